What follows belongs to an exercise in optimizing a design on an open flow for small area, a short achievable clock period and few clock cycles per item; a production flow would make more cautious choices. Function was checked by simulation only, so behaviour that the tests miss may differ from the original. Order is by start time. A run may have started before the one above it ended, and the first run may already hold edits. Some runs may be left out. An edit can pass the tests and still lose a function that they never use. No activity file was given, so power comes from the tool's default toggle rates.

[flow/run.sh]
#!/bin/bash
# synth_recipe.tcl (not shown) runs the flow's synth.tcl, then flattens the netlist and writes it again
# the make line also repeats each setting of config.mk as NAME=value (left out here)
make -C /OpenROAD-flow-scripts/flow DESIGN_CONFIG=/design/flow/config.mk WORK_HOME=/design/flow/orfs CLKGATE_MAP_FILE= SYNTH_SCRIPT=/design/flow/synth_recipe.tcl finish
[flow/config.mk]
export PLATFORM = sky130hd
export DESIGN_NAME = sorted_two_list_merge_top
export DESIGN_NICKNAME = sorted_two_list_merge_top
export VERILOG_FILES = /design/flow/design.v
export SDC_FILE = /design/flow/constraint.sdc
export NUM_CORES = 4
export LEC_CHECK = 0
export CAP_MARGIN = 20
export CORE_MARGIN = 2
export CORE_UTILIZATION = 40
export SLEW_MARGIN = 20
[flow/constraint.sdc]
create_clock -name core_clock -period 8.0 [get_ports {clk}]
set_input_delay 1.6000 -clock core_clock [delete_from_list [all_inputs] [get_ports {clk}]]
set_output_delay 1.6000 -clock core_clock [all_outputs]
set_load 0.01 [all_outputs]
[flow/design.v]
`default_nettype none
package stlm_pkg;
  localparam int LIST_DEPTH_DEF  = 32;
  localparam int VALUE_WIDTH_DEF = 32;
  localparam int ITEM_W          = 32;
  localparam logic [1:0] ACT_LOAD_A = 2'd0;
  localparam logic [1:0] ACT_LOAD_B = 2'd1;
  localparam logic [1:0] ACT_MERGE  = 2'd2;
  localparam logic [1:0] ST_SUCCESS  = 2'd0;
  localparam logic [1:0] ST_UNSORTED = 2'd1;
  localparam logic [1:0] ST_EMPTY    = 2'd2;
  localparam logic [1:0] ST_OVERFLOW = 2'd3;
  localparam logic [1:0] OP_NOP      = 2'd0;
  localparam logic [1:0] OP_ACCEPT   = 2'd1;
  localparam logic [1:0] OP_EMIT_ERR = 2'd2;
  localparam logic [1:0] OP_EMIT_MRG = 2'd3;
  localparam logic [1:0] JC_DISPATCH = 2'd0;
  localparam logic [1:0] JC_CHECK    = 2'd1;
  localparam logic [1:0] JC_DONE     = 2'd2;
  localparam logic [1:0] JC_ALWAYS   = 2'd3;
  localparam int          STEP_W   = 3;
  localparam logic [2:0]  S_IDLE   = 3'd0;
  localparam logic [2:0]  S_CHECK  = 3'd1;
  localparam logic [2:0]  S_MERGE  = 3'd2;
  localparam logic [2:0]  S_OVF    = 3'd3;
  localparam logic [2:0]  S_EMPTY  = 3'd4;
  localparam logic [2:0]  S_UNSORT = 3'd5;
  typedef struct packed {
    logic [1:0]        op;
    logic [1:0]        status;
    logic              clr;
    logic [1:0]        jcond;
    logic [STEP_W-1:0] target;
  } ctrl_t;
  typedef struct packed {
    logic       in_fire;
    logic [1:0] action;
    logic       full_a;
    logic       full_b;
    logic       empty;
    logic       unsorted;
    logic       emit_done;
  } cond_t;
  function automatic ctrl_t ucode(input logic [STEP_W-1:0] step);
    ctrl_t w;
    w.op = OP_NOP; w.status = ST_SUCCESS; w.clr = 1'b0; w.jcond = JC_ALWAYS; w.target = S_IDLE;
    case (step)
      S_IDLE: begin
        w.op = OP_ACCEPT; w.status = ST_SUCCESS; w.clr = 1'b0; w.jcond = JC_DISPATCH;
        w.target = S_IDLE;
      end
      S_CHECK: begin
        w.op = OP_NOP; w.status = ST_SUCCESS; w.clr = 1'b0; w.jcond = JC_CHECK;
        w.target = S_MERGE;
      end
      S_MERGE: begin
        w.op = OP_EMIT_MRG; w.status = ST_SUCCESS; w.clr = 1'b1; w.jcond = JC_DONE;
        w.target = S_IDLE;
      end
      S_OVF: begin
        w.op = OP_EMIT_ERR; w.status = ST_OVERFLOW; w.clr = 1'b0; w.jcond = JC_DONE;
        w.target = S_IDLE;
      end
      S_EMPTY: begin
        w.op = OP_EMIT_ERR; w.status = ST_EMPTY; w.clr = 1'b1; w.jcond = JC_DONE;
        w.target = S_IDLE;
      end
      S_UNSORT: begin
        w.op = OP_EMIT_ERR; w.status = ST_UNSORTED; w.clr = 1'b1; w.jcond = JC_DONE;
        w.target = S_IDLE;
      end
      default: begin
        w.op = OP_NOP; w.status = ST_SUCCESS; w.clr = 1'b0; w.jcond = JC_ALWAYS;
        w.target = S_IDLE;
      end
    endcase
    ucode = w;
  endfunction
endpackage
`default_nettype wire
`default_nettype none
module stlm_seq (
  input  wire logic            clk,
  input  wire logic            rst,
  input  wire stlm_pkg::cond_t cond,
  output stlm_pkg::ctrl_t      ctrl
);
  logic [stlm_pkg::STEP_W-1:0] step;
  logic [stlm_pkg::STEP_W-1:0] step_next;
  assign ctrl = stlm_pkg::ucode(step);
  always_comb begin
    step_next = step;
    case (ctrl.jcond)
      stlm_pkg::JC_DISPATCH: begin
        if (cond.in_fire) begin
          case (cond.action)
            stlm_pkg::ACT_LOAD_A: step_next = cond.full_a ? stlm_pkg::S_OVF : ctrl.target;
            stlm_pkg::ACT_LOAD_B: step_next = cond.full_b ? stlm_pkg::S_OVF : ctrl.target;
            stlm_pkg::ACT_MERGE:  step_next = stlm_pkg::S_CHECK;
            default:              step_next = ctrl.target;
          endcase
        end
      end
      stlm_pkg::JC_CHECK: begin
        if (cond.empty) begin
          step_next = stlm_pkg::S_EMPTY;
        end else if (cond.unsorted) begin
          step_next = stlm_pkg::S_UNSORT;
        end else begin
          step_next = ctrl.target;
        end
      end
      stlm_pkg::JC_DONE: begin
        if (cond.emit_done) step_next = ctrl.target;
      end
      default: step_next = ctrl.target;
    endcase
  end
  always_ff @(posedge clk) begin
    if (rst) begin
      step <= stlm_pkg::S_IDLE;
    end else begin
      step <= step_next;
    end
  end
endmodule
`default_nettype wire
`default_nettype none
module sorted_two_list_merge_top #(
  parameter int LIST_DEPTH  = stlm_pkg::LIST_DEPTH_DEF,
  parameter int VALUE_WIDTH = stlm_pkg::VALUE_WIDTH_DEF
) (
  input  wire logic                                clk,
  input  wire logic                                rst,
  input  wire logic                                in_valid,
  output      logic                                in_ready,
  input  wire logic [1:0]                          action,
  input  wire logic signed [stlm_pkg::ITEM_W-1:0]  item_value,
  output      logic                                out_valid,
  input  wire logic                                out_ready,
  output      logic signed [stlm_pkg::ITEM_W-1:0]  merged_value,
  output      logic [1:0]                          status,
  output      logic                                last
);
  localparam int CW = $clog2(LIST_DEPTH + 1);
  localparam int AW = (LIST_DEPTH > 1) ? $clog2(LIST_DEPTH) : 1;
  localparam int SW = CW + 1;
  stlm_pkg::ctrl_t ctrl;
  stlm_pkg::cond_t cond;
  logic signed [VALUE_WIDTH-1:0] mem_a [LIST_DEPTH];
  logic signed [VALUE_WIDTH-1:0] mem_b [LIST_DEPTH];
  logic signed [VALUE_WIDTH-1:0] rd_a;
  logic signed [VALUE_WIDTH-1:0] rd_b;
  logic signed [VALUE_WIDTH-1:0] last_a;
  logic signed [VALUE_WIDTH-1:0] last_b;
  logic [CW-1:0] count_a;
  logic [CW-1:0] count_b;
  logic          sorted_a;
  logic          sorted_b;
  logic [CW-1:0] ia;
  logic [CW-1:0] ib;
  logic [CW-1:0] ia_next;
  logic [CW-1:0] ib_next;
  logic signed [63:0]            in_wide;
  logic signed [VALUE_WIDTH-1:0] load_val;
  logic signed [VALUE_WIDTH-1:0] pick_val;
  logic signed [63:0]            pick_wide;
  logic in_fire;
  logic load_a;
  logic load_b;
  logic full_a;
  logic full_b;
  logic a_avail;
  logic b_avail;
  logic take_a;
  logic last_elem;
  logic slot_free;
  logic emit_fire;
  logic emit_last;
  logic clear_now;
  stlm_seq u_seq (
    .clk  (clk),
    .rst  (rst),
    .cond (cond),
    .ctrl (ctrl)
  );
  assign in_ready = (ctrl.op == stlm_pkg::OP_ACCEPT);
  assign in_fire  = in_valid && in_ready;
  assign in_wide  = 64'(item_value);
  assign load_val = in_wide[VALUE_WIDTH-1:0];
  assign full_a = (count_a == CW'(LIST_DEPTH));
  assign full_b = (count_b == CW'(LIST_DEPTH));
  assign load_a = in_fire && (action == stlm_pkg::ACT_LOAD_A) && !full_a;
  assign load_b = in_fire && (action == stlm_pkg::ACT_LOAD_B) && !full_b;
  assign a_avail   = (ia < count_a);
  assign b_avail   = (ib < count_b);
  assign take_a    = a_avail && (!b_avail || (rd_a < rd_b));
  assign pick_val  = take_a ? rd_a : rd_b;
  assign pick_wide = 64'(pick_val);
  assign last_elem = (SW'(ia) + SW'(ib) + SW'(1)) == (SW'(count_a) + SW'(count_b));
  assign slot_free = !out_valid || out_ready;
  assign emit_fire = slot_free &&
                     ((ctrl.op == stlm_pkg::OP_EMIT_ERR) ||
                      (ctrl.op == stlm_pkg::OP_EMIT_MRG));
  assign emit_last = (ctrl.op == stlm_pkg::OP_EMIT_ERR) || last_elem;
  assign clear_now = emit_fire && emit_last && ctrl.clr;
  assign cond.in_fire   = in_fire;
  assign cond.action    = action;
  assign cond.full_a    = full_a;
  assign cond.full_b    = full_b;
  assign cond.empty     = (count_a == '0) || (count_b == '0);
  assign cond.unsorted  = !sorted_a || !sorted_b;
  assign cond.emit_done = emit_fire && emit_last;
  always_comb begin
    ia_next = ia;
    ib_next = ib;
    if (clear_now) begin
      ia_next = '0;
      ib_next = '0;
    end else if (emit_fire && (ctrl.op == stlm_pkg::OP_EMIT_MRG)) begin
      if (take_a) begin
        ia_next = ia + CW'(1);
      end else begin
        ib_next = ib + CW'(1);
      end
    end
  end
  always_ff @(posedge clk) begin
    if (load_a) mem_a[count_a[AW-1:0]] <= load_val;
    rd_a <= mem_a[ia_next[AW-1:0]];
  end
  always_ff @(posedge clk) begin
    if (load_b) mem_b[count_b[AW-1:0]] <= load_val;
    rd_b <= mem_b[ib_next[AW-1:0]];
  end
  always_ff @(posedge clk) begin
    if (rst) begin
      count_a  <= '0;
      count_b  <= '0;
      sorted_a <= 1'b1;
      sorted_b <= 1'b1;
      ia       <= '0;
      ib       <= '0;
    end else begin
      ia <= ia_next;
      ib <= ib_next;
      if (clear_now) begin
        count_a  <= '0;
        count_b  <= '0;
        sorted_a <= 1'b1;
        sorted_b <= 1'b1;
      end else begin
        if (load_a) begin
          count_a <= count_a + CW'(1);
          if ((count_a != '0) && (load_val < last_a)) sorted_a <= 1'b0;
        end
        if (load_b) begin
          count_b <= count_b + CW'(1);
          if ((count_b != '0) && (load_val < last_b)) sorted_b <= 1'b0;
        end
      end
    end
  end
  always_ff @(posedge clk) begin
    if (load_a) last_a <= load_val;
    if (load_b) last_b <= load_val;
  end
  always_ff @(posedge clk) begin
    if (rst) begin
      out_valid <= 1'b0;
    end else if (emit_fire) begin
      out_valid <= 1'b1;
    end else if (out_ready) begin
      out_valid <= 1'b0;
    end
  end
  always_ff @(posedge clk) begin
    if (emit_fire) begin
      status <= ctrl.status;
      last   <= emit_last;
      if (ctrl.op == stlm_pkg::OP_EMIT_MRG) begin
        merged_value <= pick_wide[stlm_pkg::ITEM_W-1:0];
      end else begin
        merged_value <= '0;
      end
    end
  end
endmodule
`default_nettype wire
==> results of run 1 <==
-- logic make-up after synthesis --
family                   after synthesis  share of synthesized area [%]
buffers and inverters                552                           2.53
XOR/XNOR                              24                          0.263
AO/OA/AOI/OAI                       1844                           13.2
adder cells (fa/ha/maj)              127                           1.77
AND/OR/NAND/NOR                     1304                           6.46
flip-flops                          2241                           73.3
multiplexers                         217                           2.43
-- critical path: stages, from the launching register on --
cell,delay (ns)
dfxtp_1,0.53
inv_1,0.08
ha_1,0.58
nand4_1,0.22
or4_1,0.74
or4_1,0.47
o22ai_2,0.26
o2bb2ai_1,0.34
o31ai_1,0.25
a21oi_4,0.84
buf_12,0.31
buf_4,0.26
buf_4,0.19
a21oi_1,0.07
a22oi_1,0.25
o22ai_1,0.15
nor4_1,0.32
buf_4,0.21
-- Yosys cell counts (7+ instances only) --
library cell	n
mux2i_1	197
xnor2_1	18
o221ai_1	32
nor4_1	83
a222oi_1	29
buf_4	18
ha_1	125
a2111oi_0	12
a221o_1	21
nor2_1	144
a21oi_1	609
nand3_1	47
buf_2	99
a31o_2	29
o211ai_1	76
dfxtp_1	94
o2111ai_1	47
o32ai_1	7
a22oi_1	209
o21ai_0	188
clkbuf_1	291
edfxtp_1	2147
nor2b_1	55
nand2b_1	17
a21o_1	35
buf_1	30
a221oi_1	45
nor3_1	17
nand4_1	32
a32oi_1	16
a31oi_1	43
nand2_1	774
a32o_1	17
inv_1	106
and3_1	100
mux2_2	18
a311oi_1	55
a211oi_1	46
o21ai_1	13
o22ai_1	271
-- per-stage QoR --
| stage | utilization (%) | cell area [µm²] | hold slack [ns] | worst slack [ns] |
|---|---|---|---|---|
| floorplan | - | 90500 | 0.447 | 1.89 |
| global placement | 42.6 | 95800 | 0.463 | 1.66 |
| detailed placement | 42.6 | 95800 | 0.472 | 1.67 |
| CTS | 45.8 | 103000 | 0.479 | 1.92 |
| global route | 45.8 | 103000 | 0.507 | 1.60 |
| finish | 45.8 | 103000 | 0.477 | 1.85 |
-- cells in the final DEF (no fill, tap or decap), types with 83 or more instances in the layout --
cell type	n
edfxtp_1	2147
nand2_1	768
a21oi_1	608
o22ai_1	271
clkbuf_16	224
buf_4	210
a22oi_1	209
mux2i_1	195
o21ai_0	188
ha_1	125
inv_1	106
and3_1	99
dfxtp_1	93
nor4_1	83
-- power breakdown --
group / internal, mW / switching [mW] / leakage (nW)
registers: 13.0 / 0.173 / 20.1
logic: 0.569 / 1.42 / 10.4
clock network: 5.98 / 4.54 / 3.59
total: 19.6 / 6.14 / 34.1
-- final timing paths --
check	slack, ns	cells after the start	end
setup reg to reg	1.85	17	rd_a[31]
hold reg to reg	0.48	2	sorted_a
hold / removal	0.48	2	sorted_a
setup / recovery	1.85	17	rd_a[31]
-- area by class of cell --
type	instances	area [µm²]
inverters	111	417
fillers	19500	122000
flip-flops and latches	2241	66400
clock buffers	283	5990
repair buffers	311	2700
multi-input cells	3516	22500
clock inverters	132	1360
diodes	3	7.51
well taps	2992	3740
-- routing by layer --
| metal | global-route usage [%] | wire length (µm) | vias up |
|---|---|---|---|
| li1 | - | - | 25000 |
| met1 | 32.4 | 112000 | 29500 |
| met2 | 37.3 | 130000 | 2808 |
| met3 | 3.52 | 23100 | 464 |
| met4 | 8.55 | 10300 | 2 |
| met5 | 0 | 9 | - |
-- registers in the layout, indices dropped and copies added, names as in the netlist, 32 cells and up --
signal	count
last_a	32
last_b	32
mem_a	1024
mem_b	1024
merged_value	32
rd_a	32
rd_b	32
==> summary.txt, run 1 <==
Status
  • Status: finished clean

Timing
  • Worst Tran Pin Value: 1.13 ns
  • Final Skew: 0.0599 ns
  • RSZ-0062 raised after global routing: false
  • Fraction of the cycle the final worst path needs: 76.8%
  • Slew headroom: 24.7%
  • Hold violation total from the final report: 0
  • Setup violators final: 0
  • Fin crit period: 6.15 ns
  • Final setup TNS: 0 ns
  • Fmax: 163 MHz
  • Final Max Slew Viols: 0

Drt
  • Remaining DRCs: 0
  • Vias: 57800
  • TritonRoute pass-1 iters: 6
  • Initial DRC count: 7197
  • Vias per cell: 6.03
  • Total wire length: 275000 µm
  • WL/cell: 28.7 µm
  • Antenna Violating Nets Remaining: 0

Placed design
  • RD Place Congestion: 0.870
  • # placed instances: 9171
  • Final HPWL DP: 162000 µm
  • IO Port Bufs: 74

Clock tree
  • Post-cts resize count: 0
  • Hold_buf cts: 0
  • Clock slew at the register clock pins of the worst setup and hold paths: 0.06 ns
  • Number of buffers created by CTS: 221
  • Setup Buffers After CTS: 0
  • Clock Tree Buf Depth: 3
  • Clock latency (worst-skew pair): 0.89 ns
  • H-tree depth: 4
  • Clk sinks: 2241
  • CTS tree: done
  • Clock root buffer: clkbuf_16

Floorplan
  • Die width: 480 µm
  • Core area: 225000 µm²
  • Die area: 230000 µm²
  • Site Rows: 174
  • Die height: 480 µm
  • Initial Utilization: 40.2%
  • # IOs: 75

Critical path
  • Startpoint types: flop
  • Crit Path Category: flop to flop
  • Worst r2r src: rd_b[31]
  • Worst endpoint data arrival time: 6.95 ns
  • Critical path data required time: 8.80 ns
  • Crit. Startpoint: rd_b[31]
  • Worst Path Max Fanout: 36
  • CP endpoint kind: flop

Global routing
  • Grt total ovfl: 0
  • Total Routing Usage GR: 23.4%
  • Largest net degree at the start of global routing: 150
  • Vias in the first global route: 55100
  • First-pass GRT wire length: 395000 µm
  • Initial antenna violation count: 9

Synth
  • Post-synthesis sequential area ratio: 73.3%
  • Synth Net Count: 6474
  • Netlist Area Pre-Place: 90500 µm²
  • Post-synth EDFFs: 2147
  • Synth warn: 2
  • Post-synth top area share: 71.2%
  • Main synth FF type: edfxtp_1
  • Post-synthesis cell count: 6309
  • Synth area leaders: edfxtp_1, a21oi_1, nand2_1, mux2i_1, dfxtp_1
  • Synth unique cells: 86
  • Post-synth ARST share: 0%
  • Yosys reg bits: 2241
  • Cell type with the largest total area after synthesis: edfxtp_1
  • Synth Area per Inst: 14.3 µm²

Run
  • Max_cap viols: 0

Min path
  • Hold Path Origin: sorted_a
  • Hold Crit Class: flop to flop

Power
  • Tot Pwr: 25.7 mW
  • P per Cell Area: 249 nW/µm²
  • Leak: 34.1 nW
  • Peak supply drop: 201 µV

Cells and area
  • Final nets: 6567
  • Fraction of layout cells with a size suffix above 1: 11.5%
  • Layout Area Growth over Synthesis: 13.9%
  • Finished Layout Cells: 9589
Testbench counts, summed over its fixed seeds: cycles 7,468, items 3,618.
==> run 2: changes to the inputs <==
==> flow/design.v (replaced) <==
`default_nettype none
package stlm_pkg;
  localparam int LIST_DEPTH_DEF  = 32;
  localparam int VALUE_WIDTH_DEF = 32;
  localparam int ITEM_W          = 32;
  localparam logic [1:0] ACT_LOAD_A = 2'd0;
  localparam logic [1:0] ACT_LOAD_B = 2'd1;
  localparam logic [1:0] ACT_MERGE  = 2'd2;
  localparam logic [1:0] ST_SUCCESS  = 2'd0;
  localparam logic [1:0] ST_UNSORTED = 2'd1;
  localparam logic [1:0] ST_EMPTY    = 2'd2;
  localparam logic [1:0] ST_OVERFLOW = 2'd3;
endpackage
`default_nettype wire
`default_nettype none
module sorted_two_list_merge_top (
  input  wire logic         clk,
  input  wire logic         rst,
  input  wire logic         in_valid,
  output      logic         in_ready,
  input  wire logic [1:0]   action,
  input  wire logic [31:0]  item_value,
  output      logic         out_valid,
  input  wire logic         out_ready,
  output      logic [31:0]  merged_value,
  output      logic [1:0]   status,
  output      logic         last
);
  localparam int D = stlm_pkg::LIST_DEPTH_DEF;
  logic        mv, sv;           
  logic [1:0]  mact, sact;
  logic signed [31:0] mval;
  logic [31:0] sval;
  logic        consume;
  logic        m_free;
  assign in_ready = !sv;
  assign m_free   = !mv || consume;
  always_ff @(posedge clk) begin
    if (rst) begin
      mv <= 1'b0;
      sv <= 1'b0;
    end else if (m_free) begin
      mv <= sv || in_valid;
      sv <= 1'b0;
    end else begin
      sv <= sv || in_valid;
    end
  end
  always_ff @(posedge clk) begin
    if (!sv) begin
      sact <= action;
      sval <= item_value;
    end
    if (m_free) begin
      mact <= sv ? sact : action;
      mval <= sv ? sval : item_value;
    end
  end
  logic [31:0] mem_a [D];
  logic [31:0] mem_b [D];
  logic [4:0]  wp_a, wp_b;       
  logic [4:0]  rp_a, rp_b;       
  logic [4:0]  rq_a, rq_b;       
  logic [5:0]  occ_a, occ_b;     
  logic signed [31:0] h_a, h_b;  
  logic [5:0]  ln_a, ln_b;       
  logic        uns_a, uns_b;     
  logic signed [31:0] tl_a, tl_b;   
  logic        j0v, j1v;
  logic [1:0]  j0st, j1st;
  logic [5:0]  ra, rb;           
  logic [5:0]  j1a, j1b;
  logic cmd_a, cmd_b, cmd_m;
  logic full_a, full_b;
  logic push_a, push_b, enq;
  logic [1:0] enq_st;
  logic drop;                    
  assign cmd_a  = mv && (mact == stlm_pkg::ACT_LOAD_A);
  assign cmd_b  = mv && (mact == stlm_pkg::ACT_LOAD_B);
  assign cmd_m  = mv && (mact == stlm_pkg::ACT_MERGE);
  assign full_a = ln_a[5];
  assign full_b = ln_b[5];
  always_comb begin
    consume = 1'b0;
    push_a  = 1'b0;
    push_b  = 1'b0;
    enq     = 1'b0;
    enq_st  = stlm_pkg::ST_SUCCESS;
    drop    = 1'b0;
    if (mv) begin
      case (mact)
        stlm_pkg::ACT_LOAD_A: begin
          if (full_a) begin
            consume = !j1v;
            enq     = !j1v;
            enq_st  = stlm_pkg::ST_OVERFLOW;
          end else begin
            consume = !occ_a[5];
            push_a  = !occ_a[5];
          end
        end
        stlm_pkg::ACT_LOAD_B: begin
          if (full_b) begin
            consume = !j1v;
            enq     = !j1v;
            enq_st  = stlm_pkg::ST_OVERFLOW;
          end else begin
            consume = !occ_b[5];
            push_b  = !occ_b[5];
          end
        end
        stlm_pkg::ACT_MERGE: begin
          consume = !j1v;
          enq     = !j1v;
          if ((ln_a == '0) || (ln_b == '0)) begin
            enq_st = stlm_pkg::ST_EMPTY;
            drop   = !j1v;
          end else if (uns_a || uns_b) begin
            enq_st = stlm_pkg::ST_UNSORTED;
            drop   = !j1v;
          end
        end
        default: consume = 1'b1;
      endcase
    end
  end
  logic        go;               
  logic        emit;             
  logic        j0_merge;
  logic        take_a;
  logic        pop_a, pop_b;
  logic        e_last;
  logic        done;
  logic [31:0] e_val;
  logic [6:0]  rsum;
  assign j0_merge = (j0st == stlm_pkg::ST_SUCCESS);
  assign emit     = j0v && go;
  assign take_a   = (ra != '0) && ((rb == '0) || (h_a < h_b));
  assign pop_a    = emit && j0_merge && take_a;
  assign pop_b    = emit && j0_merge && !take_a;
  assign rsum     = {1'b0, ra} + {1'b0, rb};
  assign e_last   = !j0_merge || (rsum == 7'd1);
  assign done     = emit && e_last;
  assign e_val    = !j0_merge ? 32'd0 : (take_a ? h_a : h_b);
  always_ff @(posedge clk) begin
    if (rst) begin
      j0v <= 1'b0;
      j1v <= 1'b0;
    end else begin
      if (!j0v || done) begin
        j0v <= j1v || enq;
        j1v <= j1v && enq;
      end else if (enq) begin
        j1v <= 1'b1;
      end
    end
  end
  always_ff @(posedge clk) begin
    if (enq) begin
      j1st <= enq_st;
      j1a  <= ln_a;
      j1b  <= ln_b;
    end
    if (!j0v || done) begin
      if (j1v) begin
        j0st <= j1st;
        ra   <= j1a;
        rb   <= j1b;
      end else begin
        j0st <= enq_st;
        ra   <= ln_a;
        rb   <= ln_b;
      end
    end else begin
      if (pop_a) ra <= ra - 6'd1;
      if (pop_b) rb <= rb - 6'd1;
    end
  end
  always_ff @(posedge clk) begin
    if (push_a) mem_a[wp_a] <= mval;
    if (push_b) mem_b[wp_b] <= mval;
  end
  always_ff @(posedge clk) begin
    if (pop_a) h_a <= (occ_a == 6'd1) ? mval : mem_a[rq_a];
    else if (occ_a == '0) h_a <= mval;
    if (pop_b) h_b <= (occ_b == 6'd1) ? mval : mem_b[rq_b];
    else if (occ_b == '0) h_b <= mval;
  end
  always_ff @(posedge clk) begin
    if (rst) begin
      wp_a  <= '0;
      wp_b  <= '0;
      rp_a  <= '0;
      rp_b  <= '0;
      rq_a  <= 5'd1;
      rq_b  <= 5'd1;
      occ_a <= '0;
      occ_b <= '0;
      ln_a  <= '0;
      ln_b  <= '0;
      uns_a <= 1'b0;
      uns_b <= 1'b0;
    end else begin
      if (pop_a) begin
        rp_a <= rq_a;
        rq_a <= rq_a + 5'd1;
      end
      if (pop_b) begin
        rp_b <= rq_b;
        rq_b <= rq_b + 5'd1;
      end
      if (drop) begin
        wp_a  <= wp_a - ln_a[4:0];
        wp_b  <= wp_b - ln_b[4:0];
        occ_a <= occ_a - ln_a - {5'd0, pop_a};
        occ_b <= occ_b - ln_b - {5'd0, pop_b};
      end else begin
        if (push_a) wp_a <= wp_a + 5'd1;
        if (push_b) wp_b <= wp_b + 5'd1;
        occ_a <= occ_a + {5'd0, push_a} - {5'd0, pop_a};
        occ_b <= occ_b + {5'd0, push_b} - {5'd0, pop_b};
      end
      if (cmd_m && consume) begin
        ln_a  <= '0;
        ln_b  <= '0;
        uns_a <= 1'b0;
        uns_b <= 1'b0;
      end else begin
        if (push_a) begin
          ln_a <= ln_a + 6'd1;
          if ((ln_a != '0) && (mval < tl_a)) uns_a <= 1'b1;
        end
        if (push_b) begin
          ln_b <= ln_b + 6'd1;
          if ((ln_b != '0) && (mval < tl_b)) uns_b <= 1'b1;
        end
      end
    end
  end
  always_ff @(posedge clk) begin
    if (push_a) tl_a <= mval;
    if (push_b) tl_b <= mval;
  end
  logic        skv;
  logic [34:0] skd;
  logic        o_free;
  assign go     = !skv;
  assign o_free = !out_valid || out_ready;
  always_ff @(posedge clk) begin
    if (rst) begin
      out_valid <= 1'b0;
      skv       <= 1'b0;
    end else if (o_free) begin
      out_valid <= skv || emit;
      skv       <= 1'b0;
    end else begin
      skv       <= skv || emit;
    end
  end
  always_ff @(posedge clk) begin
    if (!skv) skd <= {j0st, e_last, e_val};
    if (o_free) {status, last, merged_value} <= skv ? skd : {j0st, e_last, e_val};
  end
endmodule
`default_nettype wire
==> run 2 against run 1 <==
Effect of this change: non-clock buffer count is 92 lower; sequential power increased by 13%; count of clock-buffer cells in the layout up 7; critical path type unchanged; cell count down 16%; highest routed layer unchanged; critical endpoint is now occ_a[5].
==> summary.txt, run 2 <==
Status
  • Status: finished clean

Placed design
  • # placed instances: 7582
  • IO Port Bufs: 74
  • Place WS: 2.84 ns
  • Post-DP Area: 100000 µm²
  • RD Place Congestion: 0.812
  • Final HPWL DP: 131000 µm

Floorplan
  • Site Rows: 178
  • Die height: 490 µm
  • Initial Utilization: 40.2%
  • # IOs: 75
  • Die width: 490 µm
  • Core area: 235000 µm²
  • Die area: 240000 µm²

Clock tree
  • Post-cts resize count: 0
  • Clock slew at the register clock pins of the worst setup and hold paths: 0.07 ns
  • Number of buffers created by CTS: 230
  • Clock Tree Buf Depth: 3
  • Clock root buffer: clkbuf_16
  • Clk sinks: 2404
  • Setup Buffers After CTS: 0
  • H-tree depth: 4
  • Clock latency (worst-skew pair): 0.88 ns
  • Hold_buf cts: 0
  • CTS tree: done

Synth
  • Synth warn: 1
  • Post-synthesis cell count: 4420
  • Post-synthesis sequential area ratio: 75.0%
  • Synth Net Count: 4617
  • Netlist Area Pre-Place: 94500 µm²
  • Synth Area per Inst: 21.4 µm²
  • Synth area leaders: edfxtp_1, mux4_2, dfxtp_1, ha_1, mux2_2
  • Cell type with the largest total area after synthesis: edfxtp_1
  • Commonest cells post-synth: edfxtp_1, mux4_2, mux2_2
  • Yosys reg bits: 2404
  • Post-synth ARST share: 0%
  • Post-synth top area share: 72.3%
  • Post-synth EDFFs: 2273
  • Top-count cell post-synth: edfxtp_1
  • Main synth FF type: edfxtp_1
  • Synth unique cells: 58

Timing
  • Worst Tran Pin Value: 1.19 ns
  • Hold violation total from the final report: 0
  • Final setup TNS: 0 ns
  • Fraction of the cycle the final worst path needs: 64.4%
  • Fin crit period: 5.15 ns
  • Fmax: 194 MHz
  • Setup violators final: 0
  • Fin worst setup slack: 2.85 ns
  • Slew headroom: 20.4%
  • Final Max Slew Viols: 0
  • Final Skew: 0.0431 ns
  • RSZ-0062 raised after global routing: false

Global routing
  • Initial antenna violation count: 26
  • Total Routing Usage GR: 19.6%
  • Largest net degree at the start of global routing: 106
  • First-pass GRT wire length: 337000 µm
  • Grt total ovfl: 0
  • Vias in the first global route: 45000

Cells and area
  • Finished Layout Cells: 8022
  • Most frequent cells in the layout: edfxtp_1, mux4_2, clkbuf_16
  • Layout Area Growth over Synthesis: 13.9%
  • Final instance area: 108000 µm²
  • Fraction of layout cells with a size suffix above 1: 27.9%
  • Util after Layout: 45.8%
  • Most common cell after layout, fill and taps aside: edfxtp_1
  • Final nets: 4864

Drt
  • Vias per cell: 5.63
  • Remaining DRCs: 0
  • Vias: 45200
  • TritonRoute pass-1 iters: 5
  • Antenna Violating Nets Remaining: 0
  • WL/cell: 29.7 µm
  • Total wire length: 238000 µm
  • Initial DRC count: 5171

Run
  • Max_cap viols: 0

Power
  • Leak: 34.2 nW
  • Peak supply drop: 274 µV
  • P per Cell Area: 269 nW/µm²

Critical path
  • Crit Path Category: flop to flop
  • Worst Path Max Fanout: 40
  • FF-to-FF setup slack: 2.85 ns
  • Critical path data required time: 8.74 ns
  • Worst endpoint data arrival time: 5.89 ns
  • CP endpoint kind: flop
  • Startpoint types: flop

Min path
  • Hold Crit Class: flop to flop
-- run 2: power breakdown --
group          leakage [nW]  switching, mW  internal [mW]
registers              21.7          0.402           14.5
logic                  8.83           2.00           1.27
clock network          3.65           4.66           6.18
total                  34.2           7.06           21.9
-- run 2: worst paths after layout --
check / from / end / depth (start not counted)
worst max-delay path: h_a[31] / occ_a[5] / 19
worst min-delay path: skd[0] / skd[0] / 2
worst max register to register: h_a[31] / occ_a[5] / 19
worst min register to register: skd[0] / skd[0] / 2
-- run 2: metrics by stage --
stage	hold WS [ns]	total power, mW
3_3_place_gp	0.448	18.3
2_1_floorplan	0.431	17.0
3_5_place_dp	0.456	18.4
6_report	0.469	29.0
4_1_cts	0.471	29.2
5_1_grt	0.489	29.9
-- run 2: worst max-delay path, stage by stage, from the launching register on --
cell and delay, ns:
edfxtp_1 0.39, ha_1 0.36, nand4_1 0.17, nor3_1 0.12, a221o_1 0.33, nor3_1 0.34, mux2i_4 0.29, and2_2 0.76
nand2_1 0.40, fa_1 0.61, inv_1 0.05, ha_1 0.16, o21ai_0 0.17, nand3b_1 0.14, a21o_1 0.20, a21oi_1 0.17
xnor2_1 0.13, nor2_1 0.05, a21oi_1 0.12, nor2_1 0.05
-- run 2: per-layer routing --
metal | up-vias | wire length (µm) | track usage, %
met4 | 12 | 7340 | 6.07
met5 | - | 83 | 0
li1 | 18700 | - | -
met1 | 24500 | 101000 | 28.2
met3 | 326 | 17600 | 3.55
met2 | 1606 | 112000 | 30.7
-- run 2: cell type report --
class | count | area (µm²)
Multi-Input combinational cell | 1663 | 22700
Clock buffer | 290 | 6130
Antenna cell | 6 | 15.0
Timing Repair Buffer | 219 | 1980
Sequential cell | 2404 | 70900
Fill cell | 19400 | 127000
Tap cell | 3150 | 3940
Clock inverter | 141 | 1350
Inverter | 149 | 559
-- run 2: kinds of logic (layout without fill, tap and decap cells) --
logic type / count (synthesis) / count (layout) / synth area share [%]
compound gates: 277 / 277 / 1.69
flops: 2404 / 2404 / 75.0
other cells: 0 / 6 / 0
mux: 822 / 822 / 17.4
fa+ha+maj: 159 / 159 / 2.18
xor+xnor: 46 / 46 / 0.426
buf+inv: 353 / 799 / 1.51
simple gates: 359 / 359 / 1.75
Testbench counts for the RTL of run 2, summed over its fixed seeds: cycles 4,350, items 3,618.
==> run 3: changes to the inputs <==
--- a/flow/design.v
+++ b/flow/design.v
@@ -59,27 +59,52 @@
   logic [31:0] mem_a [D];
   logic [31:0] mem_b [D];
   logic [4:0]  wp_a, wp_b;       
-  logic [4:0]  rp_a, rp_b;       
-  logic [4:0]  rq_a, rq_b;       
+  logic [D-1:0] hp_a, hp_b;      
   logic [5:0]  occ_a, occ_b;     
-  logic signed [31:0] h_a, h_b;  
+  logic signed [31:0] rd_a, rd_b;  
   logic [5:0]  ln_a, ln_b;       
   logic        uns_a, uns_b;     
   logic signed [31:0] tl_a, tl_b;   
+  always_comb begin
+    rd_a = '0;
+    rd_b = '0;
+    for (int i = 0; i < D; i++) begin
+      rd_a = rd_a | (mem_a[i] & {32{hp_a[i]}});
+      rd_b = rd_b | (mem_b[i] & {32{hp_b[i]}});
+    end
+  end
   logic        j0v, j1v;
   logic [1:0]  j0st, j1st;
   logic [5:0]  ra, rb;           
   logic [5:0]  j1a, j1b;
-  logic cmd_a, cmd_b, cmd_m;
+  logic        go;               
+  logic        emit;             
+  logic        j0_merge;
+  logic        take_a;
+  logic        pop_a, pop_b;
+  logic        e_last;
+  logic        done;
+  logic [31:0] e_val;
+  logic [6:0]  rsum;
+  assign j0_merge = (j0st == stlm_pkg::ST_SUCCESS);
+  assign emit     = j0v && go;
+  assign take_a   = (ra != '0) && ((rb == '0) || (rd_a < rd_b));
+  assign pop_a    = emit && j0_merge && take_a;
+  assign pop_b    = emit && j0_merge && !take_a;
+  assign rsum     = {1'b0, ra} + {1'b0, rb};
+  assign e_last   = !j0_merge || (rsum == 7'd1);
+  assign done     = emit && e_last;
+  assign e_val    = !j0_merge ? 32'd0 : (take_a ? rd_a : rd_b);
+  logic cmd_m;
   logic full_a, full_b;
   logic push_a, push_b, enq;
   logic [1:0] enq_st;
   logic drop;                    
-  assign cmd_a  = mv && (mact == stlm_pkg::ACT_LOAD_A);
-  assign cmd_b  = mv && (mact == stlm_pkg::ACT_LOAD_B);
+  logic qfree;                   
   assign cmd_m  = mv && (mact == stlm_pkg::ACT_MERGE);
   assign full_a = ln_a[5];
   assign full_b = ln_b[5];
+  assign qfree  = !j1v || done;
   always_comb begin
     consume = 1'b0;
     push_a  = 1'b0;
@@ -91,8 +116,8 @@
       case (mact)
         stlm_pkg::ACT_LOAD_A: begin
           if (full_a) begin
-            consume = !j1v;
-            enq     = !j1v;
+            consume = qfree;
+            enq     = qfree;
             enq_st  = stlm_pkg::ST_OVERFLOW;
           end else begin
             consume = !occ_a[5];
@@ -101,8 +126,8 @@
         end
         stlm_pkg::ACT_LOAD_B: begin
           if (full_b) begin
-            consume = !j1v;
-            enq     = !j1v;
+            consume = qfree;
+            enq     = qfree;
             enq_st  = stlm_pkg::ST_OVERFLOW;
           end else begin
             consume = !occ_b[5];
@@ -110,38 +135,20 @@
           end
         end
         stlm_pkg::ACT_MERGE: begin
-          consume = !j1v;
-          enq     = !j1v;
+          consume = qfree;
+          enq     = qfree;
           if ((ln_a == '0) || (ln_b == '0)) begin
             enq_st = stlm_pkg::ST_EMPTY;
-            drop   = !j1v;
+            drop   = qfree;
           end else if (uns_a || uns_b) begin
             enq_st = stlm_pkg::ST_UNSORTED;
-            drop   = !j1v;
+            drop   = qfree;
           end
         end
         default: consume = 1'b1;
       endcase
     end
   end
-  logic        go;               
-  logic        emit;             
-  logic        j0_merge;
-  logic        take_a;
-  logic        pop_a, pop_b;
-  logic        e_last;
-  logic        done;
-  logic [31:0] e_val;
-  logic [6:0]  rsum;
-  assign j0_merge = (j0st == stlm_pkg::ST_SUCCESS);
-  assign emit     = j0v && go;
-  assign take_a   = (ra != '0) && ((rb == '0) || (h_a < h_b));
-  assign pop_a    = emit && j0_merge && take_a;
-  assign pop_b    = emit && j0_merge && !take_a;
-  assign rsum     = {1'b0, ra} + {1'b0, rb};
-  assign e_last   = !j0_merge || (rsum == 7'd1);
-  assign done     = emit && e_last;
-  assign e_val    = !j0_merge ? 32'd0 : (take_a ? h_a : h_b);
   always_ff @(posedge clk) begin
     if (rst) begin
       j0v <= 1'b0;
@@ -155,6 +162,9 @@
       end
     end
   end
+  logic [5:0] ra_dec, rb_dec;
+  assign ra_dec = ra - 6'd1;
+  assign rb_dec = rb - 6'd1;
   always_ff @(posedge clk) begin
     if (enq) begin
       j1st <= enq_st;
@@ -172,28 +182,35 @@
         rb   <= ln_b;
       end
     end else begin
-      if (pop_a) ra <= ra - 6'd1;
-      if (pop_b) rb <= rb - 6'd1;
+      if (pop_a) ra <= ra_dec;
+      if (pop_b) rb <= rb_dec;
     end
   end
   always_ff @(posedge clk) begin
     if (push_a) mem_a[wp_a] <= mval;
     if (push_b) mem_b[wp_b] <= mval;
   end
-  always_ff @(posedge clk) begin
-    if (pop_a) h_a <= (occ_a == 6'd1) ? mval : mem_a[rq_a];
-    else if (occ_a == '0) h_a <= mval;
-    if (pop_b) h_b <= (occ_b == 6'd1) ? mval : mem_b[rq_b];
-    else if (occ_b == '0) h_b <= mval;
+  logic [5:0] occ_a_np, occ_b_np;
+  logic [5:0] occ_a_pp, occ_b_pp;
+  always_comb begin
+    if (drop) begin
+      occ_a_np = occ_a - ln_a;
+      occ_b_np = occ_b - ln_b;
+      occ_a_pp = occ_a - ln_a - 6'd1;
+      occ_b_pp = occ_b - ln_b - 6'd1;
+    end else begin
+      occ_a_np = occ_a + {5'd0, push_a};
+      occ_b_np = occ_b + {5'd0, push_b};
+      occ_a_pp = occ_a + {5'd0, push_a} - 6'd1;
+      occ_b_pp = occ_b + {5'd0, push_b} - 6'd1;
+    end
   end
   always_ff @(posedge clk) begin
     if (rst) begin
       wp_a  <= '0;
       wp_b  <= '0;
-      rp_a  <= '0;
-      rp_b  <= '0;
-      rq_a  <= 5'd1;
-      rq_b  <= 5'd1;
+      hp_a  <= D'(1);
+      hp_b  <= D'(1);
       occ_a <= '0;
       occ_b <= '0;
       ln_a  <= '0;
@@ -201,24 +218,16 @@
       uns_a <= 1'b0;
       uns_b <= 1'b0;
     end else begin
-      if (pop_a) begin
-        rp_a <= rq_a;
-        rq_a <= rq_a + 5'd1;
-      end
-      if (pop_b) begin
-        rp_b <= rq_b;
-        rq_b <= rq_b + 5'd1;
-      end
+      if (pop_a) hp_a <= {hp_a[D-2:0], hp_a[D-1]};
+      if (pop_b) hp_b <= {hp_b[D-2:0], hp_b[D-1]};
+      occ_a <= pop_a ? occ_a_pp : occ_a_np;
+      occ_b <= pop_b ? occ_b_pp : occ_b_np;
       if (drop) begin
-        wp_a  <= wp_a - ln_a[4:0];
-        wp_b  <= wp_b - ln_b[4:0];
-        occ_a <= occ_a - ln_a - {5'd0, pop_a};
-        occ_b <= occ_b - ln_b - {5'd0, pop_b};
+        wp_a <= wp_a - ln_a[4:0];
+        wp_b <= wp_b - ln_b[4:0];
       end else begin
         if (push_a) wp_a <= wp_a + 5'd1;
         if (push_b) wp_b <= wp_b + 5'd1;
-        occ_a <= occ_a + {5'd0, push_a} - {5'd0, pop_a};
-        occ_b <= occ_b + {5'd0, push_b} - {5'd0, pop_b};
       end
       if (cmd_m && consume) begin
         ln_a  <= '0;
==> run 3 against run 2 <==
Effect of this change: synthesized cell count rose by 15%; still clean; total power fell by 7.3%; area after synthesis fell by 6.9%; clock power barely moved; sequential cell count fell by 20; count of clock-buffer cells in the layout rose by 12; critical path depth fell by 4; core utilization rose by 0.12 points; worst setup slack got worse by 0.61 ns; sequential share of layout area rose by 3.6 points; global-route usage rose by 6.2 points.
==> summary.txt, run 3 <==
Timing
  • Slew headroom: 22.2%
  • Fin crit period: 5.77 ns
  • Fmax: 173 MHz
  • Final Skew: 0.0372 ns
  • Worst Tran Pin Value: 1.17 ns
  • Hold violation total from the final report: 0
  • RSZ-0062 raised after global routing: false
  • Fraction of the cycle the final worst path needs: 72.1%
  • Final setup TNS: 0 ns
  • Setup violators final: 0
  • Final Max Slew Viols: 0

Synth
  • Post-synthesis sequential area ratio: 79.4%
  • Commonest cells post-synth: edfxtp_1, a22oi_1, clkbuf_1
  • Post-synth ARST share: 0%
  • Synth warn: 1
  • Synth Net Count: 5261
  • Synth area leaders: edfxtp_1, a22oi_1, dfxtp_1, ha_1, a221oi_1
  • Main synth FF type: edfxtp_1
  • Synth unique cells: 65
  • Post-synth EDFFs: 2209
  • Synth Area per Inst: 17.3 µm²
  • Top-count cell post-synth: edfxtp_1
  • Netlist Area Pre-Place: 88000 µm²
  • Post-synthesis cell count: 5093
  • Cell type with the largest total area after synthesis: edfxtp_1
  • Yosys reg bits: 2384
  • Post-synth top area share: 75.4%

Clock tree
  • CTS tree: done
  • Clock slew at the register clock pins of the worst setup and hold paths: 0.07 ns
  • Setup Buffers After CTS: 0
  • Clock root buffer: clkbuf_16
  • Hold_buf cts: 0
  • Post-cts resize count: 0
  • Clk sinks: 2384
  • Number of buffers created by CTS: 223
  • Clock latency (worst-skew pair): 0.87 ns
  • H-tree depth: 4
  • Clock Tree Buf Depth: 3

Placed design
  • Post-DP Area: 93200 µm²
  • RD Place Congestion: 0.861
  • # placed instances: 7919
  • IO Port Bufs: 74
  • Final HPWL DP: 159000 µm

Floorplan
  • Initial Utilization: 40.2%
  • Site Rows: 172
  • Die area: 224000 µm²
  • Die width: 473 µm
  • # IOs: 75
  • Core area: 219000 µm²
  • Die height: 473 µm

Global routing
  • Total Routing Usage GR: 25.9%
  • First-pass GRT wire length: 404000 µm
  • Vias in the first global route: 50500
  • Initial antenna violation count: 9
  • Largest net degree at the start of global routing: 69
  • GR Util met3: 5.70%
  • Global route hottest layer: met2
  • Met2 Use GR: 42.3%
  • Grt total ovfl: 0
  • GR Layer Usage met1: 34.4%

Critical path
  • Worst path max stage delay: 0.81 ns
  • CP endpoint kind: flop
  • WP buf/inv: 2
  • Cell family with most CP delay: compound AO/OA/AOI/OAI gates
  • Cell Chain, Critical Path: buf_4 -> a22o_1 -> a221oi_1 -> nand3_1 -> nor4_1 -> ha_1 -> a21o_1 -> nand3_1 -> a211oi_1 -> a211oi_1 -> a311oi_2 -> nor2_4 -> buf_4 -> nor3b_1 -> a221o_1
  • Worst endpoint data arrival time: 6.38 ns
  • Worst Path Max Fanout: 41
  • Critical path data required time: 8.62 ns
  • Startpoint types: flop
  • Crit Path Category: flop to flop
  • Critical-path top delay cell: nor4_1

Drt
  • TritonRoute pass-1 iters: 6
  • Antenna Violating Nets Remaining: 0
  • Remaining DRCs: 0
  • Vias: 53100
  • WL/cell: 35.4 µm
  • Vias per cell: 6.36
  • Total wire length: 296000 µm
  • Initial DRC count: 8438

Cells and area
  • Final instance area: 101000 µm²
  • Layout Area Growth over Synthesis: 14.3%
  • Final nets: 5443
  • Finished Layout Cells: 8353
  • Most frequent cells in the layout: edfxtp_1, a22oi_1, clkbuf_16
  • Fraction of layout cells with a size suffix above 1: 13.0%
  • Fillers: 18600
  • Most common cell after layout, fill and taps aside: edfxtp_1
  • Util after Layout: 45.9%

Power
  • Peak supply drop: 241 µV
  • Sw Pwr: 6.22 mW
  • Comb power frac: 6.9%
  • Leak: 32.3 nW
  • Sw frac: 23.1%
  • Sequential power share: 53.6%
  • Internal: 20.7 mW
  • Clk pwr share: 39.5%
  • P per Cell Area: 267 nW/µm²

Status
  • Status: finished clean

Run
  • Max_cap viols: 0

Min path
  • Hold Crit Class: flop to flop
==> run 3: changes by cell type in the layout (fill, tap and decap cells not counted), moves of 68 or more <==
cell,delta
a22o_1,+127
nand4_1,+127
mux4_2,-640
a22oi_1,+771
a221oi_1,+127
mux2_2,-116
nand3_1,+121
a21oi_1,-68
nor2_1,+78
==> run 3: routing by layer <==
layer | up-vias | share of wire [%]
met3 | 596 | 12
met1 | 27700 | 37
met5 | - | 0
met2 | 3690 | 48
li1 | 21200 | -
met4 | 0 | 3.4
==> run 3: cells by family after synthesis <==
kind of cell    share of synthesized area (%)
fa+ha+maj                                1.90
compound gates                           10.6
flops                                    79.4
mux                                      1.34
xor+xnor                                0.338
buf+inv                                  1.79
simple gates                             4.60
==> run 3: final cells by class <==
cell class | count | area (µm²) | area share [%]
repair buffers | 276 | 2330 | 2.31
flip-flops and latches | 2384 | 69900 | 69.5
multi-input cells | 2297 | 17100 | 17.0
well taps | 2871 | 3590 | 3.57
diodes | 5 | 12.5 | 0.0124
inverters | 93 | 349 | 0.347
clock inverters | 125 | 1190 | 1.18
clock buffers | 302 | 6100 | 6.07
==> run 3: power by group through the flow <==
stage	sequential (mW)	combinational [mW]	clock, mW
after CTS	14.4	1.83	10.7
final	14.4	1.86	10.6
after global placement	14.7	1.78	0
after detailed placement	14.7	1.83	0
after floorplan	14.7	0.786	0
after global routing	14.4	2.00	11.2
==> run 3: stage by stage <==
stage               worst slack (ns)  hold slack [ns]  power [mW]
global route                    1.82            0.483        27.6
CTS                             2.22            0.456        27.0
finish                          2.23            0.453        26.9
detailed placement              2.25            0.442        16.5
global placement                2.31            0.433        16.5
floorplan                       3.59            0.406        15.5
==> run 3: path summary, 6_finish.rpt <==
path	startpoint	endpoint	slack [ns]	cells after the start
max	hp_b[19]	merged_value[0]	2.23	15
min	skd[6]	skd[6]	0.45	2
min reg2reg	skd[6]	skd[6]	0.45	2
max reg2reg	hp_b[19]	merged_value[0]	2.23	15
==> run 3: worst min-delay path, delay by kind of cell, from the launching register on <==
kind / cells / cell delay [ns]
flops: 1 / 0.30
simple gates: 1 / 0.04
compound gates: 1 / 0.07
Testbench counts for the RTL of run 3, summed over its fixed seeds: cycles 4,343, items 3,618.
==> run 4: changes to the inputs <==
--- a/flow/config.mk
+++ b/flow/config.mk
@@ -5,7 +5,9 @@
 export SDC_FILE = /design/flow/constraint.sdc
 export NUM_CORES = 4
 export LEC_CHECK = 0
+export ABC_CLOCK_PERIOD_IN_PS = 3000
 export CAP_MARGIN = 20
 export CORE_MARGIN = 2
 export CORE_UTILIZATION = 40
+export SETUP_SLACK_MARGIN = 5
 export SLEW_MARGIN = 20
==> run 4 against run 3 <==
Effect of this change: largest power group unchanged; first-iteration DRC count rose by 13%; highest routed layer is now met5; sequential power barely moved; design area rose by 7.4%; core utilization grew 3.4 points; count of clock-buffer cells in the layout shrank 12; register-to-register slack improved by 1.4 ns; largest cell class unchanged; hold slack improved by 0.018 ns; non-clock buffer count increased by 297; area after synthesis unchanged; critical path depth rose by 2; global-route usage up 2.5 points; synthesized cell count stayed put.
==> summary.txt, run 4 <==
Clock tree
  • Clk sinks: 2384
  • Clock slew at the register clock pins of the worst setup and hold paths: 0.06 ns
  • H-tree depth: 4
  • CTS tree: done
  • Clock Tree Buf Depth: 3
  • Clock root buffer: clkbuf_16
  • Clock latency (worst-skew pair): 0.88 ns
  • Number of buffers created by CTS: 224

Timing
  • Final setup TNS: 0 ns
  • Hold violation total from the final report: 0
  • Fmax: 231 MHz
  • Final Skew: 0.0592 ns
  • Worst Tran Pin Value: 1.05 ns
  • Fin crit period: 4.32 ns
  • Fraction of the cycle the final worst path needs: 54.0%
  • Final Max Slew Viols: 0
  • Slew headroom: 29.5%
  • Setup violators final: 0
  • Hold WS: 0.471 ns
  • RSZ-0062 raised after global routing: true

Critical path
  • Startpoint types: flop
  • WP buf/inv: 6
  • Critical path depth: 17
  • Critical path data required time: 8.71 ns
  • FF-to-FF setup slack: 3.68 ns
  • Critical-path top delay cell: or4_4
  • Worst Path Max Fanout: 8
  • Worst endpoint data arrival time: 5.04 ns
  • End of the critical path: hp_a[29]
  • Cell Chain, Critical Path: buf_12 -> buf_4 -> a22oi_1 -> nand4_1 -> or4_4 -> ha_4 -> nand4_1 -> or3_4 -> nor4_4 -> a311oi_4 -> buf_4 -> o21ai_4 -> buf_6 -> buf_12 -> buf_16 -> mux2i_2 -> nor2_1
  • Reg2reg path depth: 17
  • R2R Path End: hp_a[29]
  • Worst r2r src: hp_a[17]
  • Worst path max stage delay: 0.60 ns
  • Crit Path Category: flop to flop
  • CP endpoint kind: flop
  • Cell family with most CP delay: simple AND/OR/NAND/NOR gates
  • Crit. Startpoint: hp_a[17]

Placed design
  • IO Port Bufs: 74
  • # placed instances: 7925
  • RD Place Congestion: 0.836
  • Final HPWL DP: 166000 µm

Global routing
  • Vias in the first global route: 53100
  • Total Routing Usage GR: 28.4%
  • First-pass GRT wire length: 438000 µm
  • Largest net degree at the start of global routing: 69
  • Grt total ovfl: 0
  • Initial antenna violation count: 22

Synth
  • Post-synthesis cell count: 5093
  • Main synth FF type: edfxtp_1
  • Post-synth EDFFs: 2209
  • Synth warn: 1
  • Yosys reg bits: 2384
  • Commonest cells post-synth: edfxtp_1, a22oi_1, clkbuf_1
  • Post-synthesis sequential area ratio: 79.4%
  • Cell type with the largest total area after synthesis: edfxtp_1
  • Post-synth top area share: 75.4%
  • Synth Net Count: 5261
  • Post-synth ARST share: 0%
  • Netlist Area Pre-Place: 88000 µm²
  • Synth Area per Inst: 17.3 µm²
  • Top-count cell post-synth: edfxtp_1
  • Synth unique cells: 65
  • Synth area leaders: edfxtp_1, a22oi_1, dfxtp_1, ha_1, a221oi_1

Power
  • Leak: 35.2 nW
  • Peak supply drop: 244 µV
  • Tot Pwr: 28.2 mW
  • P per Cell Area: 261 nW/µm²

Cells and area
  • Fraction of layout cells with a size suffix above 1: 24.5%
  • Most frequent cells in the layout: edfxtp_1, a22oi_1, buf_4
  • Util after Layout: 49.3%
  • Finished Layout Cells: 8652
  • Final nets: 5742
  • Most common cell after layout, fill and taps aside: edfxtp_1
  • Layout Area Growth over Synthesis: 22.8%

Floorplan
  • Site Rows: 172
  • Die width: 473 µm
  • # IOs: 75
  • Core area: 219000 µm²
  • Initial Utilization: 40.2%
  • Die area: 224000 µm²
  • Die height: 473 µm

Drt
  • Initial DRC count: 9519
  • Total wire length: 325000 µm
  • Remaining DRCs: 0
  • TritonRoute pass-1 iters: 6
  • Vias per cell: 6.49
  • Antenna Violating Nets Remaining: 0
  • WL/cell: 37.5 µm
  • Vias: 56100

Run
  • Max_cap viols: 0

Min path
  • Hold Crit Class: flop to flop

Status
  • Status: finished clean
## run 4: worst min-delay path by stage
stage	startpoint	end	slack [ns]	cells after the start
after global placement	skd[1]	skd[1]	0.43	2
after detailed placement	skd[21]	skd[21]	0.44	2
after CTS	skd[6]	skd[6]	0.46	2
after floorplan	ln_a[2]	j1a[2]	0.41	0
final	skd[5]	skd[5]	0.47	2
after global routing	sval[0]	sval[0]	0.49	1
## run 4: layout make-up
class / count / area (µm²)
diodes: 11 / 27.5
clock buffers: 290 / 6100
clock inverters: 132 / 1400
fillers: 17800 / 111000
inverters: 93 / 370
multi-input cells: 2298 / 19700
flip-flops and latches: 2384 / 70100
well taps: 2871 / 3590
repair buffers: 573 / 6790
## run 4: worst reg2reg max path, delay by kind of cell (launching register included)
| kind | cells | cell delay (ns) |
|---|---|---|
| and+or+nand+nor | 6 | 1.69 |
| muxes | 1 | 0.26 |
| DFF | 1 | 0.42 |
| buffers and inverters | 6 | 0.96 |
| AOI/OAI and AO/OA | 3 | 0.51 |
| adders and majority gates | 1 | 0.32 |
## run 4: where the power goes
part,switching [mW],internal (mW),leakage [nW]
clock network,4.72,6.19,3.67
logic,1.70,1.19,10.1
registers,0.293,14.1,21.5
## run 4: cells by family after synthesis
family	Yosys count	share of synthesized area, %
XOR/XNOR	34	0.338
AND/OR/NAND/NOR	785	4.60
AO/OA/AOI/OAI	1234	10.6
adder cells (fa/ha/maj)	131	1.90
multiplexers	113	1.34
buffers and inverters	412	1.79
flip-flops	2384	79.4
## run 4: repair_timing
action,in CTS,in global routing
setup endpoints to repair,2226,2030
setup buffers,237,33
hold buffers,0,0
gates resized for setup,789,149
pin swaps,142,93
gates cloned,19,4
## run 4: routing by layer
metal | GRT usage [%] | up-vias | share of wire [%]
met2 | 45.0 | 4377 | 46
met3 | 6.08 | 908 | 13
li1 | - | 21800 | -
met4 | 14.3 | 16 | 6.3
met5 | 0 | - | 0.032
met1 | 36.9 | 29000 | 35
## run 4: metrics by stage
stage	cell area (µm²)	setup slack, ns
6_report	108000	3.68
5_1_grt	108000	3.61
4_1_cts	107000	3.80
3_5_place_dp	93700	2.31
3_3_place_gp	93700	2.33
2_1_floorplan	89300	3.92
==> run 5: changes to the inputs <==
--- a/flow/design.v
+++ b/flow/design.v
@@ -61,16 +61,17 @@
   logic [4:0]  wp_a, wp_b;       
   logic [D-1:0] hp_a, hp_b;      
   logic [5:0]  occ_a, occ_b;     
-  logic signed [31:0] rd_a, rd_b;  
+  logic [31:0] rn_a, rn_b;       
+  logic signed [31:0] h_a, h_b;  
   logic [5:0]  ln_a, ln_b;       
   logic        uns_a, uns_b;     
   logic signed [31:0] tl_a, tl_b;   
   always_comb begin
-    rd_a = '0;
-    rd_b = '0;
+    rn_a = '0;
+    rn_b = '0;
     for (int i = 0; i < D; i++) begin
-      rd_a = rd_a | (mem_a[i] & {32{hp_a[i]}});
-      rd_b = rd_b | (mem_b[i] & {32{hp_b[i]}});
+      rn_a = rn_a | (mem_a[(i + 1) % D] & {32{hp_a[i]}});
+      rn_b = rn_b | (mem_b[(i + 1) % D] & {32{hp_b[i]}});
     end
   end
   logic        j0v, j1v;
@@ -88,13 +89,13 @@
   logic [6:0]  rsum;
   assign j0_merge = (j0st == stlm_pkg::ST_SUCCESS);
   assign emit     = j0v && go;
-  assign take_a   = (ra != '0) && ((rb == '0) || (rd_a < rd_b));
+  assign take_a   = (ra != '0) && ((rb == '0) || (h_a < h_b));
   assign pop_a    = emit && j0_merge && take_a;
   assign pop_b    = emit && j0_merge && !take_a;
   assign rsum     = {1'b0, ra} + {1'b0, rb};
   assign e_last   = !j0_merge || (rsum == 7'd1);
   assign done     = emit && e_last;
-  assign e_val    = !j0_merge ? 32'd0 : (take_a ? rd_a : rd_b);
+  assign e_val    = !j0_merge ? 32'd0 : (take_a ? h_a : h_b);
   logic cmd_m;
   logic full_a, full_b;
   logic push_a, push_b, enq;
@@ -190,6 +191,12 @@
     if (push_a) mem_a[wp_a] <= mval;
     if (push_b) mem_b[wp_b] <= mval;
   end
+  always_ff @(posedge clk) begin
+    if (pop_a) h_a <= (occ_a == 6'd1) ? mval : rn_a;
+    else if (occ_a == '0) h_a <= mval;
+    if (pop_b) h_b <= (occ_b == 6'd1) ? mval : rn_b;
+    else if (occ_b == '0) h_b <= mval;
+  end
   logic [5:0] occ_a_np, occ_b_np;
   logic [5:0] occ_a_pp, occ_b_pp;
   always_comb begin
==> run 5 against run 4 <==
Effect of this change: core utilization down 1.5 points; sequential share of layout area increased by 2.0 points; still clean on timing, DRC and antenna; count of clock-buffer cells in the layout is 2 lower; clock power hardly changed; clock skew shrank 0.030 ns; wire length shrank 1.2%; sequential cell count increased by 64; cell count rose by 1.6%; register-to-register slack improved by 0.39 ns; die area is 3.1% higher; critical path type unchanged; largest cell class unchanged; combinational power increased by 52%; hold slack worse by 0.021 ns.
==> summary.txt, run 5 <==
Status
  • Status: finished clean

Floorplan
  • Core area: 225000 µm²
  • Die area: 231000 µm²
  • Die width: 480 µm
  • Die height: 480 µm
  • # IOs: 75
  • Site Rows: 174
  • Initial Utilization: 40.3%

Critical path
  • Critical path data required time: 8.71 ns
  • Critical-path top delay cell: fa_1
  • Worst Path Max Fanout: 3
  • Worst path max stage delay: 0.48 ns
  • WP buf/inv: 3
  • Cell family with most CP delay: simple AND/OR/NAND/NOR gates
  • Startpoint types: flop
  • Crit Path Category: flop to flop
  • Worst endpoint data arrival time: 4.64 ns
  • Crit. Startpoint: ra[0]
  • Most used cell, CP: o21ai_4
  • Cell Chain, Critical Path: ha_2 -> inv_2 -> fa_1 -> nor4b_4 -> nand4b_1 -> o21ai_2 -> a31o_4 -> nand3_4 -> buf_12 -> o21ai_4 -> inv_1 -> ha_1 -> nor2b_4 -> o21ai_4 -> a21boi_4 -> or4_4 -> nand3_2 -> xnor2_2 -> o21a_1 -> nor3_1
  • CP endpoint kind: flop
  • Worst r2r src: ra[0]

Timing
  • Final Max Slew Viols: 0
  • Setup violators final: 0
  • Fin crit period: 3.93 ns
  • RSZ-0062 raised after global routing: true
  • Final setup TNS: 0 ns
  • Slew headroom: 28.9%
  • Fraction of the cycle the final worst path needs: 49.1%
  • Final Skew: 0.0293 ns
  • Fmax: 254 MHz
  • Hold violation total from the final report: 0
  • Fin worst setup slack: 4.07 ns
  • Worst Tran Pin Value: 1.07 ns

Power
  • P per Cell Area: 283 nW/µm²
  • Leak: 35.2 nW
  • Peak supply drop: 237 µV
  • Tot Pwr: 30.4 mW

Synth
  • Synth Net Count: 5436
  • Main synth FF type: edfxtp_1
  • Cell type with the largest total area after synthesis: edfxtp_1
  • Synth unique cells: 68
  • Post-synthesis cell count: 5268
  • Post-synth ARST share: 0%
  • Commonest cells post-synth: edfxtp_1, a22oi_1, clkbuf_1
  • Post-synthesis sequential area ratio: 79.1%
  • Synth warn: 1
  • Synth area leaders: edfxtp_1, a22oi_1, dfxtp_1, ha_1, a221oi_1
  • Top-count cell post-synth: edfxtp_1
  • Synth Area per Inst: 17.2 µm²
  • Netlist Area Pre-Place: 90700 µm²
  • Post-synth top area share: 75.2%
  • Post-synth EDFFs: 2273
  • Yosys reg bits: 2448

Min path
  • Hold Crit Class: flop to flop
  • Hold Path Origin: skd[22]

Clock tree
  • Clk sinks: 2448
  • H-tree depth: 4
  • Clock Tree Buf Depth: 3
  • Clock root buffer: clkbuf_16
  • CTS tree: done
  • Clock slew at the register clock pins of the worst setup and hold paths: 0.06 ns
  • Hold_buf cts: 0
  • Number of buffers created by CTS: 227
  • Clock latency (worst-skew pair): 0.87 ns

Cells and area
  • Util after Layout: 47.8%
  • Most frequent cells in the layout: edfxtp_1, a22oi_1, clkbuf_16
  • Layout Area Growth over Synthesis: 18.6%
  • Final nets: 5767
  • Most common cell after layout, fill and taps aside: edfxtp_1
  • Final instance area: 108000 µm²
  • Fraction of layout cells with a size suffix above 1: 20.1%

Placed design
  • Post-DP Area: 95900 µm²
  • IO Port Bufs: 74
  • RD Place Congestion: 0.816
  • Final HPWL DP: 153000 µm
  • Place WS: 3.40 ns

Run
  • Max_cap viols: 0

Drt
  • Vias per cell: 6.38
  • Vias: 56100
  • Antenna Violating Nets Remaining: 0
  • Initial DRC count: 8661
  • TritonRoute pass-1 iters: 6
  • Remaining DRCs: 0
  • Total wire length: 321000 µm
  • WL/cell: 36.5 µm

Global routing
  • First-pass GRT wire length: 433000 µm
  • Largest net degree at the start of global routing: 75
  • Total Routing Usage GR: 27.0%
  • Vias in the first global route: 53300
  • Grt total ovfl: 0
  • Initial antenna violation count: 13
## run 5: cell types whose count changed in the layout (fill, tap and decap cells not counted), sizes merged, moves of 41 or more
cell	previous run	this run
buf	521	372
mux2	39	106
a21oi	73	137
edfxtp	2209	2273
o21ai	30	76
inv	100	141
## run 5: per-layer routing
metal	GRT usage [%]	up-vias	wire, µm
met2	43.4	4100	150000
met1	35.3	29000	116000
met4	11.3	8	14800
met5	0	-	205
met3	6.12	833	39000
li1	-	22100	-
## run 5: worst paths after layout
path | end | slack [ns] | cells past startpoint
hold / removal | skd[22] | 0.45 | 2
setup reg to reg | occ_a[5] | 4.07 | 20
setup / recovery | occ_a[5] | 4.07 | 20
hold reg to reg | skd[22] | 0.45 | 2
## run 5: worst reg2reg max path, cell delays in order, from the launching register on
cell and delay (ns):
edfxtp_1 0.40, ha_2 0.21, inv_2 0.04, fa_1 0.49
nor4b_4 0.18, nand4b_1 0.14, o21ai_2 0.18, a31o_4 0.19
nand3_4 0.09, buf_12 0.15, o21ai_4 0.12, inv_1 0.07
ha_1 0.28, nor2b_4 0.14, o21ai_4 0.17, a21boi_4 0.10
or4_4 0.43, nand3_2 0.10, xnor2_2 0.13, o21a_1 0.15
nor3_1 0.04
## run 5: power by group
part / leakage (nW) / internal, mW / switching, mW / total [mW]
registers: 22.1 / 14.8 / 0.391 / 15.2
clock network: 3.63 / 6.07 / 4.83 / 10.9
logic: 9.48 / 1.87 / 2.52 / 4.39
## run 5: area by class of cell
type                    instances  area (µm²)
fillers                     18800      118000
flip-flops and latches       2448       71900
multi-input cells            2368       19200
clock buffers                 288        6080
repair buffers                425        4810
well taps                    2992        3740
clock inverters               136        1350
inverters                     129         487
diodes                          2        5.00
## run 5: through the flow
| step | cells | hold slack [ns] |
|---|---|---|
| global route | 8786 | 0.469 |
| global placement | 8167 | 0.446 |
| detailed placement | 8168 | 0.454 |
| floorplan | 5268 | 0.406 |
| CTS | 8713 | 0.463 |
| finish | 8788 | 0.450 |
## run 5: logic make-up (layout without fill, tap and decap cells)
logic type,Yosys count,in the layout,synth area share [%]
buffers and inverters,457,978,1.94
adders and majority gates,131,131,1.84
and+or+nand+nor,723,726,4.13
DFF,2448,2448,79.1
muxes,184,184,2.19
xor gates and xnor gates,34,34,0.328
AOI/OAI and AO/OA,1291,1293,10.5
other,0,2,0
## run 5: what timing repair did
| action | 4_1_cts | 5_1_grt |
|---|---|---|
| pin swaps | 72 | 84 |
| endpoints found under the hold margin | 0 | 0 |
| gates resized for setup | 473 | 214 |
| gates cloned | 27 | 9 |
| endpoints found under the setup margin | 2312 | 1564 |
| setup buffers | 94 | 64 |
Testbench counts for the RTL of run 5, summed over its fixed seeds: cycles 4,343, items 3,618.
==> run 6: changes to the inputs <==
--- a/flow/design.v
+++ b/flow/design.v
@@ -13,6 +13,55 @@
 endpackage
 `default_nettype wire
 `default_nettype none
+module stlm_lg2 (
+  input  wire logic [1:0] a,
+  input  wire logic [1:0] b,
+  output      logic       l,
+  output      logic       g
+);
+  assign l = (~a[1] & b[1]) | (~(a[1] ^ b[1]) & ~a[0] & b[0]);
+  assign g = (a[1] & ~b[1]) | (~(a[1] ^ b[1]) & a[0] & ~b[0]);
+endmodule
+module stlm_lgc (
+  input  wire logic lh,
+  input  wire logic gh,
+  input  wire logic ll,
+  input  wire logic gl,
+  output      logic l,
+  output      logic g
+);
+  assign l = lh | (~gh & ll);
+  assign g = gh | (~lh & gl);
+endmodule
+module stlm_lt32 (
+  input  wire logic [31:0] a,
+  input  wire logic [31:0] b,
+  output      logic        lt
+);
+  logic [31:0] x, y;
+  logic [15:0] l1, g1;
+  logic [7:0]  l2, g2;
+  logic [3:0]  l3, g3;
+  logic [1:0]  l4, g4;
+  logic        g5;
+  assign x = {~a[31], a[30:0]};
+  assign y = {~b[31], b[30:0]};
+  for (genvar i = 0; i < 16; i++) begin : g_l1
+    stlm_lg2 u (.a(x[2*i+1:2*i]), .b(y[2*i+1:2*i]), .l(l1[i]), .g(g1[i]));
+  end
+  for (genvar i = 0; i < 8; i++) begin : g_l2
+    stlm_lgc u (.lh(l1[2*i+1]), .gh(g1[2*i+1]), .ll(l1[2*i]), .gl(g1[2*i]), .l(l2[i]), .g(g2[i]));
+  end
+  for (genvar i = 0; i < 4; i++) begin : g_l3
+    stlm_lgc u (.lh(l2[2*i+1]), .gh(g2[2*i+1]), .ll(l2[2*i]), .gl(g2[2*i]), .l(l3[i]), .g(g3[i]));
+  end
+  for (genvar i = 0; i < 2; i++) begin : g_l4
+    stlm_lgc u (.lh(l3[2*i+1]), .gh(g3[2*i+1]), .ll(l3[2*i]), .gl(g3[2*i]), .l(l4[i]), .g(g4[i]));
+  end
+  stlm_lgc u_l5 (.lh(l4[1]), .gh(g4[1]), .ll(l4[0]), .gl(g4[0]), .l(lt), .g(g5));
+endmodule
+`default_nettype wire
+`default_nettype none
 module sorted_two_list_merge_top (
   input  wire logic         clk,
   input  wire logic         rst,
@@ -86,14 +135,16 @@
   logic        e_last;
   logic        done;
   logic [31:0] e_val;
-  logic [6:0]  rsum;
+  logic        lt_hab, lt_ma, lt_mb;
+  stlm_lt32 u_lt_hab (.a(h_a),  .b(h_b),  .lt(lt_hab));
+  stlm_lt32 u_lt_ma  (.a(mval), .b(tl_a), .lt(lt_ma));
+  stlm_lt32 u_lt_mb  (.a(mval), .b(tl_b), .lt(lt_mb));
   assign j0_merge = (j0st == stlm_pkg::ST_SUCCESS);
   assign emit     = j0v && go;
-  assign take_a   = (ra != '0) && ((rb == '0) || (h_a < h_b));
+  assign take_a   = (ra != '0) && ((rb == '0) || lt_hab);
   assign pop_a    = emit && j0_merge && take_a;
   assign pop_b    = emit && j0_merge && !take_a;
-  assign rsum     = {1'b0, ra} + {1'b0, rb};
-  assign e_last   = !j0_merge || (rsum == 7'd1);
+  assign e_last   = !j0_merge || ((ra == 6'd1) && (rb == '0)) || ((ra == '0) && (rb == 6'd1));
   assign done     = emit && e_last;
   assign e_val    = !j0_merge ? 32'd0 : (take_a ? h_a : h_b);
   logic cmd_m;
@@ -199,17 +250,27 @@
   end
   logic [5:0] occ_a_np, occ_b_np;
   logic [5:0] occ_a_pp, occ_b_pp;
+  logic [5:0] occ_a_dn, occ_b_dn, occ_a_dp, occ_b_dp;
+  logic [5:0] occ_a_inc, occ_b_inc, occ_a_dec, occ_b_dec;
+  assign occ_a_dn  = occ_a - ln_a;
+  assign occ_b_dn  = occ_b - ln_b;
+  assign occ_a_dp  = occ_a - ln_a - 6'd1;
+  assign occ_b_dp  = occ_b - ln_b - 6'd1;
+  assign occ_a_inc = occ_a + 6'd1;
+  assign occ_b_inc = occ_b + 6'd1;
+  assign occ_a_dec = occ_a - 6'd1;
+  assign occ_b_dec = occ_b - 6'd1;
   always_comb begin
     if (drop) begin
-      occ_a_np = occ_a - ln_a;
-      occ_b_np = occ_b - ln_b;
-      occ_a_pp = occ_a - ln_a - 6'd1;
-      occ_b_pp = occ_b - ln_b - 6'd1;
+      occ_a_np = occ_a_dn;
+      occ_b_np = occ_b_dn;
+      occ_a_pp = occ_a_dp;
+      occ_b_pp = occ_b_dp;
     end else begin
-      occ_a_np = occ_a + {5'd0, push_a};
-      occ_b_np = occ_b + {5'd0, push_b};
-      occ_a_pp = occ_a + {5'd0, push_a} - 6'd1;
-      occ_b_pp = occ_b + {5'd0, push_b} - 6'd1;
+      occ_a_np = push_a ? occ_a_inc : occ_a;
+      occ_b_np = push_b ? occ_b_inc : occ_b;
+      occ_a_pp = push_a ? occ_a : occ_a_dec;
+      occ_b_pp = push_b ? occ_b : occ_b_dec;
     end
   end
   always_ff @(posedge clk) begin
@@ -244,11 +305,11 @@
       end else begin
         if (push_a) begin
           ln_a <= ln_a + 6'd1;
-          if ((ln_a != '0) && (mval < tl_a)) uns_a <= 1'b1;
+          if ((ln_a != '0) && lt_ma) uns_a <= 1'b1;
         end
         if (push_b) begin
           ln_b <= ln_b + 6'd1;
-          if ((ln_b != '0) && (mval < tl_b)) uns_b <= 1'b1;
+          if ((ln_b != '0) && lt_mb) uns_b <= 1'b1;
         end
       end
     end
--- a/flow/config.mk
+++ b/flow/config.mk
@@ -8,6 +8,9 @@
 export ABC_CLOCK_PERIOD_IN_PS = 3000
 export CAP_MARGIN = 20
 export CORE_MARGIN = 2
-export CORE_UTILIZATION = 40
-export SETUP_SLACK_MARGIN = 5
+export CORE_UTILIZATION = 55
+export CTS_CLUSTER_DIAMETER = 100
+export CTS_CLUSTER_SIZE = 30
+export SETUP_SLACK_MARGIN = 4.6
 export SLEW_MARGIN = 20
+export SYNTH_HIERARCHICAL = 1
==> run 6 against run 5 <==
Effect of this change: still clean on timing, DRC and antenna; sequential cell count did not move; register-to-register slack improved by 0.59 ns; core utilization grew 12 points; first-iteration DRC count up 19%; total power shrank 24%; count of clock-buffer cells in the layout is 154 lower; combinational power down 48%; critical path type is now flop to output port; critical endpoint is now merged_value[25]; largest cell class unchanged; largest power group unchanged; highest routed layer unchanged.
==> summary.txt, run 6 <==
Timing
  • Fmax: 295 MHz
  • Worst Tran Pin Value: 1.15 ns
  • Final Skew: 0.0386 ns
  • Final setup TNS: 0 ns
  • Fin crit period: 3.39 ns
  • Fraction of the cycle the final worst path needs: 42.4%
  • RSZ-0062 raised after global routing: true
  • Setup violators final: 0
  • Slew headroom: 23.1%
  • Final Max Slew Viols: 0
  • Hold violation total from the final report: 0

Power
  • Leak: 32.3 nW
  • Comb power frac: 9.8%
  • Peak supply drop: 200 µV
  • Internal: 17.6 mW
  • Tot Pwr: 23.2 mW
  • Sw Pwr: 5.62 mW
  • Sequential power share: 64.2%
  • Sw frac: 24.2%
  • P per Cell Area: 232 nW/µm²
  • Clk pwr share: 26.0%

Clock tree
  • Clk sinks: 2448
  • H-tree depth: 3
  • Clock latency (worst-skew pair): 0.77 ns
  • Number of buffers created by CTS: 92
  • Clock root buffer: clkbuf_16
  • CTS tree: done
  • Clock Tree Buf Depth: 3
  • Hold_buf cts: 0
  • Clock slew at the register clock pins of the worst setup and hold paths: 0.12 ns

Global routing
  • Grt total ovfl: 0
  • Vias in the first global route: 52300
  • First-pass GRT wire length: 421000 µm
  • Total Routing Usage GR: 36.1%
  • Largest net degree at the start of global routing: 73
  • Initial antenna violation count: 24

Synth
  • Netlist Area Pre-Place: 92100 µm²
  • Synth Net Count: 5767
  • Synth Area per Inst: 16.5 µm²
  • Synth warn: 7
  • Post-synthesis cell count: 5594

Critical path
  • Worst endpoint data arrival time: 1.79 ns
  • Cell Chain, Critical Path: clkdlybuf4s15_2
  • Critical-path top delay cell: edfxtp_1
  • CP endpoint kind: output port
  • Worst path max stage delay: 0.63 ns
  • WP buf/inv: 1
  • Worst Path Max Fanout: 1
  • Cell family with most CP delay: flip-flops
  • Crit Path Category: flop to output port
  • Startpoint types: flop
  • Critical path data required time: 6.40 ns

Cells and area
  • Layout Area Growth over Synthesis: 8.85%
  • Most common cell after layout, fill and taps aside: edfxtp_1
  • Storage cell area: 71900 µm²
  • Fillers: 12400
  • Most frequent cells in the layout: edfxtp_1, a22oi_1, nand2_1
  • Final instance area: 100000 µm²
  • Final nets: 5865
  • Multi-input gate area: 18800 µm²
  • Fraction of layout cells with a size suffix above 1: 10.3%

Floorplan
  • Core area: 167000 µm²
  • # IOs: 75
  • Die area: 171000 µm²
  • Site Rows: 150
  • Die height: 413 µm
  • Initial Utilization: 55.3%
  • Die width: 413 µm

Drt
  • Antenna Violating Nets Remaining: 0
  • Remaining DRCs: 0
  • Total wire length: 312000 µm
  • TritonRoute pass-1 iters: 6
  • Vias: 56600
  • Initial DRC count: 10300
  • Vias per cell: 7.12
  • WL/cell: 39.2 µm

Placed design
  • Final HPWL DP: 158000 µm
  • RD Place Congestion: 0.825
  • IO Port Bufs: 74
  • Post-DP Area: 96300 µm²

Status
  • Status: finished clean

Run
  • Max_cap viols: 0

Min path
  • Hold Crit Class: flop to flop
-- run 6: per-layer routing --
metal  share of wire [%]  track usage, %  up-vias
met3                  14            8.32      524
met5               0.035               0        -
li1                    -               -    22400
met4                 3.2            10.2       18
met1                  38            53.9    29400
met2                  44            53.5     4220
-- run 6: repair_timing --
item / in CTS / in global routing
setup buffers: 56 / 17
endpoints found under the setup margin: 1078 / 451
pin swaps: 26 / 10
gates resized for setup: 68 / 50
cloned: 5 / 6
-- run 6: final timing paths --
check                                 startpoint          endpoint  slack [ns]  cells after the start
worst max-delay path            merged_value[25]  merged_value[25]        4.61                      1
worst min-delay path                    hp_a[10]          hp_a[10]        0.46                      2
worst max register to register            h_b[1]   merged_value[8]        4.66                     15
worst min register to register          hp_a[10]          hp_a[10]        0.46                      2
-- run 6: power groups by stage --
stage	clock network (mW)	logic, mW	registers [mW]
2_1_floorplan	0	0.991	15.2
3_3_place_gp	0	1.98	15.2
3_5_place_dp	0	2.02	15.2
4_1_cts	6.04	2.15	14.9
5_1_grt	6.43	2.45	14.9
6_report	6.04	2.28	14.9
-- run 6: stage by stage --
| step | setup WS (ns) | std cells | hold slack, ns | utilization (%) |
|---|---|---|---|---|
| finish | 4.61 | 7949 | 0.462 | 60.2 |
| floorplan | 4.51 | 5594 | 0.419 | - |
| CTS | 4.60 | 7921 | 0.460 | 59.9 |
| global placement | 3.36 | 7717 | 0.437 | 57.8 |
| global route | 4.54 | 7946 | 0.480 | 60.1 |
| detailed placement | 3.22 | 7718 | 0.439 | 57.8 |
-- run 6: layout make-up --
| class | count | area share (%) |
|---|---|---|
| diodes | 5 | 0.0125 |
| clock buffers | 134 | 2.52 |
| clock inverters | 8 | 0.107 |
| inverters | 271 | 1.03 |
| multi-input cells | 2546 | 18.8 |
| flip-flops and latches | 2448 | 71.7 |
| well taps | 2204 | 2.75 |
| repair buffers | 333 | 3.12 |
Testbench counts for the RTL of run 6, summed over its fixed seeds: cycles 4,343, items 3,618.
==> run 7: changes to the inputs <==
--- a/flow/config.mk
+++ b/flow/config.mk
@@ -9,8 +9,8 @@
 export CAP_MARGIN = 20
 export CORE_MARGIN = 2
 export CORE_UTILIZATION = 55
-export CTS_CLUSTER_DIAMETER = 100
-export CTS_CLUSTER_SIZE = 30
-export SETUP_SLACK_MARGIN = 4.6
+export CTS_CLUSTER_DIAMETER = 70
+export CTS_CLUSTER_SIZE = 24
+export SETUP_SLACK_MARGIN = 5.0
 export SLEW_MARGIN = 20
 export SYNTH_HIERARCHICAL = 1
==> run 7 against run 6 <==
Effect of this change: area after synthesis is the same; fmax grew 2.0%; critical path depth is the same; cell count grew 1.9%; clock skew shrank 0.0046 ns; die area is the same; combinational power grew 25%; largest cell class unchanged.
==> summary.txt, run 7 <==
Critical path
  • WP buf/inv: 1
  • FF-to-FF setup slack: 4.77 ns
  • Worst endpoint data arrival time: 1.72 ns
  • Crit Path Category: flop to output port
  • Critical-path top delay cell: edfxtp_1
  • Worst path max stage delay: 0.66 ns
  • Startpoint types: flop
  • Critical path data required time: 6.40 ns
  • Worst Path Max Fanout: 1
  • Cell Chain, Critical Path: buf_2
  • CP endpoint kind: output port
  • Cell family with most CP delay: flip-flops

Clock tree
  • Clock latency (worst-skew pair): 0.84 ns
  • Hold_buf cts: 0
  • Clock root buffer: clkbuf_16
  • Clock slew at the register clock pins of the worst setup and hold paths: 0.08 ns
  • H-tree depth: 4
  • Clock Tree Buf Depth: 3
  • Clk sinks: 2448
  • Number of buffers created by CTS: 138
  • CTS tree: done

Cells and area
  • Util after Layout: 62.9%
  • Final instance area: 105000 µm²
  • Most common cell after layout, fill and taps aside: edfxtp_1
  • Layout Area Growth over Synthesis: 13.8%
  • Final nets: 5978
  • Most frequent cells in the layout: edfxtp_1, a22oi_1, a22o_1
  • Fillers: 12100
  • Finished Layout Cells: 8099
  • Fraction of layout cells with a size suffix above 1: 18.4%

Timing
  • Fraction of the cycle the final worst path needs: 41.5%
  • Final setup TNS: 0 ns
  • Worst Tran Pin Value: 1.38 ns
  • Final Skew: 0.0340 ns
  • RSZ-0062 raised after global routing: true
  • Slew headroom: 7.65%
  • Hold violation total from the final report: 0
  • Setup violators final: 0
  • Final Max Slew Viols: 0
  • Fmax: 301 MHz
  • Fin crit period: 3.32 ns

Global routing
  • First-pass GRT wire length: 423000 µm
  • Vias in the first global route: 52700
  • Total Routing Usage GR: 36.2%
  • Largest net degree at the start of global routing: 73
  • Initial antenna violation count: 13
  • Grt total ovfl: 0

Floorplan
  • Initial Utilization: 55.3%
  • # IOs: 75
  • Die height: 413 µm
  • Site Rows: 150
  • Die area: 171000 µm²
  • Core area: 167000 µm²
  • Die width: 413 µm

Power
  • Leak: 34.4 nW
  • Tot Pwr: 25.8 mW
  • Peak supply drop: 306 µV
  • P per Cell Area: 246 nW/µm²

Drt
  • Total wire length: 316000 µm
  • Antenna Violating Nets Remaining: 0
  • Vias per cell: 7.12
  • Initial DRC count: 10300
  • WL/cell: 39.0 µm
  • Vias: 57700
  • Remaining DRCs: 0
  • TritonRoute pass-1 iters: 6

Placed design
  • Post-DP Area: 96300 µm²
  • RD Place Congestion: 0.804
  • IO Port Bufs: 74
  • # placed instances: 7721
  • Final HPWL DP: 156000 µm

Run
  • Max_cap viols: 0

Synth
  • Synth Area per Inst: 16.5 µm²
  • Post-synthesis cell count: 5594
  • Synth warn: 7
  • Netlist Area Pre-Place: 92100 µm²
  • Synth Net Count: 5767

Status
  • Status: finished clean

Min path
  • Hold Crit Class: flop to flop
## run 7: worst min-delay path, stage by stage, from the launching register on
cell and delay, ns:
dfxtp_1 0.32, nand2_1 0.06, o21ai_2 0.05
## run 7: through the flow
stage	setup WS (ns)	hold slack, ns
2_1_floorplan	4.51	0.419
3_3_place_gp	3.09	0.439
3_5_place_dp	3.10	0.444
4_1_cts	4.73	0.463
5_1_grt	4.68	0.476
6_report	4.68	0.456
## run 7: worst paths after layout
check / to / cells after the start / startpoint
worst max register to register: h_b[16] / 16 / h_b[9]
worst min-delay path: skd[7] / 2 / skd[7]
worst max-delay path: merged_value[9] / 1 / merged_value[9]
worst min register to register: skd[7] / 2 / skd[7]
## run 7: cell type report
class                           count  area (µm²)  area share, %
Inverter                          271        1030          0.982
Multi-Input combinational cell   2563       20500           19.6
Sequential cell                  2448       71900           68.6
Clock inverter                     62         741          0.706
Clock buffer                      167        3730           3.56
Antenna cell                        1        2.50        0.00239
Tap cell                         2204        2760           2.63
Timing Repair Buffer              383        4190           4.00
## run 7: timing repair
| action | in CTS | in global routing |
|---|---|---|
| setup endpoints to repair | 2310 | 914 |
| setup buffers | 56 | 50 |
| resized for setup | 409 | 454 |
| gates cloned | 20 | 21 |
| pin swaps | 76 | 172 |
## run 7: report_power, final
group / switching, mW / internal (mW)
clock: 4.27 / 3.72
combinational: 1.74 / 1.12
sequential: 0.380 / 14.6
## run 7: layer usage
layer	share of wire, %	GRT usage (%)
met1	38	54.6
met2	44	52.5
met3	15	9.46
met4	3.2	9.97
met5	0	0
==> run 8: changes to the inputs <==
--- a/flow/design.v
+++ b/flow/design.v
@@ -22,6 +22,16 @@
   assign l = (~a[1] & b[1]) | (~(a[1] ^ b[1]) & ~a[0] & b[0]);
   assign g = (a[1] & ~b[1]) | (~(a[1] ^ b[1]) & a[0] & ~b[0]);
 endmodule
+module stlm_hold #(
+  parameter int W = 1
+) (
+  input  wire logic         load,
+  input  wire logic [W-1:0] d,
+  input  wire logic [W-1:0] q,
+  output      logic [W-1:0] y
+);
+  assign y = load ? d : q;
+endmodule
 module stlm_lgc (
   input  wire logic lh,
   input  wire logic gh,
@@ -137,8 +147,8 @@
   logic [31:0] e_val;
   logic        lt_hab, lt_ma, lt_mb;
   stlm_lt32 u_lt_hab (.a(h_a),  .b(h_b),  .lt(lt_hab));
-  stlm_lt32 u_lt_ma  (.a(mval), .b(tl_a), .lt(lt_ma));
-  stlm_lt32 u_lt_mb  (.a(mval), .b(tl_b), .lt(lt_mb));
+  assign lt_ma = (mval < tl_a);
+  assign lt_mb = (mval < tl_b);
   assign j0_merge = (j0st == stlm_pkg::ST_SUCCESS);
   assign emit     = j0v && go;
   assign take_a   = (ra != '0) && ((rb == '0) || lt_hab);
@@ -336,7 +346,16 @@
   end
   always_ff @(posedge clk) begin
     if (!skv) skd <= {j0st, e_last, e_val};
-    if (o_free) {status, last, merged_value} <= skv ? skd : {j0st, e_last, e_val};
+  end
+  logic [34:0] o_next;
+  stlm_hold #(.W(35)) u_o_hold (
+    .load (o_free),
+    .d    (skv ? skd : {j0st, e_last, e_val}),
+    .q    ({status, last, merged_value}),
+    .y    (o_next)
+  );
+  always_ff @(posedge clk) begin
+    {status, last, merged_value} <= o_next;
   end
 endmodule
 `default_nettype wire
--- a/flow/config.mk
+++ b/flow/config.mk
@@ -8,7 +8,7 @@
 export ABC_CLOCK_PERIOD_IN_PS = 3000
 export CAP_MARGIN = 20
 export CORE_MARGIN = 2
-export CORE_UTILIZATION = 55
+export CORE_UTILIZATION = 65
 export CTS_CLUSTER_DIAMETER = 70
 export CTS_CLUSTER_SIZE = 24
 export SETUP_SLACK_MARGIN = 5.0
==> run 8 against run 7 <==
Effect of this change: the layout now fails its checks (capacitance limit, slew limit); synthesized cell count fell by 1.8%; first-iteration DRC count fell by 10%; sequential share of layout area rose by 0.61 points; critical path depth rose by 18; wire length fell by 3.2%; core utilization rose by 11 points; via count fell by 0.41%; sequential power barely moved; sequential cell count did not move; non-clock buffer count rose by 18; combinational power fell by 2%; global-route usage rose by 5.8 points; critical path type is now flop to flop; critical endpoint is now h_b[15]; largest cell class unchanged; largest power group unchanged.
==> summary.txt, run 8 <==
Global routing
  • Total Routing Usage GR: 42.0%
  • Grt total ovfl: 0
  • First-pass GRT wire length: 413000 µm
  • Vias in the first global route: 52900
  • Largest net degree at the start of global routing: 77
  • Initial antenna violation count: 15

Drt
  • Remaining DRCs: 0
  • Vias: 57400
  • WL/cell: 39.8 µm
  • Vias per cell: 7.47
  • Antenna Violating Nets Remaining: 0
  • Total wire length: 306000 µm
  • Initial DRC count: 9283
  • TritonRoute pass-1 iters: 6

Clock tree
  • Clock slew at the register clock pins of the worst setup and hold paths: 0.09 ns
  • Number of buffers created by CTS: 138
  • Clock Tree Buf Depth: 3
  • Clk sinks: 2448
  • Clock root buffer: clkbuf_16
  • Clock latency (worst-skew pair): 0.82 ns
  • H-tree depth: 4
  • CTS tree: done

Cells and area
  • Layout Area Growth over Synthesis: 13.1%
  • Fillers: 8409
  • Storage cell area: 71600 µm²
  • Multi-input gate area: 20200 µm²
  • Most common cell after layout, fill and taps aside: edfxtp_1
  • Most frequent cells in the layout: edfxtp_1, a22oi_1, a22o_1, a221oi_1, nand2_1
  • Fraction of layout cells with a size suffix above 1: 18.7%
  • Final nets: 5889

Timing
  • Fraction of the cycle the final worst path needs: 42.3%
  • Fin worst setup slack: 4.62 ns
  • Final Max Slew Viols: 9
  • Worst Tran Pin Value: 1.55 ns
  • Final Skew: 0.0255 ns
  • Fin crit period: 3.38 ns
  • Slew headroom: -3.77%
  • Setup violators final: 0
  • Final setup TNS: 0 ns
  • Hold WS: 0.464 ns
  • RSZ-0062 raised after global routing: true
  • Fmax: 296 MHz
  • Hold violation total from the final report: 0

Power
  • Peak supply drop: 252 µV
  • P per Cell Area: 246 nW/µm²
  • Leak: 33.8 nW
  • Tot Pwr: 25.4 mW

Critical path
  • Cell family with most CP delay: compound AO/OA/AOI/OAI gates
  • Startpoint types: flop
  • Crit Path Category: flop to flop
  • WP buf/inv: 9
  • Worst Path Max Fanout: 8
  • Worst endpoint data arrival time: 3.94 ns
  • CP endpoint kind: flop
  • Critical path data required time: 8.55 ns
  • Worst path max stage delay: 0.40 ns
  • Critical-path top delay cell: edfxtp_1
  • Cell Chain, Critical Path: inv_1 -> ha_1 -> a31o_1 -> inv_1 -> a21o_1 -> o21ai_2 -> inv_2 -> o21ai_4 -> inv_2 -> o21ai_4 -> buf_6 -> a21o_4 -> a21oi_4 -> buf_12 -> buf_6 -> buf_16 -> nand2_4 -> buf_4 -> o21ai_2

Floorplan
  • Die height: 379 µm
  • # IOs: 75
  • Core area: 140000 µm²
  • Initial Utilization: 65.5%
  • Die width: 379 µm
  • Site Rows: 137
  • Die area: 144000 µm²

Min path
  • Hold Crit Class: flop to flop

Status
  • Violated checks: capacitance limit, slew limit
  • Status: failed layout checks

Placed design
  • RD Place Congestion: 0.842
  • Place WS: 3.08 ns
  • IO Port Bufs: 74
  • Final HPWL DP: 154000 µm

Synth
  • Post-synthesis cell count: 5492
  • Synth warn: 7
  • Netlist Area Pre-Place: 91500 µm²
  • Synth Area per Inst: 16.7 µm²
  • Synth Net Count: 5665

Run
  • Max_cap viols: 1
run 8: what timing repair did:
action | in CTS | in global routing
setup endpoints to repair | 1871 | 1720
hold buffers | 0 | 0
gates resized for setup | 512 | 270
setup buffers | 87 | 38
gates cloned | 23 | 16
pin swaps | 107 | 146
run 8: final timing paths:
check	from	endpoint	slack (ns)	depth (start not counted)
max	h_a[7]	h_b[15]	4.62	19
min	skd[32]	skd[32]	0.46	1
min reg2reg	skd[32]	skd[32]	0.46	1
max reg2reg	h_a[7]	h_b[15]	4.62	19
run 8: per-layer routing:
metal  vias to the layer above  wire length [µm]  GRT usage, %
met4                        12             21000          21.0
li1                      22500                 -             -
met3                      1079             40400          8.59
met2                      4814            142000          66.9
met1                     29000            102000          55.8
met5                         -                83        0.0686
run 8: final cells by class:
cell class	instances	area share, %
Antenna cell	7	0.0169
Inverter	182	0.662
Multi-Input combinational cell	2545	19.5
Tap cell	1876	2.27
Sequential cell	2448	69.2
Clock inverter	68	0.684
Clock buffer	163	3.56
Timing Repair Buffer	401	4.10
run 8: report_power, final:
| part | switching, mW | leakage (nW) | internal [mW] |
|---|---|---|---|
| logic | 1.64 | 9.61 | 1.16 |
| clock network | 4.13 | 2.11 | 3.64 |
| registers | 0.387 | 22.1 | 14.5 |
run 8: metrics by stage:
| step | utilization, % | cell area, µm² | std cells |
|---|---|---|---|
| 6_report | 74.1 | 104000 | 7690 |
| 3_5_place_dp | 68.2 | 95300 | 7288 |
| 2_1_floorplan | - | 91800 | 5492 |
| 5_1_grt | 74.1 | 103000 | 7685 |
| 3_3_place_gp | 68.2 | 95300 | 7288 |
| 4_1_cts | 72.9 | 102000 | 7629 |
Testbench counts for the RTL of run 8, summed over its fixed seeds: cycles 4,343, items 3,618.
==> run 9: changes to the inputs <==
--- a/flow/design.v
+++ b/flow/design.v
@@ -90,19 +90,24 @@
   logic [1:0]  mact, sact;
   logic signed [31:0] mval;
   logic [31:0] sval;
+  logic        m_a, m_b;         
   logic        consume;
   logic        m_free;
   assign in_ready = !sv;
   assign m_free   = !mv || consume;
   always_ff @(posedge clk) begin
     if (rst) begin
-      mv <= 1'b0;
-      sv <= 1'b0;
+      mv  <= 1'b0;
+      sv  <= 1'b0;
+      m_a <= 1'b0;
+      m_b <= 1'b0;
     end else if (m_free) begin
-      mv <= sv || in_valid;
-      sv <= 1'b0;
+      mv  <= sv || in_valid;
+      sv  <= 1'b0;
+      m_a <= sv ? (sact == stlm_pkg::ACT_LOAD_A) : (in_valid && (action == stlm_pkg::ACT_LOAD_A));
+      m_b <= sv ? (sact == stlm_pkg::ACT_LOAD_B) : (in_valid && (action == stlm_pkg::ACT_LOAD_B));
     end else begin
-      sv <= sv || in_valid;
+      sv  <= sv || in_valid;
     end
   end
   always_ff @(posedge clk) begin
@@ -167,10 +172,10 @@
   assign full_a = ln_a[5];
   assign full_b = ln_b[5];
   assign qfree  = !j1v || done;
+  assign push_a = m_a && !full_a && !occ_a[5];
+  assign push_b = m_b && !full_b && !occ_b[5];
   always_comb begin
     consume = 1'b0;
-    push_a  = 1'b0;
-    push_b  = 1'b0;
     enq     = 1'b0;
     enq_st  = stlm_pkg::ST_SUCCESS;
     drop    = 1'b0;
@@ -183,7 +188,6 @@
             enq_st  = stlm_pkg::ST_OVERFLOW;
           end else begin
             consume = !occ_a[5];
-            push_a  = !occ_a[5];
           end
         end
         stlm_pkg::ACT_LOAD_B: begin
@@ -193,7 +197,6 @@
             enq_st  = stlm_pkg::ST_OVERFLOW;
           end else begin
             consume = !occ_b[5];
-            push_b  = !occ_b[5];
           end
         end
         stlm_pkg::ACT_MERGE: begin
@@ -270,23 +273,25 @@
   assign occ_b_inc = occ_b + 6'd1;
   assign occ_a_dec = occ_a - 6'd1;
   assign occ_b_dec = occ_b - 6'd1;
-  always_comb begin
-    if (drop) begin
-      occ_a_np = occ_a_dn;
-      occ_b_np = occ_b_dn;
-      occ_a_pp = occ_a_dp;
-      occ_b_pp = occ_b_dp;
-    end else begin
-      occ_a_np = push_a ? occ_a_inc : occ_a;
-      occ_b_np = push_b ? occ_b_inc : occ_b;
-      occ_a_pp = push_a ? occ_a : occ_a_dec;
-      occ_b_pp = push_b ? occ_b : occ_b_dec;
-    end
-  end
+  logic [5:0] occ_a_nx, occ_b_nx;
+  stlm_hold #(.W(6)) u_occ_a_sel (.load(pop_a), .d(occ_a_pp), .q(occ_a_np), .y(occ_a_nx));
+  stlm_hold #(.W(6)) u_occ_b_sel (.load(pop_b), .d(occ_b_pp), .q(occ_b_np), .y(occ_b_nx));
+  logic [5:0] occ_a_npp, occ_b_npp, occ_a_ppp, occ_b_ppp;
+  assign occ_a_npp = push_a ? occ_a_inc : occ_a;
+  assign occ_b_npp = push_b ? occ_b_inc : occ_b;
+  assign occ_a_ppp = push_a ? occ_a : occ_a_dec;
+  assign occ_b_ppp = push_b ? occ_b : occ_b_dec;
+  stlm_hold #(.W(6)) u_occ_a_dn (.load(drop), .d(occ_a_dn), .q(occ_a_npp), .y(occ_a_np));
+  stlm_hold #(.W(6)) u_occ_b_dn (.load(drop), .d(occ_b_dn), .q(occ_b_npp), .y(occ_b_np));
+  stlm_hold #(.W(6)) u_occ_a_dp (.load(drop), .d(occ_a_dp), .q(occ_a_ppp), .y(occ_a_pp));
+  stlm_hold #(.W(6)) u_occ_b_dp (.load(drop), .d(occ_b_dp), .q(occ_b_ppp), .y(occ_b_pp));
+  logic [4:0] ls_a, ls_b;
   always_ff @(posedge clk) begin
     if (rst) begin
       wp_a  <= '0;
       wp_b  <= '0;
+      ls_a  <= '0;
+      ls_b  <= '0;
       hp_a  <= D'(1);
       hp_b  <= D'(1);
       occ_a <= '0;
@@ -298,15 +303,19 @@
     end else begin
       if (pop_a) hp_a <= {hp_a[D-2:0], hp_a[D-1]};
       if (pop_b) hp_b <= {hp_b[D-2:0], hp_b[D-1]};
-      occ_a <= pop_a ? occ_a_pp : occ_a_np;
-      occ_b <= pop_b ? occ_b_pp : occ_b_np;
+      occ_a <= occ_a_nx;
+      occ_b <= occ_b_nx;
       if (drop) begin
-        wp_a <= wp_a - ln_a[4:0];
-        wp_b <= wp_b - ln_b[4:0];
+        wp_a <= ls_a;
+        wp_b <= ls_b;
       end else begin
         if (push_a) wp_a <= wp_a + 5'd1;
         if (push_b) wp_b <= wp_b + 5'd1;
       end
+      if (cmd_m && consume && !drop) begin
+        ls_a <= wp_a;
+        ls_b <= wp_b;
+      end
       if (cmd_m && consume) begin
         ln_a  <= '0;
         ln_b  <= '0;
--- a/flow/config.mk
+++ b/flow/config.mk
@@ -8,9 +8,9 @@
 export ABC_CLOCK_PERIOD_IN_PS = 3000
 export CAP_MARGIN = 20
 export CORE_MARGIN = 2
-export CORE_UTILIZATION = 65
+export CORE_UTILIZATION = 55
 export CTS_CLUSTER_DIAMETER = 70
 export CTS_CLUSTER_SIZE = 24
-export SETUP_SLACK_MARGIN = 5.0
+export SETUP_SLACK_MARGIN = 4.6
 export SLEW_MARGIN = 20
 export SYNTH_HIERARCHICAL = 1
==> run 9 against run 8 <==
Effect of this change: now clean on timing, DRC and antenna; sequential power barely moved; register-to-register slack got worse by 0.02 ns; clock skew rose by 0.0065 ns; die area rose by 19%; via count fell by 3.9%; largest power group unchanged; fmax fell by 0.71%; design area fell by 1.5%.
==> summary.txt, run 9 <==
Status
  • Status: finished clean

Critical path
  • Reg2reg path depth: 16
  • Worst Path Max Fanout: 15
  • Startpoint types: flop
  • CP endpoint kind: flop
  • FF-to-FF setup slack: 4.59 ns
  • Critical path data required time: 8.72 ns
  • Worst r2r src: h_a[31]
  • Worst endpoint data arrival time: 4.13 ns
  • Crit Path Category: flop to flop
  • Crit. Startpoint: h_a[31]

Floorplan
  • Die area: 171000 µm²
  • Initial Utilization: 55.3%
  • Site Rows: 150
  • Die height: 413 µm
  • Core area: 167000 µm²
  • # IOs: 75
  • Die width: 413 µm

Cells and area
  • Fillers: 12200
  • Most common cell after layout, fill and taps aside: edfxtp_1
  • Final nets: 5783
  • Most frequent cells in the layout: edfxtp_1, a22oi_1, a22o_1, a221oi_1, nand2_1
  • Layout Area Growth over Synthesis: 10.6%
  • Fraction of layout cells with a size suffix above 1: 13.6%

Drt
  • TritonRoute pass-1 iters: 6
  • Total wire length: 304000 µm
  • Remaining DRCs: 0
  • Antenna Violating Nets Remaining: 0
  • Vias: 55200
  • Initial DRC count: 9564
  • Vias per cell: 6.98
  • WL/cell: 38.4 µm

Timing
  • Final setup TNS: 0 ns
  • Fmax: 293 MHz
  • Final Max Slew Viols: 0
  • Fraction of the cycle the final worst path needs: 42.6%
  • Fin worst setup slack: 4.59 ns
  • Final Skew: 0.0319 ns
  • Worst Tran Pin Value: 1.42 ns
  • Setup violators final: 0
  • Fin crit period: 3.41 ns
  • Hold violation total from the final report: 0
  • RSZ-0062 raised after global routing: true
  • Slew headroom: 4.94%

Power
  • Leak: 33.0 nW
  • Sequential power share: 59.1%
  • Sw frac: 24.0%
  • P per Cell Area: 247 nW/µm²
  • Sw Pwr: 6.06 mW
  • Clk pwr share: 31.2%
  • Internal: 19.1 mW
  • Peak supply drop: 282 µV
  • Comb power frac: 9.7%

Min path
  • Hold Crit Class: flop to flop
  • Hold Path Origin: ln_b[4]
  • Hold path cells: 0

Placed design
  • IO Port Bufs: 74
  • Place WS: 2.79 ns
  • RD Place Congestion: 0.814
  • Final HPWL DP: 157000 µm

Global routing
  • Largest net degree at the start of global routing: 99
  • Vias in the first global route: 51000
  • Global route hottest layer: met2
  • Grt total ovfl: 0
  • First-pass GRT wire length: 411000 µm
  • GR Util met3: 8.75%
  • Total Routing Usage GR: 35.1%
  • Initial antenna violation count: 17
  • GR Layer Usage met1: 51.9%
  • Met2 Use GR: 52.7%

Synth
  • Post-synthesis cell count: 5489
  • Synth Net Count: 5658
  • Synth warn: 7
  • Synth Area per Inst: 16.8 µm²
  • Netlist Area Pre-Place: 92200 µm²

Clock tree
  • Number of buffers created by CTS: 138
  • Clock latency (worst-skew pair): 0.83 ns
  • Clock Tree Buf Depth: 3
  • Clock slew at the register clock pins of the worst setup and hold paths: 0.10 ns
  • Clock root buffer: clkbuf_16
  • H-tree depth: 4
  • CTS tree: done
  • Clk sinks: 2460

Run
  • Max_cap viols: 0
[run 9: path summary, 6_finish.rpt]
check,to
setup / recovery,merged_value[19]
hold / removal,j1b[4]
setup reg to reg,merged_value[19]
hold reg to reg,j1b[4]
[run 9: area by class of cell]
class / count / area, µm² / share of cell area [%]
sequential: 2460 / 71800 / 70.4
clock buffer: 165 / 3700 / 3.63
multi-input combinational: 2513 / 19300 / 19.0
timing repair buffer: 309 / 2850 / 2.79
timing repair inverter: 3 / 43.8 / 0.0430
tap: 2204 / 2760 / 2.71
inverter: 189 / 739 / 0.725
antenna: 2 / 5.00 / 0.00491
clock inverter: 64 / 683 / 0.670
[run 9: worst max-delay path, cell delays in order (launching register included)]
cell	delay, ns
edfxtp_1	0.39
inv_2	0.06
buf_4	0.13
ha_1	0.18
o21bai_1	0.17
o21ai_1	0.19
inv_1	0.11
a21o_1	0.19
a21o_1	0.19
o21ai_4	0.22
a21oi_2	0.07
a21oi_4	0.18
buf_12	0.14
buf_12	0.18
mux2i_1	0.42
o21ai_0	0.18
mux2_4	0.28
[run 9: through the flow]
stage / instances / power [mW] / instance area (µm²) / hold WS (ns) / util (%)
2_1_floorplan: 5489 / 16.3 / 92200 / 0.406 / -
4_1_cts: 7865 / 25.0 / 101000 / 0.473 / 60.7
5_1_grt: 7907 / 25.8 / 102000 / 0.491 / 61.1
6_report: 7909 / 25.2 / 102000 / 0.470 / 61.1
3_3_place_gp: 7605 / 17.2 / 96200 / 0.441 / 57.7
3_5_place_dp: 7607 / 17.2 / 96200 / 0.450 / 57.7
[run 9: timing repair]
item                       CTS  global route
setup buffers               20            29
setup endpoints to repair  816           887
pin swaps                    9            17
gates resized for setup     92            67
gates cloned                 9            13
hold buffers                 0             0
hold endpoints to repair     0             0
[run 9: power groups by stage]
stage | Sequential (mW) | Clock [mW] | Combinational, mW
after floorplan | 15.1 | 0 | 1.15
after global placement | 15.1 | 0 | 2.06
after detailed placement | 15.1 | 0 | 2.10
after CTS | 14.9 | 7.91 | 2.22
after global routing | 14.9 | 8.32 | 2.60
final | 14.9 | 7.86 | 2.45
[run 9: layer usage]
metal	vias up	share of wire, %	routed length, µm
li1	22200	-	-
met1	28700	39	118000
met2	3871	45	135000
met3	409	14	42300
met4	6	2.6	7980
met5	-	0.014	41
Testbench counts for the RTL of run 9, summed over its fixed seeds: cycles 4,343, items 3,618.
==> run 10: changes to the inputs <==
--- a/flow/design.v
+++ b/flow/design.v
@@ -22,16 +22,6 @@
   assign l = (~a[1] & b[1]) | (~(a[1] ^ b[1]) & ~a[0] & b[0]);
   assign g = (a[1] & ~b[1]) | (~(a[1] ^ b[1]) & a[0] & ~b[0]);
 endmodule
-module stlm_hold #(
-  parameter int W = 1
-) (
-  input  wire logic         load,
-  input  wire logic [W-1:0] d,
-  input  wire logic [W-1:0] q,
-  output      logic [W-1:0] y
-);
-  assign y = load ? d : q;
-endmodule
 module stlm_lgc (
   input  wire logic lh,
   input  wire logic gh,
@@ -90,24 +80,19 @@
   logic [1:0]  mact, sact;
   logic signed [31:0] mval;
   logic [31:0] sval;
-  logic        m_a, m_b;         
   logic        consume;
   logic        m_free;
   assign in_ready = !sv;
   assign m_free   = !mv || consume;
   always_ff @(posedge clk) begin
     if (rst) begin
-      mv  <= 1'b0;
-      sv  <= 1'b0;
-      m_a <= 1'b0;
-      m_b <= 1'b0;
+      mv <= 1'b0;
+      sv <= 1'b0;
     end else if (m_free) begin
-      mv  <= sv || in_valid;
-      sv  <= 1'b0;
-      m_a <= sv ? (sact == stlm_pkg::ACT_LOAD_A) : (in_valid && (action == stlm_pkg::ACT_LOAD_A));
-      m_b <= sv ? (sact == stlm_pkg::ACT_LOAD_B) : (in_valid && (action == stlm_pkg::ACT_LOAD_B));
+      mv <= sv || in_valid;
+      sv <= 1'b0;
     end else begin
-      sv  <= sv || in_valid;
+      sv <= sv || in_valid;
     end
   end
   always_ff @(posedge clk) begin
@@ -138,10 +123,10 @@
       rn_b = rn_b | (mem_b[(i + 1) % D] & {32{hp_b[i]}});
     end
   end
-  logic        j0v, j1v;
-  logic [1:0]  j0st, j1st;
+  logic        j0v, j1v, j2v;
+  logic [1:0]  j0st, j1st, j2st;
   logic [5:0]  ra, rb;           
-  logic [5:0]  j1a, j1b;
+  logic [5:0]  j1a, j1b, j2a, j2b;
   logic        go;               
   logic        emit;             
   logic        j0_merge;
@@ -152,8 +137,8 @@
   logic [31:0] e_val;
   logic        lt_hab, lt_ma, lt_mb;
   stlm_lt32 u_lt_hab (.a(h_a),  .b(h_b),  .lt(lt_hab));
-  assign lt_ma = (mval < tl_a);
-  assign lt_mb = (mval < tl_b);
+  stlm_lt32 u_lt_ma  (.a(mval), .b(tl_a), .lt(lt_ma));
+  stlm_lt32 u_lt_mb  (.a(mval), .b(tl_b), .lt(lt_mb));
   assign j0_merge = (j0st == stlm_pkg::ST_SUCCESS);
   assign emit     = j0v && go;
   assign take_a   = (ra != '0) && ((rb == '0) || lt_hab);
@@ -171,11 +156,11 @@
   assign cmd_m  = mv && (mact == stlm_pkg::ACT_MERGE);
   assign full_a = ln_a[5];
   assign full_b = ln_b[5];
-  assign qfree  = !j1v || done;
-  assign push_a = m_a && !full_a && !occ_a[5];
-  assign push_b = m_b && !full_b && !occ_b[5];
+  assign qfree  = !j2v || done;
   always_comb begin
     consume = 1'b0;
+    push_a  = 1'b0;
+    push_b  = 1'b0;
     enq     = 1'b0;
     enq_st  = stlm_pkg::ST_SUCCESS;
     drop    = 1'b0;
@@ -188,6 +173,7 @@
             enq_st  = stlm_pkg::ST_OVERFLOW;
           end else begin
             consume = !occ_a[5];
+            push_a  = !occ_a[5];
           end
         end
         stlm_pkg::ACT_LOAD_B: begin
@@ -197,6 +183,7 @@
             enq_st  = stlm_pkg::ST_OVERFLOW;
           end else begin
             consume = !occ_b[5];
+            push_b  = !occ_b[5];
           end
         end
         stlm_pkg::ACT_MERGE: begin
@@ -214,29 +201,27 @@
       endcase
     end
   end
+  logic       adv;
+  assign adv = !j0v || done;
   always_ff @(posedge clk) begin
     if (rst) begin
       j0v <= 1'b0;
       j1v <= 1'b0;
-    end else begin
-      if (!j0v || done) begin
-        j0v <= j1v || enq;
-        j1v <= j1v && enq;
-      end else if (enq) begin
-        j1v <= 1'b1;
-      end
+      j2v <= 1'b0;
+    end else if (adv) begin
+      j0v <= j1v || enq;
+      j1v <= j2v || (j1v && enq);
+      j2v <= j2v && enq;
+    end else if (enq) begin
+      j1v <= 1'b1;
+      j2v <= j1v;
     end
   end
   logic [5:0] ra_dec, rb_dec;
   assign ra_dec = ra - 6'd1;
   assign rb_dec = rb - 6'd1;
   always_ff @(posedge clk) begin
-    if (enq) begin
-      j1st <= enq_st;
-      j1a  <= ln_a;
-      j1b  <= ln_b;
-    end
-    if (!j0v || done) begin
+    if (adv) begin
       if (j1v) begin
         j0st <= j1st;
         ra   <= j1a;
@@ -246,9 +231,28 @@
         ra   <= ln_a;
         rb   <= ln_b;
       end
+      if (j2v || !enq) begin
+        j1st <= j2st;
+        j1a  <= j2a;
+        j1b  <= j2b;
+      end else begin
+        j1st <= enq_st;
+        j1a  <= ln_a;
+        j1b  <= ln_b;
+      end
     end else begin
       if (pop_a) ra <= ra_dec;
       if (pop_b) rb <= rb_dec;
+      if (enq && !j1v) begin
+        j1st <= enq_st;
+        j1a  <= ln_a;
+        j1b  <= ln_b;
+      end
+    end
+    if (enq) begin
+      j2st <= enq_st;
+      j2a  <= ln_a;
+      j2b  <= ln_b;
     end
   end
   always_ff @(posedge clk) begin
@@ -273,25 +277,23 @@
   assign occ_b_inc = occ_b + 6'd1;
   assign occ_a_dec = occ_a - 6'd1;
   assign occ_b_dec = occ_b - 6'd1;
-  logic [5:0] occ_a_nx, occ_b_nx;
-  stlm_hold #(.W(6)) u_occ_a_sel (.load(pop_a), .d(occ_a_pp), .q(occ_a_np), .y(occ_a_nx));
-  stlm_hold #(.W(6)) u_occ_b_sel (.load(pop_b), .d(occ_b_pp), .q(occ_b_np), .y(occ_b_nx));
-  logic [5:0] occ_a_npp, occ_b_npp, occ_a_ppp, occ_b_ppp;
-  assign occ_a_npp = push_a ? occ_a_inc : occ_a;
-  assign occ_b_npp = push_b ? occ_b_inc : occ_b;
-  assign occ_a_ppp = push_a ? occ_a : occ_a_dec;
-  assign occ_b_ppp = push_b ? occ_b : occ_b_dec;
-  stlm_hold #(.W(6)) u_occ_a_dn (.load(drop), .d(occ_a_dn), .q(occ_a_npp), .y(occ_a_np));
-  stlm_hold #(.W(6)) u_occ_b_dn (.load(drop), .d(occ_b_dn), .q(occ_b_npp), .y(occ_b_np));
-  stlm_hold #(.W(6)) u_occ_a_dp (.load(drop), .d(occ_a_dp), .q(occ_a_ppp), .y(occ_a_pp));
-  stlm_hold #(.W(6)) u_occ_b_dp (.load(drop), .d(occ_b_dp), .q(occ_b_ppp), .y(occ_b_pp));
-  logic [4:0] ls_a, ls_b;
+  always_comb begin
+    if (drop) begin
+      occ_a_np = occ_a_dn;
+      occ_b_np = occ_b_dn;
+      occ_a_pp = occ_a_dp;
+      occ_b_pp = occ_b_dp;
+    end else begin
+      occ_a_np = push_a ? occ_a_inc : occ_a;
+      occ_b_np = push_b ? occ_b_inc : occ_b;
+      occ_a_pp = push_a ? occ_a : occ_a_dec;
+      occ_b_pp = push_b ? occ_b : occ_b_dec;
+    end
+  end
   always_ff @(posedge clk) begin
     if (rst) begin
       wp_a  <= '0;
       wp_b  <= '0;
-      ls_a  <= '0;
-      ls_b  <= '0;
       hp_a  <= D'(1);
       hp_b  <= D'(1);
       occ_a <= '0;
@@ -303,19 +305,15 @@
     end else begin
       if (pop_a) hp_a <= {hp_a[D-2:0], hp_a[D-1]};
       if (pop_b) hp_b <= {hp_b[D-2:0], hp_b[D-1]};
-      occ_a <= occ_a_nx;
-      occ_b <= occ_b_nx;
+      occ_a <= pop_a ? occ_a_pp : occ_a_np;
+      occ_b <= pop_b ? occ_b_pp : occ_b_np;
       if (drop) begin
-        wp_a <= ls_a;
-        wp_b <= ls_b;
+        wp_a <= wp_a - ln_a[4:0];
+        wp_b <= wp_b - ln_b[4:0];
       end else begin
         if (push_a) wp_a <= wp_a + 5'd1;
         if (push_b) wp_b <= wp_b + 5'd1;
       end
-      if (cmd_m && consume && !drop) begin
-        ls_a <= wp_a;
-        ls_b <= wp_b;
-      end
       if (cmd_m && consume) begin
         ln_a  <= '0;
         ln_b  <= '0;
@@ -355,16 +353,7 @@
   end
   always_ff @(posedge clk) begin
     if (!skv) skd <= {j0st, e_last, e_val};
-  end
-  logic [34:0] o_next;
-  stlm_hold #(.W(35)) u_o_hold (
-    .load (o_free),
-    .d    (skv ? skd : {j0st, e_last, e_val}),
-    .q    ({status, last, merged_value}),
-    .y    (o_next)
-  );
-  always_ff @(posedge clk) begin
-    {status, last, merged_value} <= o_next;
+    if (o_free) {status, last, merged_value} <= skv ? skd : {j0st, e_last, e_val};
   end
 endmodule
 `default_nettype wire
==> run 10 against run 9 <==
Effect of this change: still clean; fmax down 1.1%; count of clock-buffer cells in the layout unchanged; hold slack worse by 0.016 ns; worst setup slack worse by 0.037 ns; synthesized cell count up 3.1%; critical path type unchanged; largest cell class unchanged; largest power group unchanged.
==> summary.txt, run 10 <==
Drt
  • Remaining DRCs: 0
  • Vias: 56500
  • Initial DRC count: 9323
  • WL/cell: 38.5 µm
  • TritonRoute pass-1 iters: 8
  • Vias per cell: 7.01
  • Antenna Violating Nets Remaining: 0
  • Total wire length: 310000 µm

Floorplan
  • Die area: 172000 µm²
  • Core area: 168000 µm²
  • Die height: 415 µm
  • Site Rows: 150
  • Die width: 415 µm
  • # IOs: 75
  • Initial Utilization: 55.5%

Critical path
  • Startpoint types: flop
  • CP endpoint kind: flop
  • Worst endpoint data arrival time: 4.08 ns
  • Critical path data required time: 8.64 ns
  • Crit Path Category: flop to flop
  • Worst Path Max Fanout: 4

Clock tree
  • Clock slew at the register clock pins of the worst setup and hold paths: 0.10 ns
  • Hold_buf cts: 0
  • Clock latency (worst-skew pair): 0.81 ns
  • H-tree depth: 4
  • CTS tree: done
  • Clk sinks: 2463
  • Clock Tree Buf Depth: 3
  • Number of buffers created by CTS: 137
  • Clock root buffer: clkbuf_16

Cells and area
  • Finished Layout Cells: 8062
  • Util after Layout: 61.2%
  • Storage cell area: 72300 µm²
  • Layout Area Growth over Synthesis: 10.3%
  • Fraction of layout cells with a size suffix above 1: 11.8%
  • Final instance area: 103000 µm²
  • Fillers: 12400
  • Final nets: 5950
  • Most common cell after layout, fill and taps aside: edfxtp_1
  • Most frequent cells in the layout: edfxtp_1, a22oi_1, inv_1
  • Multi-input gate area: 19100 µm²

Timing
  • Final setup TNS: 0 ns
  • Fin crit period: 3.44 ns
  • Fraction of the cycle the final worst path needs: 43.1%
  • Fin worst setup slack: 4.56 ns
  • Final Skew: 0.0329 ns
  • Final Max Slew Viols: 0
  • Worst Tran Pin Value: 1.11 ns
  • Hold violation total from the final report: 0
  • Slew headroom: 25.7%
  • Setup violators final: 0
  • RSZ-0062 raised after global routing: true
  • Fmax: 290 MHz
  • Hold WS: 0.454 ns

Synth
  • Post-synthesis cell count: 5657
  • Synth Net Count: 5830
  • Synth warn: 7
  • Synth Area per Inst: 16.4 µm²
  • Netlist Area Pre-Place: 93000 µm²

Global routing
  • Largest net degree at the start of global routing: 89
  • Total Routing Usage GR: 35.4%
  • First-pass GRT wire length: 424000 µm
  • Initial antenna violation count: 11
  • Grt total ovfl: 0
  • Vias in the first global route: 52800

Placed design
  • RD Place Congestion: 0.829
  • IO Port Bufs: 74
  • Post-DP Area: 97200 µm²
  • # placed instances: 7781
  • Place WS: 3.48 ns
  • Final HPWL DP: 158000 µm

Power
  • P per Cell Area: 245 nW/µm²
  • Peak supply drop: 253 µV
  • Leak: 33.3 nW
  • Tot Pwr: 25.1 mW

Min path
  • Hold Crit Class: flop to flop

Run
  • Max_cap viols: 0

Status
  • Status: finished clean
run 10: cell count changes in the layout (fill, tap and decap cells not counted), moves of 27 or more:
cell,previous run,this run
dfxtp_1,136,109
o21bai_1,15,44
a31o_1,16,48
mux2_4,66,0
inv_1,180,276
a21oi_1,81,142
o21ai_1,44,5
mux2i_1,76,48
edfxtp_1,2238,2287
run 10: layer usage:
layer | up-vias | track usage [%] | routed length, µm
li1 | 22700 | - | -
met1 | 29400 | 47.3 | 114000
met2 | 3669 | 58.8 | 150000
met3 | 704 | 5.50 | 31600
met4 | 6 | 13.9 | 14800
met5 | - | 0 | 40
run 10: final timing paths:
| kind | startpoint | to | slack, ns | cells past startpoint |
|---|---|---|---|---|
| max reg2reg | rb[2] | wp_a[4] | 4.56 | 14 |
| max | rb[2] | wp_a[4] | 4.56 | 14 |
| min | hp_a[18] | hp_a[19] | 0.45 | 2 |
| min reg2reg | hp_a[18] | hp_a[19] | 0.45 | 2 |
run 10: layout make-up:
class                      instances  area share, %
sequential                      2463           70.5
multi-input combinational       2574           18.6
clock buffer                     165           3.65
timing repair buffer             322           2.89
tap                             2204           2.69
inverter                         279           1.02
clock inverter                    54          0.609
antenna                            1        0.00244
run 10: what timing repair did:
item,in CTS,in global routing
gates cloned,5,5
endpoints found under the hold margin,0,0
gates resized for setup,82,33
pin swaps,23,14
endpoints found under the setup margin,587,250
setup buffers,38,13
run 10: worst max-delay path: stages (launching register included):
cell       delay [ns]
edfxtp_1         0.44
or4_4            0.60
nor4_4           0.35
o2111ai_2        0.14
buf_6            0.17
or2_4            0.26
buf_12           0.15
nor2_4           0.10
ha_4             0.21
a21o_1           0.16
a21oi_2          0.18
xnor2_1          0.10
o32ai_2          0.22
xnor2_1          0.14
nor2_1           0.05
run 10: power by group:
group / switching (mW) / internal, mW / leakage, nW
Clock: 4.23 / 3.64 / 2.13
Sequential: 0.352 / 14.7 / 22.3
Combinational: 1.43 / 0.777 / 8.84
Testbench counts for the RTL of run 10, summed over its fixed seeds: cycles 4,305, items 3,618.
==> run 11: changes to the inputs <==
==> flow/design.v: back to that of run 9 <==
--- a/flow/config.mk
+++ b/flow/config.mk
@@ -9,8 +9,8 @@
 export CAP_MARGIN = 20
 export CORE_MARGIN = 2
 export CORE_UTILIZATION = 55
-export CTS_CLUSTER_DIAMETER = 70
-export CTS_CLUSTER_SIZE = 24
+export CTS_CLUSTER_DIAMETER = 100
+export CTS_CLUSTER_SIZE = 30
 export SETUP_SLACK_MARGIN = 4.6
 export SLEW_MARGIN = 20
 export SYNTH_HIERARCHICAL = 1
==> run 11 against run 10 <==
Effect of this change: wire length down 2.3%; first-iteration DRC count is 5.2% higher; combinational power grew 19%; sequential power is essentially flat; now fails the layout checks on capacitance limit, slew limit; highest routed layer unchanged; sequential cell count decreased by 3.
==> summary.txt, run 11 <==
Timing
  • Fmax: 278 MHz
  • Slew headroom: -2.87%
  • RSZ-0062 raised after global routing: true
  • Setup violators final: 0
  • Hold violation total from the final report: 0
  • Final setup TNS: 0 ns
  • Final Max Slew Viols: 8
  • Worst Tran Pin Value: 1.54 ns
  • Final Skew: 0.0395 ns
  • Fin crit period: 3.59 ns
  • Fraction of the cycle the final worst path needs: 44.9%
  • Hold WS: 0.474 ns

Cells and area
  • Most frequent cells in the layout: edfxtp_1, a22oi_1, a22o_1, a221oi_1, nand2_1
  • Fraction of layout cells with a size suffix above 1: 13.0%
  • Most common cell after layout, fill and taps aside: edfxtp_1
  • Util after Layout: 60.3%
  • Storage cell area: 71800 µm²
  • Layout Area Growth over Synthesis: 9.11%
  • Finished Layout Cells: 7844
  • Final nets: 5749
  • Multi-input gate area: 19600 µm²
  • Fillers: 12300

Power
  • Tot Pwr: 23.6 mW
  • Sw Pwr: 5.70 mW
  • Sw frac: 24.2%
  • P per Cell Area: 235 nW/µm²
  • Peak supply drop: 205 µV
  • Clk pwr share: 25.8%
  • Sequential power share: 63.1%
  • Comb power frac: 11.1%
  • Leak: 32.2 nW
  • Internal: 17.9 mW

Synth
  • Synth Net Count: 5658
  • Netlist Area Pre-Place: 92200 µm²
  • Post-synthesis cell count: 5489
  • Synth Area per Inst: 16.8 µm²
  • Synth warn: 7

Drt
  • Antenna Violating Nets Remaining: 0
  • WL/cell: 38.6 µm
  • Total wire length: 303000 µm
  • Remaining DRCs: 0
  • Initial DRC count: 9809
  • Vias: 55100
  • Vias per cell: 7.02
  • TritonRoute pass-1 iters: 5

Placed design
  • RD Place Congestion: 0.814
  • IO Port Bufs: 74
  • # placed instances: 7607
  • Final HPWL DP: 157000 µm

Run
  • Max_cap viols: 1

Global routing
  • Initial antenna violation count: 15
  • First-pass GRT wire length: 410000 µm
  • Total Routing Usage GR: 34.9%
  • Largest net degree at the start of global routing: 99
  • Vias in the first global route: 50700
  • Grt total ovfl: 0

Critical path
  • CP endpoint kind: flop
  • Worst r2r src: occ_a[2]
  • FF-to-FF setup slack: 4.41 ns
  • Crit Path Category: flop to flop
  • Worst endpoint data arrival time: 4.10 ns
  • Cell Chain, Critical Path: or3_1 -> nor2_1 -> nand2_1 -> nand2_8 -> buf_8 -> clkbuf_16 -> o21ai_2
  • Critical-path top delay cell: nor2_1
  • Cell family with most CP delay: simple AND/OR/NAND/NOR gates
  • Reg2reg path depth: 7
  • R2R Path End: h_a[10]
  • Startpoint types: flop
  • Critical path data required time: 8.50 ns
  • WP buf/inv: 2
  • Worst Path Max Fanout: 8
  • Worst path max stage delay: 0.97 ns

Clock tree
  • CTS tree: done
  • Clock latency (worst-skew pair): 0.79 ns
  • Clock Tree Buf Depth: 3
  • Clk sinks: 2460
  • Hold_buf cts: 0
  • Clock root buffer: clkbuf_16
  • Clock slew at the register clock pins of the worst setup and hold paths: 0.12 ns
  • H-tree depth: 3
  • Number of buffers created by CTS: 92

Floorplan
  • Die area: 171000 µm²
  • Die width: 413 µm
  • Site Rows: 150
  • Die height: 413 µm
  • # IOs: 75
  • Initial Utilization: 55.3%
  • Core area: 167000 µm²

Min path
  • Hold path cells: 0
  • Hold Crit Class: flop to flop
  • Hold Path Origin: ln_b[4]
  • Worst Hold End: j1b[4]

Status
  • Violated checks: capacitance limit, slew limit
  • Status: failed layout checks
## run 11: power by group through the flow
stage	Clock (mW)	Sequential [mW]	Combinational, mW
4_1_cts	6.12	14.9	2.30
3_5_place_dp	0	15.1	2.10
6_report	6.08	14.9	2.62
2_1_floorplan	0	15.1	1.15
3_3_place_gp	0	15.1	2.06
5_1_grt	6.49	14.9	2.77
## run 11: routing by layer
metal	up-vias	global-route usage (%)	share of wire, %
met3	414	6.82	13
met2	3784	52.3	44
li1	22100	-	-
met4	4	9.06	2.9
met1	28800	52.8	39
met5	-	0	0.0059
## run 11: how the worst max path moves through the flow
stage / startpoint / endpoint / slack, ns / cells after the start
after floorplan: ln_b[5] / m_b / 4.66 / 6
after global placement: h_a[3] / h_a[1] / 2.58 / 19
after detailed placement: h_a[3] / h_a[1] / 2.79 / 20
after CTS: h_a[31] / h_a[1] / 4.57 / 19
after global routing: occ_a[2] / h_a[10] / 4.47 / 7
final: occ_a[2] / h_a[10] / 4.41 / 7
## run 11: stage by stage
stage / instance area [µm²] / worst slack [ns]
global route: 101000 / 4.47
finish: 101000 / 4.41
CTS: 99600 / 4.57
floorplan: 92200 / 4.66
detailed placement: 96200 / 2.79
global placement: 96200 / 2.58
## run 11: cell type report
type	count	share of cell area, %
diodes	2	0.00497
clock buffers	146	2.55
clock inverters	6	0.0846
inverters	189	0.735
multi-input cells	2515	19.5
flip-flops and latches	2460	71.4
well taps	2204	2.74
repair buffers	319	2.99
repair inverters	3	0.0361
## run 11: what timing repair did
| action | 4_1_cts | 5_1_grt |
|---|---|---|
| cloned | 11 | 16 |
| pin swaps | 9 | 36 |
| gates resized for setup | 79 | 136 |
| setup buffers | 27 | 29 |
| setup endpoints to repair | 813 | 460 |
Testbench counts for the RTL of run 11, summed over its fixed seeds: cycles 4,343, items 3,618.
==> run 12: changes to the inputs <==
==> flow/design.v: back to that of run 10 <==
==> run 12 against run 11 <==
Effect of this change: now clean on timing, DRC and antenna; highest routed layer unchanged; cell count grew 1.7%; design area is essentially flat; sequential cell count grew 3; count of clock-buffer cells in the layout is 12 lower; clock skew grew 0.00052 ns; sequential share of layout area grew 0.48 points; combinational power down 16%; clock power hardly changed; core utilization fell by 0.24 points.
==> summary.txt, run 12 <==
Run
  • Max_cap viols: 0

Timing
  • Fraction of the cycle the final worst path needs: 42.4%
  • Final Max Slew Viols: 0
  • Fmax: 295 MHz
  • Hold violation total from the final report: 0
  • RSZ-0062 raised after global routing: true
  • Final setup TNS: 0 ns
  • Setup violators final: 0
  • Slew headroom: 19.3%
  • Worst Tran Pin Value: 1.20 ns
  • Final Skew: 0.0401 ns
  • Fin crit period: 3.39 ns

Critical path
  • Most used cell, CP: xnor2_1
  • CP endpoint kind: flop
  • Worst path max stage delay: 0.57 ns
  • Worst Path Max Fanout: 4
  • R2R Path End: wp_a[4]
  • Crit Path Category: flop to flop
  • Worst endpoint data arrival time: 4.02 ns
  • Critical path data required time: 8.63 ns
  • Startpoint types: flop
  • FF-to-FF setup slack: 4.61 ns
  • Critical-path top delay cell: or4_4
  • Worst r2r src: rb[3]
  • Cell Chain, Critical Path: or4_4 -> nor4_4 -> o2111ai_2 -> buf_6 -> or2_4 -> buf_12 -> nor2_4 -> ha_4 -> a21o_1 -> a21oi_2 -> xnor2_1 -> o32ai_2 -> xnor2_1 -> nor2_1
  • Reg2reg path depth: 14

Cells and area
  • Final nets: 5891
  • Most common cell after layout, fill and taps aside: edfxtp_1
  • Fraction of layout cells with a size suffix above 1: 10.0%
  • Most frequent cells in the layout: edfxtp_1, a22oi_1, inv_1
  • Final instance area: 101000 µm²
  • Layout Area Growth over Synthesis: 8.27%

Synth
  • Synth warn: 7
  • Post-synthesis cell count: 5657
  • Synth Area per Inst: 16.4 µm²
  • Synth Net Count: 5830
  • Netlist Area Pre-Place: 93000 µm²

Min path
  • Worst Hold End: hp_a[19]
  • Hold path cells: 2
  • Hold Crit Class: flop to flop
  • Hold Path Origin: hp_a[18]

Status
  • Status: finished clean

Clock tree
  • Clock latency (worst-skew pair): 0.79 ns
  • Clk sinks: 2463
  • H-tree depth: 3
  • Number of buffers created by CTS: 92
  • Hold_buf cts: 0
  • Clock root buffer: clkbuf_16
  • Clock Tree Buf Depth: 3
  • CTS tree: done
  • Clock slew at the register clock pins of the worst setup and hold paths: 0.12 ns

Floorplan
  • Initial Utilization: 55.5%
  • Core area: 168000 µm²
  • # IOs: 75
  • Die area: 172000 µm²
  • Die height: 415 µm
  • Site Rows: 150
  • Die width: 415 µm

Drt
  • Remaining DRCs: 0
  • Vias per cell: 7.02
  • Initial DRC count: 9260
  • Antenna Violating Nets Remaining: 0
  • Total wire length: 308000 µm
  • Vias: 56000
  • WL/cell: 38.6 µm
  • TritonRoute pass-1 iters: 8

Global routing
  • Initial antenna violation count: 9
  • Grt total ovfl: 0
  • Total Routing Usage GR: 35.1%
  • Largest net degree at the start of global routing: 89
  • First-pass GRT wire length: 421000 µm
  • Vias in the first global route: 52300

Placed design
  • Post-DP Area: 97200 µm²
  • IO Port Bufs: 74
  • Final HPWL DP: 158000 µm
  • RD Place Congestion: 0.829

Power
  • Leak: 32.3 nW
  • Peak supply drop: 191 µV
  • P per Cell Area: 231 nW/µm²
## run 12: metrics by stage
step           total power [mW]  hold WS, ns  cells  utilization (%)  setup WS (ns)
5_1_grt                    23.9        0.482   7971             60.0           4.49
3_3_place_gp               17.3        0.431   7781             58.0           3.57
2_1_floorplan              16.4        0.431   5657                -           4.38
4_1_cts                    23.2        0.461   7961             59.9           4.58
3_5_place_dp               17.4        0.444   7781             58.0           3.48
6_report                   23.3        0.458   7976             60.0           4.61
## run 12: layer usage
metal / vias up / GRT usage, % / wire (µm)
li1: 22600 / - / -
met4: 8 / 13.0 / 14100
met3: 674 / 5.03 / 30900
met5: - / 0 / 55
met1: 29100 / 47.2 / 114000
met2: 3594 / 58.6 / 150000
## run 12: what timing repair did
| item | in CTS | in global routing |
|---|---|---|
| gates resized for setup | 76 | 35 |
| gates cloned | 5 | 3 |
| setup endpoints to repair | 608 | 231 |
| pin swaps | 23 | 11 |
| setup buffers | 33 | 6 |
## run 12: how the worst max path moves through the flow
stage             from      endpoint  slack (ns)  cells after the start
5_1_grt          rb[2]       wp_a[4]        4.49                     14
2_1_floorplan  mact[0]  mem_a[11][0]        4.38                      7
4_1_cts          ra[3]       wp_a[4]        4.58                     14
3_5_place_dp    h_a[3]        h_b[0]        3.48                     15
6_report         rb[3]       wp_a[4]        4.61                     14
3_3_place_gp    h_a[3]        h_b[3]        3.57                     15
## run 12: cell type report
type / instances / area [µm²]
inverters: 279 / 1050
flip-flops and latches: 2463 / 72300
clock buffers: 134 / 2500
multi-input cells: 2574 / 19100
diodes: 6 / 15.0
fillers: 12500 / 67000
clock inverters: 8 / 92.6
well taps: 2204 / 2760
repair buffers: 308 / 2830
## run 12: critical path: cells and delay by family (launching register included)
family,cells,cell delay [ns]
fa+ha+maj,1,0.21
compound gates,4,0.70
simple gates,5,1.34
flops,1,0.44
buf+inv,2,0.32
xor+xnor,2,0.24
## run 12: where the power goes
part | switching (mW) | internal [mW] | total (mW)
logic | 1.43 | 0.772 | 2.20
clock network | 3.84 | 2.22 | 6.06
registers | 0.352 | 14.7 | 15.0
total | 5.62 | 17.7 | 23.3
Testbench counts for the RTL of run 12, summed over its fixed seeds: cycles 4,305, items 3,618.

re-timing with driven ports:
No port has a modelled driver above. Below, the same layouts with a new extraction and two added sets of constraints. Step 1 (the two cells are an assumption about what drives the block):
set clk [get_ports {clk}]
set_driving_cell -lib_cell sky130_fd_sc_hd__clkbuf_16 $clk
set_driving_cell -lib_cell sky130_fd_sc_hd__buf_2 [delete_from_list [all_inputs] $clk]
Step 2, shift: input delay + t, output delay - t, t = (earliest + latest rising clock arrival at the registers) / 2. This alone moves slack from input paths to output paths. Three values: ideal ports, drivers, drivers and shift; two values: the first two.
run	t, ns	setup WS [ns]	worst hold slack (ns)
run 1	0.945	1.854 / 1.854 / 1.473	0.477 / 0.477 / 0.477
run 2	0.940	2.846 / 2.846 / 2.846	0.469 / 0.469 / 0.469
run 3	0.939	2.233 / 2.233 / 2.233	0.453 / 0.453 / 0.453
run 4	0.956	3.677 / 3.677 / 3.677	0.471 / 0.471 / 0.471
run 5	0.935	4.068 / 4.068 / 4.068	0.450 / 0.450 / 0.450
run 6	0.832	4.612 / 4.531 / 4.665	0.462 / 0.462 / 0.462
run 7	0.903	4.679 / 4.597 / 4.723	0.456 / 0.456 / 0.456
run 8	0.893	4.616 / 4.616 / 4.469	0.464 / 0.464 / 0.464
run 9	0.889	4.592 / 4.554 / 4.509	0.470 / 0.470 / 0.470
run 10	0.885	4.555 / 4.547 / 4.555	0.454 / 0.454 / 0.454
run 11	0.850	4.406 / 4.406 / 4.406	0.474 / 0.474 / 0.474
run 12	0.851	4.608 / 4.545 / 4.608	0.458 / 0.458 / 0.458
For run 1, which loses most, drivers alone change the setup slack by 0.000 ns; drivers and shift together by -0.381 ns.
